This design comes from an exercise in tuning for small area and few clock cycles per item on the open sky130 flow, not from production work.
Where RTL was checked, it was by simulation tests only, not by an equivalence proof against the original.
Runs are listed by start time; runs that overlapped did not see each other's results, and the first one shown may already differ from the original design.
Not every run is shown, and edits may drop behaviour that the tests do not exercise.
For runs 3 and 4, only the layout was checked, not whether the RTL still works.
Power is estimated from default activity; no workload was simulated.

--- flow/run.sh ---
#!/bin/bash
# synth_recipe.tcl (not shown) runs the flow's synth.tcl, then flattens the netlist and writes it again
# the make line also repeats each setting of config.mk as NAME=value (left out here)
make -C /OpenROAD-flow-scripts/flow DESIGN_CONFIG=/design/flow/config.mk WORK_HOME=/design/flow/orfs CLKGATE_MAP_FILE= SYNTH_SCRIPT=/design/flow/synth_recipe.tcl finish
--- flow/config.mk ---
export PLATFORM = sky130hd
export DESIGN_NAME = ppe_row_conv
export DESIGN_NICKNAME = ppe_row_conv
export VERILOG_FILES = /design/flow/design.v
export SDC_FILE = /design/flow/constraint.sdc
export NUM_CORES = 4
export LEC_CHECK = 0
export CAP_MARGIN = 20
export CORE_MARGIN = 2
export CORE_UTILIZATION = 40
export SETUP_SLACK_MARGIN = 0.2
export SLEW_MARGIN = 20
--- flow/constraint.sdc ---
create_clock -name core_clock -period 7.5 [get_ports {clk_i}]
set_input_delay 1.5000 -clock core_clock [delete_from_list [all_inputs] [get_ports {clk_i}]]
set_output_delay 1.5000 -clock core_clock [all_outputs]
set_load 0.01 [all_outputs]
--- flow/design.v ---
module ppe_row_conv #(
   parameter int ADDR_W   = 4,
   parameter int PE_ADDR  = 5,
   parameter int WEIGHT_W = 8,
   parameter int FILTER_W = 5,
   parameter int IFMAP_W  = 25,
   localparam int PKT_W   = ADDR_W + 1 + IFMAP_W,
   localparam int WPP     = IFMAP_W / WEIGHT_W,
   localparam int WPKTS   = (FILTER_W + WPP - 1) / WPP,
   localparam int OFMAP_W = IFMAP_W - FILTER_W + 1,
   localparam int PSUM_W  = WEIGHT_W + $clog2(FILTER_W + 1),
   localparam int IDX_W   = $clog2(OFMAP_W)
) (
   input  logic              clk_i,
   input  logic              reset_i,
   input  logic              in_valid_i,
   output logic              in_ready_o,
   input  logic [PKT_W-1:0]  in_pkt_i,
   output logic              out_valid_o,
   input  logic              out_ready_i,
   output logic [PSUM_W-1:0] out_psum_o,
   output logic [IDX_W-1:0]  out_idx_o,
   output logic              out_last_o,
   output logic              err_nowt_o
);
   localparam int CW = $clog2(WPKTS + 1);
   typedef enum logic [1:0] {WLOAD, READY, COMPUTE} state_t;
   state_t              state_q, state_d;
   logic [CW-1:0]       wcnt_q, wcnt_d, base;
   logic [IDX_W-1:0]    idx_q, idx_d;
   logic [WEIGHT_W-1:0] w_q [FILTER_W];
   logic [WEIGHT_W-1:0] w_d [FILTER_W];
   logic [IFMAP_W-1:0]  row_q, row_d;
   logic [PSUM_W-1:0]   psum [OFMAP_W];
   logic                err_q, err_d, rdy_q, hit, acc, wr, last, spk;
   assign hit = in_pkt_i[PKT_W-1:IFMAP_W+1] == ADDR_W'(PE_ADDR);
   assign spk  = in_pkt_i[IFMAP_W];
   assign acc  = in_valid_i & rdy_q & hit;
   assign last = (state_q == COMPUTE) && (idx_q == IDX_W'(OFMAP_W - 1));
   always_comb begin
      state_d = state_q;
      wcnt_d  = wcnt_q;
      idx_d   = idx_q;
      row_d   = row_q;
      err_d   = err_q;
      wr      = 1'b0;
      case (state_q)
         WLOAD: begin
            err_d = err_q | (acc & spk);
            wr    = acc & ~spk;
         end
         READY: begin
            wr = acc & ~spk;
            if (acc & spk) begin
               row_d   = in_pkt_i[IFMAP_W-1:0];
               idx_d   = '0;
               state_d = COMPUTE;
            end
         end
         COMPUTE: if (out_ready_i) begin
            idx_d   = last ? '0 : idx_q + IDX_W'(1);
            state_d = last ? READY : COMPUTE;
         end
         default: state_d = WLOAD;
      endcase
      base = (state_q == READY) ? '0 : wcnt_q;
      if (wr) begin
         wcnt_d  = (base == CW'(WPKTS - 1)) ? '0 : base + CW'(1);
         state_d = (base == CW'(WPKTS - 1)) ? READY : WLOAD;
      end
      for (int k = 0; k < FILTER_W; k++)
         w_d[k] = (wr && base == CW'(k / WPP)) ? in_pkt_i[WEIGHT_W*(k%WPP) +: WEIGHT_W] : w_q[k];
   end
   always_comb begin
      for (int j = 0; j < OFMAP_W; j++) begin
         psum[j] = '0;
         for (int k = 0; k < FILTER_W; k++)
            psum[j] = psum[j] + (row_q[j+k] ? PSUM_W'(w_q[k]) : '0);
      end
   end
   always_ff @(posedge clk_i or posedge reset_i) begin
      if (reset_i) begin
         state_q <= WLOAD;
         wcnt_q  <= '0;
         idx_q   <= '0;
         row_q   <= '0;
         err_q   <= 1'b0;
         rdy_q   <= 1'b0;
         for (int k = 0; k < FILTER_W; k++) w_q[k] <= '0;
      end else begin
         state_q <= state_d;
         wcnt_q  <= wcnt_d;
         idx_q   <= idx_d;
         row_q   <= row_d;
         err_q   <= err_d;
         rdy_q   <= state_d != COMPUTE;
         for (int k = 0; k < FILTER_W; k++) w_q[k] <= w_d[k];
      end
   end
   assign in_ready_o  = rdy_q;
   assign out_valid_o = state_q == COMPUTE;
   assign out_psum_o  = out_valid_o ? psum[idx_q] : '0;
   assign out_idx_o   = idx_q;
   assign out_last_o  = last;
   assign err_nowt_o  = err_q;
endmodule
==> results of run 1 <==
-- power by group through the flow --
stage / Clock [W] / Sequential, W / Combinational, W
6_report: 0.000509 / 0.000538 / 0.00105
5_1_grt: 0.000529 / 0.000543 / 0.00105
4_1_cts: 0.000519 / 0.000539 / 0.000968
3_5_place_dp: 0 / 0.000547 / 0.000950
3_3_place_gp: 0 / 0.000546 / 0.000958
2_1_floorplan: 0 / 0.000479 / 0.000429
-- state kept, by name, indices dropped and copies added, names as in the netlist --
signal   flops
w_q         40
row_q       25
idx_q        5
state_q      2
wcnt_q       2
err_q        1
rdy_q        1
-- per-stage QoR --
stage | instance area, sq um | utilization
2_1_floorplan | 29200 | -
4_1_cts | 32600 | 0.449
6_report | 33000 | 0.455
3_5_place_dp | 32200 | 0.443
5_1_grt | 33000 | 0.455
3_3_place_gp | 32200 | 0.443
-- layout by cell type, fill, tap and decap left out, drive strengths merged, types with 9 or more instances in the layout --
master / synthesis / layout
a211oi: 19 / 19
a21o: 22 / 22
a21oi: 87 / 87
a221oi: 15 / 15
a22o: 9 / 9
a31oi: 16 / 16
and2: 603 / 603
and3: 15 / 15
buf: 14 / 249
clkbuf: 178 / 12
clkdlybuf4s50: 0 / 47
dfrtp: 76 / 76
fa: 483 / 483
ha: 240 / 240
inv: 627 / 628
mux2: 66 / 66
mux2i: 14 / 14
nand2: 338 / 338
nand2b: 28 / 28
nand3: 63 / 63
nand4: 10 / 10
nor2: 87 / 87
nor2b: 32 / 32
nor3: 43 / 43
nor4: 12 / 12
o2111ai: 12 / 12
o211ai: 14 / 14
o21a: 17 / 17
o21ai: 65 / 65
o21bai: 15 / 15
o22ai: 42 / 42
or3: 20 / 20
xnor2: 54 / 54
xor2: 50 / 50
-- worst reg2reg max path, stage by stage (launching register included) --
cell and delay [ps]:
dfrtp_1 420, inv_1 100, ha_1 730, inv_1 570, nor2_1 270, a21oi_1 60
nand2_1 510, or3_1 220, a21oi_1 60, a21o_1 160
-- final cells by class --
| class | count | area (sq um) |
|---|---|---|
| Clock inverter | 6 | 71.3 |
| Inverter | 627 | 2350 |
| Tap cell | 959 | 1200 |
| Antenna cell | 6 | 15.0 |
| Clock buffer | 10 | 229 |
| Sequential cell | 76 | 1950 |
| Timing Repair Buffer | 303 | 2780 |
| Multi-Input combinational cell | 2606 | 24400 |
| Fill cell | 7306 | 39600 |
-- per-layer routing --
metal / track usage / share of wire / vias to the layer above
met3: 0.0718 / 0.11 / 323
met1: 0.441 / 0.40 / 13173
li1: - / - / 11241
met4: 0.149 / 0.058 / 6
met5: 0 / 0.00036 / -
met2: 0.497 / 0.43 / 1371
-- worst min-delay path by stage --
stage          slack [ps]  startpoint   endpoint  cells past startpoint
3_5_place_dp          450       err_q      err_q                      1
3_3_place_gp          450       err_q      err_q                      1
4_1_cts               460       err_q      err_q                      1
5_1_grt               480       err_q      err_q                      1
2_1_floorplan         470   wcnt_q[1]  wcnt_q[1]                      1
6_report              460       err_q      err_q                      1
-- kinds of logic (layout without fill, tap and decap cells) --
kind of cell | Yosys count | in the layout | synth area share
AND/OR/NAND/NOR | 1290 | 1290 | 0.238
flip-flops | 76 | 76 | 0.0651
AO/OA/AOI/OAI | 409 | 409 | 0.0947
buffers and inverters | 819 | 946 | 0.106
XOR/XNOR | 104 | 104 | 0.0312
adder cells (fa/ha/maj) | 723 | 723 | 0.434
multiplexers | 80 | 80 | 0.0303
other | 0 | 6 | 0
-- what timing repair did --
action | 4_1_cts | 5_1_grt
resized for setup | 41 | 53
setup buffers | 4 | 22
setup endpoints to repair | 6 | 8
pin swaps | 6 | 14
==> metrics.cfg, run 1 <==
[worst_setup_path]
crit_required_ps = 6000
rrSetupSlack_ps = 4320
critPathLaunchType = register
critPathSlowestCell = fa_1
r2r_end = idx_q[3]
critPathTopFamily = adder cells
crit_top_cell = fa_1
worstSetupEndpointType = output port
cp.buffers_inverters = 4
max_stage_delay_ps = 780
reg2reg_depth = 9
crit_fanout = 17
crit_arrival_ps = 5730
crit_chain = buf_4 > and2_1 > fa_1 > inv_1 > fa_1 > fa_1 > inv_1 > ha_1 > fa_1 > o21ai_0 > o32ai_1 > a221o_1 > nor3_1 > a21oi_1 > clkdlybuf4s50_1
worstReg2RegStart = state_q[0]
crit_type = register to output port
endpoint = out_psum_o[2]
crit_start = row_q[5]
worst-path-stages = 15

[sta]
max_slew_margin = 0.304
rsz0062_at_grt = true
finalSetupViolations = 0
finalMaxSlewViolations = 0
holdWs_ps = 463
setup-tns-final_ps = 0
worst_pin_slew_ps = 1040
fin_crit_sh = 0.964
finalHoldViolCount = 0
clock_skew_ps = 19.6
max_freq_mhz = 138
layout_setup_ws_ps = 272
period_minus_slack_ps = 7230

[logic_synthesis]
synth.net_count = 4258
ys.flop_type = dfrtp_1
syn_avg_cell_area_sq_um = 8.34
async_flop_share = 1.00
synth-seq-area-share = 0.0651
synth_edf_count = 0
synth_top_area_cell = fa_1
synth.area.top_cells = fa_1 33%, and2_1 13%, ha_1 10%
yosysWarningCount = 4
netlist_top_cells_count = 627 x inv_1, 601 x and2_1, 483 x fa_1, 338 x nand2_1, 240 x ha_1
synth_top_area_frac = 0.331
synth_cell_types = 77
syn_inst = 3501
yosys_register_bits = 76
synth_area_sq_mm = 0.0292
synth_most_common_cell = inv_1

[global_route]
grt_max_degree = 42
grt_pass1_vias = 25624
antenna_found_initial = 12
grt_pass1_wl_mm = 176
grt_util_all_layers = 0.326
grt-ovfl-total = 0

[placed_design]
dp_hpwl_mm = 95.3
placement.io_buffers = 53
dp_cells = 4545
place_congestion = 1.11
dp_slack_ps = 44.1

[drt]
routed-via-count = 26114
drt_iter0_drc = 2781
ant_nets = 0
via_per_inst = 5.69
wl_mm = 121
firstDrtPassIters = 6
wire_per_inst_um = 26.4
drc = 0

[pwr]
switching_share = 0.506
p_leak_nw = 16.7
internal_power_w = 0.00104
ir_drop_uv = 124
clkPwrFrac = 0.243
pwr-share-seq = 0.256
p_per_area_mw_per_mm2 = 63.5
pwr-share-comb = 0.501
power_w = 0.00210
power.switching_w = 0.00106

[clocking]
clock_tree.htree_level_count = 3
cts_buffers = 9
cts_max_path_buffers = 2
clkLatencyLatePin_ps = 400
hold_buffers = 0
cts_root_buffer = clkbuf_16
path_clk_slew_ps = 80
cts_tree = done
cts_sinks = 76

[flow_run]
max_cap_viol_count = 0

[die]
rows = 99
die_w_um = 274
start_util = 0.402
core_sq_mm = 0.0726
ios = 54
dieArea_sq_mm = 0.0752
die_y_um = 274

[layout]
drive_gt1_frac = 0.116
fin_nets = 4380
area_delta_synth_final_pct = 13.1
layoutNonFillerInstCount = 4593

[worst_hold_path]
hp-class = register to register

[run_status]
outcome = no timing/DRC/antenna violations

Testbench counts, summed over its fixed seeds: cycles 8,496, rows 384.
==> run 2: changes to the inputs <==
==> flow/design.v (replaced) <==
module ppe_row_conv #(
   parameter int ADDR_W   = 4,
   parameter int PE_ADDR  = 5,
   parameter int WEIGHT_W = 8,
   parameter int FILTER_W = 5,
   parameter int IFMAP_W  = 25,
   localparam int PKT_W   = ADDR_W + 1 + IFMAP_W,
   localparam int WPP     = IFMAP_W / WEIGHT_W,
   localparam int WPKTS   = (FILTER_W + WPP - 1) / WPP,
   localparam int OFMAP_W = IFMAP_W - FILTER_W + 1,
   localparam int PSUM_W  = WEIGHT_W + $clog2(FILTER_W + 1),
   localparam int IDX_W   = $clog2(OFMAP_W)
) (
   input  logic              clk_i,
   input  logic              reset_i,
   input  logic              in_valid_i,
   output logic              in_ready_o,
   input  logic [PKT_W-1:0]  in_pkt_i,
   output logic              out_valid_o,
   input  logic              out_ready_i,
   output logic [PSUM_W-1:0] out_psum_o,
   output logic [IDX_W-1:0]  out_idx_o,
   output logic              out_last_o,
   output logic              err_nowt_o
);
   localparam int CW = $clog2(WPKTS + 1);
   logic [CW-1:0]       wcnt_q;             
   logic                fv_q;               
   logic                busy_q;             
   logic                err_q;
   logic [IDX_W-1:0]    idx_q;
   logic [WEIGHT_W-1:0] w_q [FILTER_W];
   logic [IFMAP_W-1:0]  row_q;
   logic                hit, acc, spk, wr, load, last, done;
   logic [PSUM_W-1:0]   psum;
   assign hit = in_pkt_i[PKT_W-1:IFMAP_W+1] == ADDR_W'(PE_ADDR);
   assign spk  = in_pkt_i[IFMAP_W];
   assign last = idx_q == IDX_W'(OFMAP_W - 1);
   assign done = last & out_ready_i;
   assign in_ready_o = ~reset_i & (~busy_q | done);
   assign acc  = in_valid_i & in_ready_o & hit;
   assign wr   = acc & ~spk;
   assign load = acc & spk & fv_q;
   always_ff @(posedge clk_i or posedge reset_i) begin
      if (reset_i) begin
         wcnt_q <= '0;
         fv_q   <= 1'b0;
         busy_q <= 1'b0;
         err_q  <= 1'b0;
      end else begin
         if (wr) begin
            fv_q   <= wcnt_q == CW'(WPKTS - 1);
            wcnt_q <= (wcnt_q == CW'(WPKTS - 1)) ? '0 : wcnt_q + CW'(1);
         end
         if (acc & spk & ~fv_q) err_q <= 1'b1;
         busy_q <= load | (busy_q & ~done);
      end
   end
   always_ff @(posedge clk_i) begin
      if (load) begin
         row_q <= in_pkt_i[IFMAP_W-1:0];
         idx_q <= '0;
      end else if (out_ready_i) begin
         row_q <= row_q >> 1;
         idx_q <= idx_q + IDX_W'(1);
      end
      for (int k = 0; k < FILTER_W; k++)
         if (wr && wcnt_q == CW'(k / WPP)) w_q[k] <= in_pkt_i[WEIGHT_W*(k%WPP) +: WEIGHT_W];
   end
   always_comb begin
      psum = '0;
      for (int k = 0; k < FILTER_W; k++)
         psum = psum + (row_q[k] ? PSUM_W'(w_q[k]) : '0);
   end
   assign out_valid_o = busy_q;
   assign out_psum_o  = psum;
   assign out_idx_o   = idx_q;
   assign out_last_o  = last;
   assign err_nowt_o  = err_q;
endmodule
==> metrics.cfg, run 2 <==
[drt]
met1_length_mm = 3.16  ; -94%
via_per_inst = 4.48  ; -21%
wire_per_inst_um = 13.5  ; -49%
wl_mm = 6.47  ; -95%
firstDrtPassIters = 4  ; -2
routed-via-count = 2151  ; -92%
ant_nets = 0  ; unchanged
met2WireLength_mm = 2.98  ; -94%
top_layer = met4
dr_wl_met3_um = 259  ; -98%
drc = 0  ; unchanged
drt_iter0_drc = 65  ; -98%

[logic_synthesis]
synth_edf_count = 65  ; +65
synth_top_area_frac = 0.498  ; +0.167
synth.net_count = 349  ; -92%
synth-seq-area-share = 0.556  ; +0.491
synth_top_area_cell = edfxtp_1
ys.flop_type = edfxtp_1
synth_area_sq_mm = 0.00392  ; -87%
syn_avg_cell_area_sq_um = 14.0  ; +68%
synth.area.top_cells = edfxtp_1 50%, fa_1 12%, mux2_2 6.0%
yosys_register_bits = 75  ; -1.3%
syn_inst = 279  ; -92%
yosysWarningCount = 2  ; -2
synth_cell_types = 39  ; -49%
synth_most_common_cell = edfxtp_1
async_flop_share = 0.0667  ; -0.933
netlist_top_cells_count = 65 x edfxtp_1, 32 x inv_1, 31 x and2_1, 23 x fa_1, 21 x mux2_2

[worst_setup_path]
crit_arrival_ps = 4560  ; -1170 ps
crit_required_ps = 6000  ; about the same
crit_chain = and2_1 > fa_1 > inv_1 > fa_1 > inv_1 > fa_1 > ha_1 > inv_1 > fa_1 > nor2b_1 > o2111ai_1 > a31oi_1 > xor2_1 > clkdlybuf4s50_1
r2r_end = row_q[1]
max_stage_delay_ps = 550  ; -230 ps
endpoint = out_psum_o[9]
crit_start = row_q[4]
rrSetupSlack_ps = 4930  ; +610 ps
reg2reg_depth = 7  ; -2
worstReg2RegStart = idx_q[0]
crit_top_cell = fa_1
worstSetupEndpointType = output port
crit_fanout = 9  ; -8
crit_type = register to output port
critPathLaunchType = register
critPathSlowestCell = clkdlybuf4s50_1

[die]
rows = 36  ; -64%
die_y_um = 103  ; -62%
dieArea_sq_mm = 0.0106  ; -86%
ios = 54  ; unchanged
die_w_um = 103  ; -62%
core_sq_mm = 0.00964  ; -87%
start_util = 0.406  ; +0.00409

[worst_hold_path]
hp-class = register to register

[global_route]
grt_pass1_vias = 2228  ; -91%
antenna_found_initial = 0  ; -12
grt-ovfl-total = 0  ; unchanged
grt_max_degree = 32  ; -24%
grt_util_all_layers = 0.134  ; -0.192
grt_pass1_wl_mm = 10.7  ; -94%

[sta]
layout_setup_ws_ps = 1440  ; +1170 ps
max_slew_margin = 0.574  ; +0.270
worst_pin_slew_ps = 639  ; -405 ps
period_minus_slack_ps = 6060  ; -1170 ps
fin_crit_sh = 0.808  ; -0.156
finalMaxSlewViolations = 0  ; unchanged
clock_skew_ps = 9.46  ; -10.1 ps
setup-tns-final_ps = 0  ; unchanged
finalSetupViolations = 0  ; unchanged
rsz0062_at_grt = false
finalHoldViolCount = 0  ; unchanged
max_freq_mhz = 165  ; +19%

[clocking]
cts_buffers = 9  ; unchanged
post_cts_resized = 0  ; -100%
cts_sinks = 75  ; -1.3%
cts_max_path_buffers = 2  ; unchanged
post_cts_buffers = 0  ; -4
clkLatencyLatePin_ps = 340  ; -60 ps
clock_tree.htree_level_count = 3  ; unchanged
hold_buffers = 0  ; unchanged
cts_tree = done
cts_root_buffer = clkbuf_8
path_clk_slew_ps = 80  ; about the same

[run_status]
outcome = no timing/DRC/antenna violations

[pwr]
pwr-share-seq = 0.444  ; +0.188
pwr-share-comb = 0.247  ; -0.254
power_w = 0.00115  ; -45%
p_leak_nw = 1.86  ; -89%
internal_power_w = 0.000861  ; -17%
clkPwrFrac = 0.309  ; +0.066
switching_share = 0.254  ; -0.252
p_per_area_mw_per_mm2 = 239  ; +280%
ir_drop_uv = 140  ; +13%
power.switching_w = 0.000293  ; -72%

[placed_design]
dp_slack_ps = 1750  ; +1700 ps
dp_cells = 464  ; -90%
place_congestion = 0.761  ; -31%
dp_hpwl_mm = 4.84  ; -95%
placement.io_buffers = 53  ; unchanged

[layout]
area_delta_synth_final_pct = 23.5
top_register = w_q
fin_nets = 412  ; -91%
fin_util = 0.502  ; +0.0466
drive_gt1_frac = 0.130  ; +0.0136
layoutNonFillerInstCount = 480  ; -90%
reg_top3 = w_q x40, row_q x25, idx_q x5
final_cell_mix = 65 x edfxtp_1, 53 x clkdlybuf4s50_1, 32 x inv_1
largest_reg_flops = 40  ; unchanged
diodes = 0  ; -6
final_common_cell = edfxtp_1

[flow_run]
max_cap_viol_count = 0  ; unchanged

## run 2: cell types whose count changed after synthesis, sizes merged, moves of 71 or more
| cell | change |
|---|---|
| inv | -595 |
| and2 | -572 |
| clkbuf | -178 |
| nor2 | -78 |
| a21oi | -82 |
| fa | -460 |
| dfrtp | -71 |
| nand2 | -322 |
| ha | -227 |
## run 2: metrics by stage
stage | cell area (sq um) | hold slack (ps)
final | 4830 | 484
after global routing | 4830 | 503
after CTS | 4830 | 485
after detailed placement | 4600 | 464
after global placement | 4600 | 477
after floorplan | 3920 | 449
## run 2: worst max-delay path, delay by kind of cell (launching register included)
kind / cells / cell delay [ps]
DFF: 1 / 470
and+or+nand+nor: 2 / 360
xor gates and xnor gates: 1 / 150
adders and majority gates: 5 / 2170
AOI/OAI and AO/OA: 2 / 340
buffers and inverters: 4 / 720
## run 2: worst min path at each step
stage	start	end	slack [ps]	cells after the start
floorplan	fv_q	err_q	450	1
global placement	err_q	err_q	480	1
detailed placement	err_q	err_q	460	1
CTS	err_q	err_q	490	1
global route	err_q	err_q	500	1
finish	err_q	err_q	480	1
## run 2: layout make-up
cell class | count | area [sq um]
Fill cell | 886 | 4800
Sequential cell | 75 | 2180
Multi-Input combinational cell | 168 | 1590
Timing Repair Buffer | 56 | 553
Tap cell | 133 | 166
Clock buffer | 9 | 124
Inverter | 32 | 120
Clock inverter | 7 | 106
## run 2: logic make-up after synthesis
| kind of cell | after synthesis | synth area share |
|---|---|---|
| AND/OR/NAND/NOR | 76 | 0.112 |
| flip-flops | 75 | 0.556 |
| buffers and inverters | 36 | 0.0412 |
| adder cells (fa/ha/maj) | 36 | 0.159 |
| multiplexers | 26 | 0.0741 |
| AO/OA/AOI/OAI | 18 | 0.0304 |
| XOR/XNOR | 12 | 0.0268 |
## run 2: power groups by stage
stage	Sequential, W	Clock, W	Combinational [W]
2_1_floorplan	0.000523	0	0.000157
3_3_place_gp	0.000521	0	0.000286
3_5_place_dp	0.000521	0	0.000288
4_1_cts	0.000513	0.000366	0.000290
5_1_grt	0.000517	0.000385	0.000322
6_report	0.000512	0.000357	0.000285
## run 2: metal layers
metal,vias up,global-route usage
met5,-,0
met4,0,0.0395
met3,7,0.0373
met2,43,0.208
met1,1017,0.185
li1,1084,-
Testbench counts for the RTL of run 2, summed over its fixed seeds: cycles 8,120, rows 384.
==> run 3: changes to the inputs <==
--- a/flow/design.v
+++ b/flow/design.v
@@ -25,4 +25,3 @@
 );
-   localparam int CW = $clog2(WPKTS + 1);
-   logic [CW-1:0]       wcnt_q;             
+   logic                half_q;             
    logic                fv_q;               
@@ -37,3 +36,3 @@
    assign spk  = in_pkt_i[IFMAP_W];
-   assign last = idx_q == IDX_W'(OFMAP_W - 1);
+   assign last = idx_q[4] & idx_q[2];
    assign done = last & out_ready_i;
@@ -45,3 +44,3 @@
       if (reset_i) begin
-         wcnt_q <= '0;
+         half_q <= 1'b0;
          fv_q   <= 1'b0;
@@ -51,4 +50,4 @@
          if (wr) begin
-            fv_q   <= wcnt_q == CW'(WPKTS - 1);
-            wcnt_q <= (wcnt_q == CW'(WPKTS - 1)) ? '0 : wcnt_q + CW'(1);
+            fv_q   <= half_q;
+            half_q <= ~half_q;
          end
@@ -67,9 +66,72 @@
       for (int k = 0; k < FILTER_W; k++)
-         if (wr && wcnt_q == CW'(k / WPP)) w_q[k] <= in_pkt_i[WEIGHT_W*(k%WPP) +: WEIGHT_W];
+         if (wr && half_q == (k >= WPP)) w_q[k] <= in_pkt_i[WEIGHT_W*(k%WPP) +: WEIGHT_W];
    end
-   always_comb begin
-      psum = '0;
-      for (int k = 0; k < FILTER_W; k++)
-         psum = psum + (row_q[k] ? PSUM_W'(w_q[k]) : '0);
-   end
+   logic [WEIGHT_W-1:0] pp [FILTER_W];
+   always_comb for (int k = 0; k < FILTER_W; k++) pp[k] = w_q[k] & {WEIGHT_W{row_q[k]}};
+   logic fs1, fc2, fs3, fc4, fs5, fc6, fs7, fc8, fs9, fc10, fs11, fc12, fs13, fc14, fs15, fc16, hs17, hc18, fs19, fc20, fs21, fc22, fs23, fc24, fs25, fc26, fs27, fc28, fs29, fc30, fs31, fc32, fs33, fc34, fs35, fc36, fs37, fc38, fs39, fc40, fs41, fc42, fs43, fc44, fs45, fc46, fs47, fc48, fs49, fc50, fs51, fc52, fs53, fc54, fs55, fc56, fs57, fc58, fs59, fc60, hs61, hc62, hs63, hc64;
+   assign fs1 = pp[0][0] ^ pp[1][0] ^ pp[2][0];
+   assign fc2 = (pp[0][0] & pp[1][0]) | (pp[0][0] & pp[2][0]) | (pp[1][0] & pp[2][0]);
+   assign fs3 = pp[3][0] ^ pp[4][0] ^ fs1;
+   assign fc4 = (pp[3][0] & pp[4][0]) | (pp[3][0] & fs1) | (pp[4][0] & fs1);
+   assign fs5 = pp[0][1] ^ pp[1][1] ^ pp[2][1];
+   assign fc6 = (pp[0][1] & pp[1][1]) | (pp[0][1] & pp[2][1]) | (pp[1][1] & pp[2][1]);
+   assign fs7 = pp[3][1] ^ pp[4][1] ^ fc2;
+   assign fc8 = (pp[3][1] & pp[4][1]) | (pp[3][1] & fc2) | (pp[4][1] & fc2);
+   assign fs9 = fc4 ^ fs5 ^ fs7;
+   assign fc10 = (fc4 & fs5) | (fc4 & fs7) | (fs5 & fs7);
+   assign fs11 = pp[0][2] ^ pp[1][2] ^ pp[2][2];
+   assign fc12 = (pp[0][2] & pp[1][2]) | (pp[0][2] & pp[2][2]) | (pp[1][2] & pp[2][2]);
+   assign fs13 = pp[3][2] ^ pp[4][2] ^ fc6;
+   assign fc14 = (pp[3][2] & pp[4][2]) | (pp[3][2] & fc6) | (pp[4][2] & fc6);
+   assign fs15 = fc8 ^ fc10 ^ fs11;
+   assign fc16 = (fc8 & fc10) | (fc8 & fs11) | (fc10 & fs11);
+   assign hs17 = fs13 ^ fs15;
+   assign hc18 = fs13 & fs15;
+   assign fs19 = pp[0][3] ^ pp[1][3] ^ pp[2][3];
+   assign fc20 = (pp[0][3] & pp[1][3]) | (pp[0][3] & pp[2][3]) | (pp[1][3] & pp[2][3]);
+   assign fs21 = pp[3][3] ^ pp[4][3] ^ fc12;
+   assign fc22 = (pp[3][3] & pp[4][3]) | (pp[3][3] & fc12) | (pp[4][3] & fc12);
+   assign fs23 = fc14 ^ fc16 ^ hc18;
+   assign fc24 = (fc14 & fc16) | (fc14 & hc18) | (fc16 & hc18);
+   assign fs25 = fs19 ^ fs21 ^ fs23;
+   assign fc26 = (fs19 & fs21) | (fs19 & fs23) | (fs21 & fs23);
+   assign fs27 = pp[0][4] ^ pp[1][4] ^ pp[2][4];
+   assign fc28 = (pp[0][4] & pp[1][4]) | (pp[0][4] & pp[2][4]) | (pp[1][4] & pp[2][4]);
+   assign fs29 = pp[3][4] ^ pp[4][4] ^ fc20;
+   assign fc30 = (pp[3][4] & pp[4][4]) | (pp[3][4] & fc20) | (pp[4][4] & fc20);
+   assign fs31 = fc22 ^ fc24 ^ fc26;
+   assign fc32 = (fc22 & fc24) | (fc22 & fc26) | (fc24 & fc26);
+   assign fs33 = fs27 ^ fs29 ^ fs31;
+   assign fc34 = (fs27 & fs29) | (fs27 & fs31) | (fs29 & fs31);
+   assign fs35 = pp[0][5] ^ pp[1][5] ^ pp[2][5];
+   assign fc36 = (pp[0][5] & pp[1][5]) | (pp[0][5] & pp[2][5]) | (pp[1][5] & pp[2][5]);
+   assign fs37 = pp[3][5] ^ pp[4][5] ^ fc28;
+   assign fc38 = (pp[3][5] & pp[4][5]) | (pp[3][5] & fc28) | (pp[4][5] & fc28);
+   assign fs39 = fc30 ^ fc32 ^ fc34;
+   assign fc40 = (fc30 & fc32) | (fc30 & fc34) | (fc32 & fc34);
+   assign fs41 = fs35 ^ fs37 ^ fs39;
+   assign fc42 = (fs35 & fs37) | (fs35 & fs39) | (fs37 & fs39);
+   assign fs43 = pp[0][6] ^ pp[1][6] ^ pp[2][6];
+   assign fc44 = (pp[0][6] & pp[1][6]) | (pp[0][6] & pp[2][6]) | (pp[1][6] & pp[2][6]);
+   assign fs45 = pp[3][6] ^ pp[4][6] ^ fc36;
+   assign fc46 = (pp[3][6] & pp[4][6]) | (pp[3][6] & fc36) | (pp[4][6] & fc36);
+   assign fs47 = fc38 ^ fc40 ^ fc42;
+   assign fc48 = (fc38 & fc40) | (fc38 & fc42) | (fc40 & fc42);
+   assign fs49 = fs43 ^ fs45 ^ fs47;
+   assign fc50 = (fs43 & fs45) | (fs43 & fs47) | (fs45 & fs47);
+   assign fs51 = pp[0][7] ^ pp[1][7] ^ pp[2][7];
+   assign fc52 = (pp[0][7] & pp[1][7]) | (pp[0][7] & pp[2][7]) | (pp[1][7] & pp[2][7]);
+   assign fs53 = pp[3][7] ^ pp[4][7] ^ fc44;
+   assign fc54 = (pp[3][7] & pp[4][7]) | (pp[3][7] & fc44) | (pp[4][7] & fc44);
+   assign fs55 = fc46 ^ fc48 ^ fc50;
+   assign fc56 = (fc46 & fc48) | (fc46 & fc50) | (fc48 & fc50);
+   assign fs57 = fs51 ^ fs53 ^ fs55;
+   assign fc58 = (fs51 & fs53) | (fs51 & fs55) | (fs53 & fs55);
+   assign fs59 = fc52 ^ fc54 ^ fc56;
+   assign fc60 = (fc52 & fc54) | (fc52 & fc56) | (fc54 & fc56);
+   assign hs61 = fc58 ^ fs59;
+   assign hc62 = fc58 & fs59;
+   assign hs63 = fc60 ^ hc62;
+   assign hc64 = fc60 & hc62;
+   assign psum = {hc64, hs63, hs61, fs57, fs49, fs41, fs33, fs25, hs17, fs9, fs3};
    assign out_valid_o = busy_q;
==> flow/flow/run.sh (new file) <==
#!/bin/bash
# Own layout flow: the standard flow (standard.sh, unchanged synthesis) with
#  - port buffers of the smallest buffer cell instead of the resizer's default pick,
#  - no CTS dummy loads,
#  - power/area recovery (downsizing of non-critical gates) after global routing.
set -euo pipefail
export BUFFER_PORTS_ARGS="-buffer_cell sky130_fd_sc_hd__buf_1"
export CTS_ARGS="-sink_clustering_enable -repair_clock_nets -dont_use_dummy_load"
export RECOVER_POWER=100
bash standard.sh > standard.log 2>&1
==> flow/standard.sh (new file) <==
#!/bin/bash
# synth_recipe.tcl (not shown) runs the flow's synth.tcl, then flattens the netlist and writes it again
# the make line also repeats each setting of config.mk as NAME=value (left out here)
make -C /OpenROAD-flow-scripts/flow DESIGN_CONFIG=/design/flow/config.mk WORK_HOME=/design/flow/orfs CLKGATE_MAP_FILE= SYNTH_SCRIPT=/design/flow/synth_recipe.tcl "${@:-finish}"
removed: flow/run.sh
==> metrics.cfg, run 3 <==
[run_status]
outcome = finished with violations
violations = capacitance limit, slew limit, setup timing

[logic_synthesis]
async_flop_share = 0.0541  ; -0.0126
synth_edf_count = 65  ; unchanged
synth_area_sq_mm = 0.00379  ; -3.2%
yosys.area_share.adder = 0.166  ; +0.00729
synth_most_common_cell = edfxtp_1
synth_comb_area_leader = adder cells
synth_xor_area_frac = 0.0116  ; -0.0153
yosysWarningCount = 3  ; +1
synth_mux_area_frac = 0.0997  ; +0.0256
synth_simple_gate_area_frac = 0.0878  ; -0.0246
syn_avg_cell_area_sq_um = 16.3  ; +16%
ys.flop_type = edfxtp_1
syn_inst = 232  ; -17%
synth_top_area_cell = edfxtp_1
netlist_top_cells_count = 65 x edfxtp_1, 33 x and2_1, 29 x fa_1, 23 x mux2_4
synth.area.top_cells = edfxtp_1 52%, fa_1 15%, mux2_4 9.1%
synth.net_count = 299  ; -14%
synth_compound_area_frac = 0.0132  ; -0.0171
synth-seq-area-share = 0.568  ; +0.0119
synth_top_area_frac = 0.515  ; +0.0166
yosys_register_bits = 74  ; -1.3%
synth_cell_types = 29  ; -26%

[layout]
largest_reg_flops = 40  ; unchanged
layoutNonFillerInstCount = 395  ; -18%
top_register = w_q
fin_nets = 353  ; -14%
diodes = 0  ; unchanged
area_delta_synth_final_pct = 8.65
reg_top3 = w_q x40, row_q x25, idx_q x5
final_common_cell = edfxtp_1
drive_gt1_frac = 0.134  ; +0.00412
final_cell_mix = 65 x edfxtp_1, 46 x buf_1, 30 x and2_1

[sta]
rsz0062_at_grt = true
finalHoldViolCount = 0  ; unchanged
max_slew_margin = -0.152  ; -0.726
clock_skew_ps = 18.1  ; +8.63 ps
worst_pin_slew_ps = 1730  ; +1090 ps
layout_setup_ws_ps = -1440  ; -2880 ps
period_minus_slack_ps = 8940  ; +2880 ps
finalSetupViolations = 5  ; +5
max_freq_mhz = 112  ; -32%
finalMaxSlewViolations = 26  ; +26
fin_crit_sh = 1.19  ; +0.384

[clocking]
cts_root_buffer = clkbuf_8
cts_buffers = 9  ; unchanged
cts_tree = done
hold_buffers = 0  ; unchanged
path_clk_slew_ps = 70  ; about the same
clock_tree.htree_level_count = 3  ; unchanged
clkLatencyLatePin_ps = 340  ; about the same
cts_max_path_buffers = 2  ; unchanged
cts_sinks = 74  ; -1.3%

[pwr]
pwr-share-comb = 0.192  ; -0.055
p_leak_nw = 1.50  ; -20%
clkPwrFrac = 0.257  ; -0.052
switching_share = 0.263  ; +0.00924
pwr-share-seq = 0.550  ; +0.106
power.switching_w = 0.000238  ; -19%
p_per_area_mw_per_mm2 = 219  ; -8.2%
power_w = 0.000903  ; -22%
ir_drop_uv = 155  ; +11%
internal_power_w = 0.000665  ; -23%

[global_route]
grt-ovfl-total = 0  ; unchanged
antenna_found_initial = 0  ; unchanged
grt_pass1_wl_mm = 10.3  ; -3.9%
grt_pass1_vias = 1938  ; -13%
grt_max_degree = 32  ; unchanged
grt_util_all_layers = 0.138  ; +0.00377

[worst_setup_path]
crit_start = w_q[0][0]
crit_required_ps = 6000  ; about the same
crit_arrival_ps = 7440  ; +2880 ps
crit_fanout = 1  ; -8
worstReg2RegStart = idx_q[2]
critPathLaunchType = register
worstSetupEndpointType = output port
crit_type = register to output port

[worst_hold_path]
hp-class = register to register
hold_start = err_q

[drt]
drt_iter0_drc = 80  ; +23%
wl_mm = 6.22  ; -3.8%
via_per_inst = 4.62  ; +3.1%
firstDrtPassIters = 5  ; +1
routed-via-count = 1825  ; -15%
wire_per_inst_um = 15.7  ; +17%
drc = 0  ; unchanged
ant_nets = 0  ; unchanged

[placed_design]
placement.io_buffers = 53  ; unchanged
dp_cells = 386  ; -17%
dp_hpwl_mm = 4.50  ; -7.1%
place_congestion = 0.747  ; -1.8%

[die]
die_w_um = 101  ; -1.6%
core_sq_mm = 0.00920  ; -4.6%
dieArea_sq_mm = 0.0103  ; -3.1%
start_util = 0.412  ; +0.00583
rows = 35  ; -2.8%
die_y_um = 101  ; -1.6%
ios = 54  ; unchanged

[flow_run]
max_cap_viol_count = 1  ; +1

## run 3: layout make-up
type                            count  area, sq um
Inverter                           14         52.6
Tap cell                          111          139
Timing Repair Buffer               59          273
Sequential cell                    74         2150
Fill cell                         836         5080
Clock buffer                        9          124
Multi-Input combinational cell    128         1380
## run 3: kinds of logic (layout without fill, tap and decap cells)
logic type / after synthesis / after routing
compound gates: 4 / 4
xor+xnor: 5 / 5
fa+ha+maj: 33 / 33
buf+inv: 30 / 82
flops: 74 / 74
mux: 26 / 26
simple gates: 60 / 60
## run 3: per-layer routing
metal  vias up  wire length [um]  global-route usage
li1        885                 -                   -
met1       889              2920               0.195
met2        45              2910               0.203
met3         6               342              0.0393
met4         0                38              0.0530
met5         -                 0                   0
## run 3: worst max-delay path, stage by stage (launching register included)
cell,delay (ps)
edfxtp_1,370
and2_4,170
fa_1,520
inv_1,50
fa_2,350
fa_2,390
inv_2,60
fa_1,410
ha_2,180
fa_1,460
fa_2,360
fa_1,480
fa_2,350
fa_1,460
fa_2,360
fa_1,460
fa_2,350
fa_2,430
fa_2,370
ha_4,170
ha_4,260
buf_6,90
## run 3: power by group through the flow
stage | logic, W | registers, W | clock network, W
after floorplan | 0.000140 | 0.000511 | 0
after global placement | 0.000171 | 0.000505 | 0
after detailed placement | 0.000174 | 0.000506 | 0
after CTS | 0.000185 | 0.000498 | 0.000239
after global routing | 0.000201 | 0.000500 | 0.000257
final | 0.000174 | 0.000497 | 0.000232
## run 3: worst paths after layout
check                           cells after the start  slack (ps)             to
max in group asynchronous                           2        6290         half_q
worst max register to register                      4        3130      row_q[11]
worst min-delay path                                1         490          err_q
worst min register to register                      1         490          err_q
worst max-delay path                               21       -1440  out_psum_o[9]
min in group asynchronous                           2        1070           fv_q
## run 3: what timing repair did
| item | CTS | global route |
|---|---|---|
| pin swaps | 0 | 1 |
| gates resized for setup | 8 | 2 |
| setup buffers | 0 | 0 |
| endpoints found under the setup margin | 5 | 6 |
## run 3: stage by stage
step	TNS [ps]	instance area [sq um]	hold slack (ps)	setup WS [ps]	utilization
final	-5730	4120	485	-1440	0.448
after global routing	-6860	4120	503	-1670	0.448
after CTS	-6020	4230	486	-1490	0.460
after detailed placement	-4300	4080	472	-1170	0.443
after global placement	-4070	4080	452	-1130	0.443
after floorplan	-3570	3850	471	-1000	-
==> run 4: changes to the inputs <==
==> flow/run.sh (new file) <==
#!/bin/bash
# synth_recipe.tcl (not shown) runs the flow's synth.tcl, then flattens the netlist and writes it again
# the make line also repeats each setting of config.mk as NAME=value (left out here)
make -C /OpenROAD-flow-scripts/flow DESIGN_CONFIG=/design/flow/config.mk WORK_HOME=/design/flow/orfs CLKGATE_MAP_FILE= SYNTH_SCRIPT=/design/flow/synth_recipe.tcl finish
removed: flow/flow/run.sh
removed: flow/standard.sh
==> metrics.cfg, run 4 <==
[logic_synthesis]
syn_avg_cell_area_sq_um = 16.3  ; unchanged
netlist_top_cells_count = 65 x edfxtp_1, 33 x and2_1, 29 x fa_1, 23 x mux2_4
syn_inst = 232  ; unchanged
synth_cell_types = 29  ; unchanged
yosysWarningCount = 3  ; unchanged
synth_top_area_frac = 0.515  ; unchanged
ys.flop_type = edfxtp_1
synth.net_count = 299  ; unchanged
async_flop_share = 0.0541  ; unchanged
synth.area.top_cells = edfxtp_1 52%, fa_1 15%, mux2_4 9.1%
synth_top_area_cell = edfxtp_1
synth_most_common_cell = edfxtp_1
yosys_register_bits = 74  ; unchanged
synth_edf_count = 65  ; unchanged
synth-seq-area-share = 0.568  ; unchanged
synth_area_sq_mm = 0.00379  ; unchanged

[drt]
wl_mm = 6.44  ; +3.5%
drc = 0  ; unchanged
ant_nets = 0  ; unchanged
routed-via-count = 1880  ; +3.0%
firstDrtPassIters = 6  ; +1
via_per_inst = 4.67  ; +0.97%
drt_iter0_drc = 121  ; +51%
wire_per_inst_um = 16.0  ; +1.5%

[worst_setup_path]
crit_start = row_q[0]
worstSetupEndpointType = output port
crit_required_ps = 6000  ; about the same
worstReg2RegStart = idx_q[2]
critPathLaunchType = register
crit_arrival_ps = 7440  ; about the same
crit_fanout = 2  ; +1
crit_type = register to output port

[flow_run]
max_cap_viol_count = 0  ; -1

[pwr]
switching_share = 0.242  ; -0.0210
p_leak_nw = 1.74  ; +16%
power.switching_w = 0.000254  ; +6.8%
internal_power_w = 0.000793  ; +19%
p_per_area_mw_per_mm2 = 226  ; +3.2%
ir_drop_uv = 151  ; -2.9%
pwr-share-seq = 0.475  ; -0.075
clkPwrFrac = 0.307  ; +0.050
pwr-share-comb = 0.218  ; +0.026

[layout]
diodes = 0  ; unchanged
drive_gt1_frac = 0.257  ; +0.123
reg_top3 = w_q x40, row_q x25, idx_q x5
area_delta_synth_final_pct = 22.2
largest_reg_flops = 40  ; unchanged
final_common_cell = edfxtp_1
top_register = w_q
fin_area_sq_mm = 0.00463  ; +12%
fin_nets = 354  ; +0.28%
final_cell_mix = 65 x edfxtp_1, 47 x clkdlybuf4s50_1, 31 x and2_1

[die]
rows = 35  ; unchanged
dieArea_sq_mm = 0.0103  ; unchanged
start_util = 0.412  ; unchanged
die_y_um = 101  ; unchanged
die_w_um = 101  ; unchanged
ios = 54  ; unchanged
core_sq_mm = 0.00920  ; unchanged

[clocking]
clock_tree.htree_level_count = 3  ; unchanged
cts_sinks = 74  ; unchanged
cts_max_path_buffers = 2  ; unchanged
cts_root_buffer = clkbuf_8
path_clk_slew_ps = 70  ; about the same
cts_tree = done
cts_buffers = 9  ; unchanged
clkLatencyLatePin_ps = 330  ; about the same

[global_route]
grt-ovfl-total = 0  ; unchanged
grt_util_met2 = 0.206  ; +0.00306
antenna_found_initial = 0  ; unchanged
grt_pass1_wl_mm = 10.5  ; +2.6%
grt_pass1_vias = 2016  ; +4.0%
met1_usage = 0.203  ; +0.00804
grt_max_degree = 32  ; unchanged
top_usage_layer = met2
grt_util_all_layers = 0.137  ; -0.000484
globalRouteMet3Util = 0.0248  ; -0.0145

[sta]
rsz0062_at_grt = true
setup-tns-final_ps = -5760  ; -26.6 ps
period_minus_slack_ps = 8940  ; +0.190 ps
max_slew_margin = 0.376  ; +0.529
worst_pin_slew_ps = 936  ; -793 ps
layout_setup_ws_ps = -1440  ; -0.190 ps
finalHoldViolCount = 0  ; unchanged
max_freq_mhz = 112  ; about the same
finalSetupViolations = 5  ; unchanged
fin_crit_sh = 1.19  ; about the same
finalMaxSlewViolations = 0  ; -100%
clock_skew_ps = 11.1  ; -6.96 ps

[worst_hold_path]
hp-class = register to register
hold_start = err_q

[run_status]
violations = setup timing
outcome = finished with violations

[placed_design]
place_congestion = 0.731  ; -2.2%
dp_hpwl_mm = 4.54  ; +1.0%
placement.io_buffers = 53  ; unchanged
place_area_sq_mm = 0.00441  ; +8.1%

run 4: changes by cell type in the layout (fill, tap and decap cells not counted), moves of 3 or more:
cell,delta
clkdlybuf4s50_1,+47
buf_1,-46
mux2_1,-23
mux2_4,+23
clkinv_1,+3
run 4: layout make-up:
type	count	area, sq um
Tap cell	111	139
Fill cell	803	4570
Clock inverter	7	83.8
Inverter	14	52.6
Sequential cell	74	2150
Timing Repair Buffer	60	584
Multi-Input combinational cell	128	1490
Clock buffer	9	124
run 4: power groups by stage:
stage / registers, W / logic [W] / clock network (W)
2_1_floorplan: 0.000511 / 0.000140 / 0
3_3_place_gp: 0.000506 / 0.000230 / 0
3_5_place_dp: 0.000506 / 0.000231 / 0
4_1_cts: 0.000498 / 0.000235 / 0.000331
5_1_grt: 0.000503 / 0.000253 / 0.000347
6_report: 0.000497 / 0.000229 / 0.000321
run 4: kinds of logic (layout without fill, tap and decap cells):
family | after synthesis | count (layout) | synth area share
AO/OA/AOI/OAI | 4 | 4 | 0.0132
AND/OR/NAND/NOR | 60 | 60 | 0.0878
XOR/XNOR | 5 | 5 | 0.0116
adder cells (fa/ha/maj) | 33 | 33 | 0.166
flip-flops | 74 | 74 | 0.568
buffers and inverters | 30 | 90 | 0.0535
multiplexers | 26 | 26 | 0.0997
run 4: worst paths after layout:
check                                      to  slack, ps  depth (start not counted)
worst min-delay path                    err_q        480                          1
worst max-delay path            out_psum_o[9]      -1440                         21
max in group asynchronous              busy_q       5840                          2
worst max register to register      row_q[16]       4480                          4
worst min register to register          err_q        480                          1
min in group asynchronous               err_q       1490                          2
run 4: worst max-delay path, cell delays in order, from the launching register on:
cell	delay, ps
edfxtp_1	380
and2_4	150
fa_2	560
inv_2	40
fa_2	340
fa_2	400
inv_2	60
fa_1	410
ha_2	180
fa_1	460
fa_2	360
fa_1	470
fa_2	350
fa_1	460
fa_2	360
fa_1	460
fa_2	350
fa_2	430
fa_2	370
ha_4	170
ha_4	250
buf_6	90
run 4: routing by layer:
layer	up-vias	part of all wire
met3	4	0.040
met2	49	0.47
li1	894	-
met1	933	0.48
met5	-	0
met4	0	0.0056
run 4: repair_timing:
action,4_1_cts,5_1_grt
setup buffers,0,1
hold buffers,0,0
cloned,0,0
endpoints found under the hold margin,0,0
resized for setup,26,5
setup endpoints to repair,6,6
pin swaps,0,0
run 4: through the flow:
step	hold WS, ps	total power (W)	utilization	setup WS, ps	instances
2_1_floorplan	471	0.000651	-	-1000	232
3_3_place_gp	459	0.000735	0.479	-1530	386
3_5_place_dp	462	0.000737	0.479	-1530	386
4_1_cts	483	0.00106	0.502	-1490	402
5_1_grt	514	0.00110	0.503	-1650	403
6_report	478	0.00105	0.503	-1440	403
==> run 5: changes to the inputs <==
==> flow/design.v (replaced) <==
module ppe_row_conv #(
   parameter int ADDR_W   = 4,
   parameter int PE_ADDR  = 5,
   parameter int WEIGHT_W = 8,
   parameter int FILTER_W = 5,
   parameter int IFMAP_W  = 25,
   localparam int PKT_W   = ADDR_W + 1 + IFMAP_W,
   localparam int WPP     = IFMAP_W / WEIGHT_W,
   localparam int WPKTS   = (FILTER_W + WPP - 1) / WPP,
   localparam int OFMAP_W = IFMAP_W - FILTER_W + 1,
   localparam int PSUM_W  = WEIGHT_W + $clog2(FILTER_W + 1),
   localparam int IDX_W   = $clog2(OFMAP_W)
) (
   input  logic              clk_i,
   input  logic              reset_i,
   input  logic              in_valid_i,
   output logic              in_ready_o,
   input  logic [PKT_W-1:0]  in_pkt_i,
   output logic              out_valid_o,
   input  logic              out_ready_i,
   output logic [PSUM_W-1:0] out_psum_o,
   output logic [IDX_W-1:0]  out_idx_o,
   output logic              out_last_o,
   output logic              err_nowt_o
);
   logic                half_q;             
   logic                fv_q;               
   logic                busy_q;             
   logic                err_q;
   logic [IDX_W-1:0]    idx_q;
   logic [WEIGHT_W-1:0] w_q [FILTER_W];
   logic [IFMAP_W-1:0]  row_q;
   logic                hit, acc, spk, wr, load, last, done;
   logic [PSUM_W-1:0]   psum;
   assign hit = in_pkt_i[PKT_W-1:IFMAP_W+1] == ADDR_W'(PE_ADDR);
   assign spk  = in_pkt_i[IFMAP_W];
   assign last = idx_q[4] & idx_q[2];
   assign done = last & out_ready_i;
   assign in_ready_o = ~reset_i & (~busy_q | done);
   assign acc  = in_valid_i & in_ready_o & hit;
   assign wr   = acc & ~spk;
   assign load = acc & spk & fv_q;
   always_ff @(posedge clk_i or posedge reset_i) begin
      if (reset_i) begin
         half_q <= 1'b0;
         fv_q   <= 1'b0;
         busy_q <= 1'b0;
         err_q  <= 1'b0;
      end else begin
         if (wr) begin
            fv_q   <= half_q;
            half_q <= ~half_q;
         end
         if (acc & spk & ~fv_q) err_q <= 1'b1;
         busy_q <= load | (busy_q & ~done);
      end
   end
   always_ff @(posedge clk_i) begin
      if (load) begin
         row_q <= in_pkt_i[IFMAP_W-1:0];
         idx_q <= '0;
      end else if (out_ready_i) begin
         row_q <= row_q >> 1;
         idx_q <= idx_q + IDX_W'(1);
      end
      for (int k = 0; k < FILTER_W; k++)
         if (wr && half_q == (k >= WPP)) w_q[k] <= in_pkt_i[WEIGHT_W*(k%WPP) +: WEIGHT_W];
   end
   logic [WEIGHT_W-1:0] pp [FILTER_W];
   always_comb for (int k = 0; k < FILTER_W; k++) pp[k] = w_q[k] & {WEIGHT_W{row_q[k]}};
   logic hs1, hc2, fs3, fc4, fs5, fc6, fs7, fc8, fs9, fc10, fs11, fc12, fs13, fc14, fs15, fc16, hs17, hc18, fs19, fc20, fs21, fc22, fs23, fc24, fs25, fc26, fs27, fc28, fs29, fc30, fs31, fc32, hs33, hc34, fs35, fc36, fs37, fc38, fs39, fc40, fs41, fc42, fs43, fc44, fs45, fc46, fs47, fc48, hs49, hc50, hs51, hc52, fs53, fc54, fs55, fc56, fs57, fc58, fs59, fc60, fs61, fc62, fs63, fc64, fs65, fc66, fs67, fc68, hs69, hc70;
   assign hs1 = pp[0][0] ^ pp[1][0];
   assign hc2 = pp[0][0] & pp[1][0];
   assign fs3 = pp[0][1] ^ pp[1][1] ^ pp[2][1];
   assign fc4 = (pp[0][1] & pp[1][1]) | (pp[0][1] & pp[2][1]) | (pp[1][1] & pp[2][1]);
   assign fs5 = pp[0][2] ^ pp[1][2] ^ pp[2][2];
   assign fc6 = (pp[0][2] & pp[1][2]) | (pp[0][2] & pp[2][2]) | (pp[1][2] & pp[2][2]);
   assign fs7 = pp[0][3] ^ pp[1][3] ^ pp[2][3];
   assign fc8 = (pp[0][3] & pp[1][3]) | (pp[0][3] & pp[2][3]) | (pp[1][3] & pp[2][3]);
   assign fs9 = pp[0][4] ^ pp[1][4] ^ pp[2][4];
   assign fc10 = (pp[0][4] & pp[1][4]) | (pp[0][4] & pp[2][4]) | (pp[1][4] & pp[2][4]);
   assign fs11 = pp[0][5] ^ pp[1][5] ^ pp[2][5];
   assign fc12 = (pp[0][5] & pp[1][5]) | (pp[0][5] & pp[2][5]) | (pp[1][5] & pp[2][5]);
   assign fs13 = pp[0][6] ^ pp[1][6] ^ pp[2][6];
   assign fc14 = (pp[0][6] & pp[1][6]) | (pp[0][6] & pp[2][6]) | (pp[1][6] & pp[2][6]);
   assign fs15 = pp[0][7] ^ pp[1][7] ^ pp[2][7];
   assign fc16 = (pp[0][7] & pp[1][7]) | (pp[0][7] & pp[2][7]) | (pp[1][7] & pp[2][7]);
   assign hs17 = pp[2][0] ^ pp[3][0];
   assign hc18 = pp[2][0] & pp[3][0];
   assign fs19 = pp[3][1] ^ pp[4][1] ^ fs3;
   assign fc20 = (pp[3][1] & pp[4][1]) | (pp[3][1] & fs3) | (pp[4][1] & fs3);
   assign fs21 = pp[3][2] ^ pp[4][2] ^ fs5;
   assign fc22 = (pp[3][2] & pp[4][2]) | (pp[3][2] & fs5) | (pp[4][2] & fs5);
   assign fs23 = pp[3][3] ^ pp[4][3] ^ fs7;
   assign fc24 = (pp[3][3] & pp[4][3]) | (pp[3][3] & fs7) | (pp[4][3] & fs7);
   assign fs25 = pp[3][4] ^ pp[4][4] ^ fs9;
   assign fc26 = (pp[3][4] & pp[4][4]) | (pp[3][4] & fs9) | (pp[4][4] & fs9);
   assign fs27 = pp[3][5] ^ pp[4][5] ^ fs11;
   assign fc28 = (pp[3][5] & pp[4][5]) | (pp[3][5] & fs11) | (pp[4][5] & fs11);
   assign fs29 = pp[3][6] ^ pp[4][6] ^ fs13;
   assign fc30 = (pp[3][6] & pp[4][6]) | (pp[3][6] & fs13) | (pp[4][6] & fs13);
   assign fs31 = pp[3][7] ^ pp[4][7] ^ fs15;
   assign fc32 = (pp[3][7] & pp[4][7]) | (pp[3][7] & fs15) | (pp[4][7] & fs15);
   assign hs33 = pp[4][0] ^ hs1;
   assign hc34 = pp[4][0] & hs1;
   assign fs35 = hc2 ^ fs19 ^ hc18;
   assign fc36 = (hc2 & fs19) | (hc2 & hc18) | (fs19 & hc18);
   assign fs37 = fc4 ^ fs21 ^ fc20;
   assign fc38 = (fc4 & fs21) | (fc4 & fc20) | (fs21 & fc20);
   assign fs39 = fc6 ^ fs23 ^ fc22;
   assign fc40 = (fc6 & fs23) | (fc6 & fc22) | (fs23 & fc22);
   assign fs41 = fc8 ^ fs25 ^ fc24;
   assign fc42 = (fc8 & fs25) | (fc8 & fc24) | (fs25 & fc24);
   assign fs43 = fc10 ^ fs27 ^ fc26;
   assign fc44 = (fc10 & fs27) | (fc10 & fc26) | (fs27 & fc26);
   assign fs45 = fc12 ^ fs29 ^ fc28;
   assign fc46 = (fc12 & fs29) | (fc12 & fc28) | (fs29 & fc28);
   assign fs47 = fc14 ^ fs31 ^ fc30;
   assign fc48 = (fc14 & fs31) | (fc14 & fc30) | (fs31 & fc30);
   assign hs49 = fc16 ^ fc32;
   assign hc50 = fc16 & fc32;
   assign hs51 = hs17 ^ hs33;
   assign hc52 = hs17 & hs33;
   assign fs53 = fs35 ^ hc34 ^ hc52;
   assign fc54 = (fs35 & hc34) | (fs35 & hc52) | (hc34 & hc52);
   assign fs55 = fs37 ^ fc36 ^ fc54;
   assign fc56 = (fs37 & fc36) | (fs37 & fc54) | (fc36 & fc54);
   assign fs57 = fs39 ^ fc38 ^ fc56;
   assign fc58 = (fs39 & fc38) | (fs39 & fc56) | (fc38 & fc56);
   assign fs59 = fs41 ^ fc40 ^ fc58;
   assign fc60 = (fs41 & fc40) | (fs41 & fc58) | (fc40 & fc58);
   assign fs61 = fs43 ^ fc42 ^ fc60;
   assign fc62 = (fs43 & fc42) | (fs43 & fc60) | (fc42 & fc60);
   assign fs63 = fs45 ^ fc44 ^ fc62;
   assign fc64 = (fs45 & fc44) | (fs45 & fc62) | (fc44 & fc62);
   assign fs65 = fs47 ^ fc46 ^ fc64;
   assign fc66 = (fs47 & fc46) | (fs47 & fc64) | (fc46 & fc64);
   assign fs67 = hs49 ^ fc48 ^ fc66;
   assign fc68 = (hs49 & fc48) | (hs49 & fc66) | (fc48 & fc66);
   assign hs69 = hc50 ^ fc68;
   assign hc70 = hc50 & fc68;
   assign psum = {hc70, hs69, fs67, fs65, fs63, fs61, fs59, fs57, fs55, fs53, hs51};
   assign out_valid_o = busy_q;
   assign out_psum_o  = psum;
   assign out_idx_o   = idx_q;
   assign out_last_o  = last;
   assign err_nowt_o  = err_q;
endmodule
==> flow/flow/run.sh (new file) <==
#!/bin/bash
# Own layout flow: the standard flow (standard.sh, unchanged synthesis) with
#  - every port still buffered, with the smallest buffer cell (buf_1),
#  - no CTS dummy loads,
#  - downsizing of non-critical gates after global routing (RECOVER_POWER).
# ORFS's output goes to standard.log here; its per-step logs stay under orfs/logs.
set -euo pipefail
export BUFFER_PORTS_ARGS="-buffer_cell sky130_fd_sc_hd__buf_1"
export CTS_ARGS="-sink_clustering_enable -repair_clock_nets -dont_use_dummy_load"
export RECOVER_POWER=100
bash standard.sh > standard.log 2>&1
==> flow/standard.sh (new file) <==
#!/bin/bash
# synth_recipe.tcl (not shown) runs the flow's synth.tcl, then flattens the netlist and writes it again
# the make line also repeats each setting of config.mk as NAME=value (left out here)
make -C /OpenROAD-flow-scripts/flow DESIGN_CONFIG=/design/flow/config.mk WORK_HOME=/design/flow/orfs CLKGATE_MAP_FILE= SYNTH_SCRIPT=/design/flow/synth_recipe.tcl "${@:-finish}"
removed: flow/run.sh
==> metrics.cfg, run 5 <==
[logic_synthesis]
syn_avg_cell_area_sq_um = 14.8  ; -9.7%
yosysWarningCount = 3  ; unchanged
syn_inst = 254  ; +9.5%
ys.flop_type = edfxtp_1
synth_top_area_cell = edfxtp_1
synth.net_count = 324  ; +8.4%
synth_most_common_cell = edfxtp_1
synth.area.top_cells = edfxtp_1 52%, fa_1 15%, mux2_1 7.2%
async_flop_share = 0.0541  ; unchanged
synth-seq-area-share = 0.574  ; +0.00645
synth_top_area_frac = 0.521  ; +0.00585
synth_edf_count = 65  ; unchanged
synth_cell_types = 29  ; unchanged
netlist_top_cells_count = 65 x edfxtp_1, 30 x nand2_1, 29 x fa_1, 29 x inv_1, 24 x mux2_1
yosys_register_bits = 74  ; unchanged
synth_area_sq_mm = 0.00375  ; -1.1%

[drt]
ant_nets = 0  ; unchanged
routed-via-count = 1947  ; +3.6%
drc = 0  ; unchanged
firstDrtPassIters = 4  ; -2
wl_mm = 6.28  ; -2.5%
drt_iter0_drc = 76  ; -37%
wire_per_inst_um = 15.2  ; -5.1%
via_per_inst = 4.70  ; +0.81%

[sta]
setup-tns-final_ps = 0  ; +5760 ps
finalHoldViolCount = 0  ; unchanged
max_slew_margin = -0.197  ; -0.573
finalMaxSlewViolations = 26  ; +26
clock_skew_ps = 18.7  ; +7.58 ps
finalSetupViolations = 0  ; -5
fin_crit_sh = 0.954  ; -0.238
period_minus_slack_ps = 7160  ; -1780 ps
rsz0062_at_grt = true
holdWs_ps = 473  ; -4.51 ps
max_freq_mhz = 140  ; +25%
worst_pin_slew_ps = 1800  ; +860 ps

[global_route]
antenna_found_initial = 0  ; unchanged
grt_pass1_wl_mm = 10.0  ; -4.8%
grt_util_all_layers = 0.135  ; -0.00271
grt_pass1_vias = 1971  ; -2.2%
grt_max_degree = 31  ; -3.1%
grt-ovfl-total = 0  ; unchanged

[worst_setup_path]
critPathLaunchType = register
worstSetupEndpointType = output port
crit_arrival_ps = 5660  ; -1780 ps
r2r_end = row_q[20]
reg2reg_depth = 4  ; unchanged
critPathSlowestCell = fa_1
crit_top_cell = fa_1
crit_type = register to output port
rrSetupSlack_ps = 3640  ; -840 ps
crit_fanout = 2  ; unchanged
crit_chain = and2_0 > fa_1 > inv_1 > fa_1 > inv_1 > fa_1 > inv_1 > fa_1 > inv_1 > fa_2 > fa_2 > fa_2 > fa_2 > fa_2 > fa_1 > fa_1 > ha_1 > clkbuf_1
worstReg2RegStart = idx_q[2]
max_stage_delay_ps = 550  ; about the same
crit_required_ps = 6000  ; about the same
endpoint = out_psum_o[9]
crit_start = row_q[0]

[placed_design]
place_congestion = 0.720  ; -1.5%
dp_hpwl_mm = 4.68  ; +3.1%
placement.io_buffers = 53  ; unchanged

[pwr]
power_w = 0.000881  ; -16%
p_per_area_mw_per_mm2 = 215  ; -5.1%
pwr-share-seq = 0.569  ; +0.094
pwr-share-comb = 0.174  ; -0.044
p_leak_nw = 1.58  ; -9.4%
power.switching_w = 0.000233  ; -8.1%
clkPwrFrac = 0.257  ; -0.050
internal_power_w = 0.000648  ; -18%
ir_drop_uv = 149  ; -0.85%
switching_share = 0.265  ; +0.0224

[clocking]
cts_tree = done
clock_tree.htree_level_count = 3  ; unchanged
cts_buffers = 9  ; unchanged
cts_sinks = 74  ; unchanged
cts_root_buffer = clkbuf_8
path_clk_slew_ps = 70  ; about the same
clkLatencyLatePin_ps = 330  ; about the same
cts_max_path_buffers = 2  ; unchanged

[layout]
drive_gt1_frac = 0.0627  ; -0.194
final_cell_mix = 65 x edfxtp_1, 51 x buf_1, 30 x nand2_1
fin_util = 0.448  ; -0.0553
seqCellArea_sq_mm = 0.00215  ; unchanged
top_register = w_q
final_common_cell = edfxtp_1
fin_nets = 375  ; +5.9%
reg_top3 = w_q x40, row_q x25, idx_q x5
multi_input_area_sq_mm = 0.00136  ; -9.2%
area_delta_synth_final_pct = 9.45
diodes = 0  ; unchanged
largest_reg_flops = 40  ; unchanged
fill_cells = 845  ; +5.2%

[die]
core_sq_mm = 0.00915  ; -0.48%
rows = 35  ; unchanged
die_y_um = 101  ; -0.54%
dieArea_sq_mm = 0.0102  ; -1.1%
start_util = 0.409  ; -0.00268
die_w_um = 101  ; -0.54%
ios = 54  ; unchanged

[flow_run]
max_cap_viol_count = 1  ; +1

[run_status]
violations = capacitance limit, slew limit
outcome = finished with violations

[worst_hold_path]
hp-class = register to register

run 5: how the worst min path moves through the flow:
stage	from	to	slack [ps]	depth (start not counted)
final	err_q	err_q	470	1
after global routing	err_q	err_q	500	1
after CTS	err_q	err_q	480	1
after detailed placement	err_q	err_q	460	1
after global placement	err_q	err_q	450	1
after floorplan	half_q	half_q	470	1
run 5: cell families (layout without fill, tap and decap cells):
| kind of cell | after synthesis | in the layout | share of synthesized area |
|---|---|---|---|
| and+or+nand+nor | 64 | 64 | 0.0868 |
| DFF | 74 | 74 | 0.574 |
| buffers and inverters | 46 | 95 | 0.0641 |
| xor gates and xnor gates | 5 | 5 | 0.0117 |
| adders and majority gates | 36 | 36 | 0.178 |
| muxes | 26 | 26 | 0.0778 |
| AOI/OAI and AO/OA | 3 | 3 | 0.00701 |
run 5: what timing repair did:
action                                 4_1_cts  5_1_grt
setup endpoints to repair                    3        2
hold buffers                                 0        0
setup buffers                                1        0
resized for setup                            5        2
endpoints found under the hold margin        0        0
run 5: cell type report:
cell class                 instances  share of cell area
inverter                          29              0.0265
clock buffer                       9              0.0302
multi-input combinational        134               0.331
tap                              111              0.0339
timing repair buffer              57              0.0540
sequential                        74               0.525
run 5: critical path: cells and delay by family (launching register included):
kind	cells	cell delay, ps
flops	1	370
buf+inv	5	380
simple gates	1	180
fa+ha+maj	12	4400
run 5: power by group through the flow:
stage / Combinational, W / Sequential, W / Clock (W)
floorplan: 0.000121 / 0.000511 / 0
global placement: 0.000152 / 0.000508 / 0
detailed placement: 0.000157 / 0.000509 / 0
CTS: 0.000160 / 0.000500 / 0.000234
global route: 0.000180 / 0.000505 / 0.000250
finish: 0.000153 / 0.000501 / 0.000226
run 5: metrics by stage:
step           instance area, sq um  instances  setup WS (ps)
2_1_floorplan                  3750        254            554
3_3_place_gp                   3980        404            330
3_5_place_dp                   3980        404            223
4_1_cts                        4120        414            240
5_1_grt                        4100        414            112
6_report                       4100        414            341
run 5: metal layers:
layer | vias to the layer above | track usage | routed length (um)
li1 | 937 | - | -
met1 | 947 | 0.182 | 2890
met2 | 55 | 0.209 | 2980
met3 | 8 | 0.0257 | 314
met4 | 0 | 0.0653 | 84
met5 | - | 0 | 0
Testbench counts for the RTL of run 5, summed over its fixed seeds: cycles 8,120, rows 384.
==> run 6: changes to the inputs <==
==> flow/flow/run.sh (replaced) <==
#!/bin/bash
# Own layout flow: the standard flow (standard.sh, unchanged synthesis) with
#  - every port still buffered, with the smallest buffer cell (buf_1),
#  - no CTS dummy loads.
# ORFS's output goes to standard.log here; its per-step logs stay under orfs/logs.
set -euo pipefail
export BUFFER_PORTS_ARGS="-buffer_cell sky130_fd_sc_hd__buf_1"
export CTS_ARGS="-sink_clustering_enable -repair_clock_nets -dont_use_dummy_load"
bash standard.sh > standard.log 2>&1
==> metrics.cfg, run 6 <==
[worst_setup_path]
worstSetupEndpointType = output port
max_stage_delay_ps = 540  ; about the same
crit_start = row_q[0]
crit_chain = and2_4 > fa_1 > inv_1 > fa_1 > inv_1 > fa_1 > inv_1 > fa_1 > inv_1 > fa_2 > fa_2 > fa_2 > fa_2 > fa_2 > fa_1 > fa_1 > ha_1 > buf_2
crit_fanout = 2  ; unchanged
crit_arrival_ps = 5620  ; -40 ps
crit_required_ps = 6000  ; about the same
crit_top_cell = fa_1
critPathSlowestCell = fa_1
cp.buffers_inverters = 5  ; unchanged
critPathLaunchType = register
critPathTopFamily = adder cells
crit_type = register to output port
worstReg2RegStart = idx_q[2]

[logic_synthesis]
synth_xor_area_frac = 0.0117  ; unchanged
synth_most_common_cell = edfxtp_1
synth_edf_count = 65  ; unchanged
async_flop_share = 0.0541  ; unchanged
synth_top_area_cell = edfxtp_1
synth_comb_area_leader = adder cells
synth.net_count = 324  ; unchanged
ys.flop_type = edfxtp_1
yosys.area_share.adder = 0.178  ; unchanged
synth.area.top_cells = edfxtp_1 52%, fa_1 15%, mux2_1 7.2%
synth_compound_area_frac = 0.00701  ; unchanged
syn_inst = 254  ; unchanged
synth-seq-area-share = 0.574  ; unchanged
synth_cell_types = 29  ; unchanged
synth_mux_area_frac = 0.0778  ; unchanged
yosysWarningCount = 3  ; unchanged
netlist_top_cells_count = 65 x edfxtp_1, 30 x nand2_1, 29 x fa_1, 29 x inv_1, 24 x mux2_1
syn_avg_cell_area_sq_um = 14.8  ; unchanged
yosys_register_bits = 74  ; unchanged
synth_simple_gate_area_frac = 0.0868  ; unchanged
synth_top_area_frac = 0.521  ; unchanged
synth_area_sq_mm = 0.00375  ; unchanged

[worst_hold_path]
hp-class = register to register
hold_start = err_q

[layout]
drive_gt1_frac = 0.0891  ; +0.0264
fin_util = 0.451  ; +0.00273
fin_nets = 375  ; unchanged
fin_area_sq_mm = 0.00413  ; +0.61%
largest_reg_flops = 40  ; unchanged
top_register = w_q
layoutNonFillerInstCount = 414  ; unchanged
final_cell_mix = 65 x edfxtp_1, 52 x buf_1, 30 x nand2_1
reg_top3 = w_q x40, row_q x25, idx_q x5
final_common_cell = edfxtp_1
area_delta_synth_final_pct = 10.1
diodes = 0  ; unchanged

[pwr]
ir_drop_uv = 149  ; about the same
p_leak_nw = 1.59  ; +1.1%
p_per_area_mw_per_mm2 = 214  ; -0.54%

[sta]
period_minus_slack_ps = 7120  ; -42.9 ps
finalSetupViolations = 0  ; unchanged
worst_pin_slew_ps = 844  ; -951 ps
rsz0062_at_grt = true
setup-tns-final_ps = 0  ; unchanged
fin_crit_sh = 0.949  ; -0.00573
finalHoldViolCount = 0  ; unchanged
clock_skew_ps = 18.0  ; -0.686 ps
finalMaxSlewViolations = 0  ; -100%
max_slew_margin = 0.437  ; +0.634
max_freq_mhz = 141  ; +0.60%

[placed_design]
dp_cells = 404  ; unchanged
placement.io_buffers = 53  ; unchanged
place_area_sq_mm = 0.00398  ; unchanged
place_congestion = 0.720  ; unchanged
dp_hpwl_mm = 4.68  ; unchanged

[die]
core_sq_mm = 0.00915  ; unchanged
die_w_um = 101  ; unchanged
dieArea_sq_mm = 0.0102  ; unchanged
ios = 54  ; unchanged
rows = 35  ; unchanged
die_y_um = 101  ; unchanged
start_util = 0.409  ; unchanged

[drt]
drc = 0  ; unchanged
drt_iter0_drc = 80  ; +5.3%
wire_per_inst_um = 15.1  ; -0.25%
wl_mm = 6.26  ; -0.25%
routed-via-count = 1948  ; +0.051%
ant_nets = 0  ; unchanged
firstDrtPassIters = 4  ; unchanged
via_per_inst = 4.71  ; about the same

[clocking]
clkLatencyLatePin_ps = 330  ; about the same
cts_root_buffer = clkbuf_8
cts_tree = done
cts_buffers = 9  ; unchanged
cts_max_path_buffers = 2  ; unchanged
path_clk_slew_ps = 70  ; about the same
clock_tree.htree_level_count = 3  ; unchanged
cts_sinks = 74  ; unchanged

[global_route]
grt_util_all_layers = 0.135  ; unchanged
grt_max_degree = 31  ; unchanged
antenna_found_initial = 0  ; unchanged
grt-ovfl-total = 0  ; unchanged
grt_pass1_wl_mm = 10.0  ; unchanged
grt_pass1_vias = 1971  ; unchanged

[flow_run]
max_cap_viol_count = 0  ; -1

[run_status]
outcome = no timing/DRC/antenna violations

run 6: changes by cell type in the layout (fill, tap and decap cells not counted), sizes merged:
cell    change
buf         +4
clkbuf      -4
run 6: area by class of cell:
cell class,count,area (sq um)
Clock buffer,9,124
Fill cell,838,5030
Inverter,29,109
Multi-Input combinational cell,134,1370
Sequential cell,74,2150
Tap cell,111,139
Timing Repair Buffer,57,230
run 6: kinds of logic (layout without fill, tap and decap cells):
| family | Yosys count | count (layout) |
|---|---|---|
| buffers and inverters | 46 | 95 |
| DFF | 74 | 74 |
| and+or+nand+nor | 64 | 64 |
| AOI/OAI and AO/OA | 3 | 3 |
| xor gates and xnor gates | 5 | 5 |
| adders and majority gates | 36 | 36 |
| muxes | 26 | 26 |
run 6: final timing paths:
check | slack, ps | endpoint | cells after the start
max | 380 | out_psum_o[9] | 18
max reg2reg | 5220 | row_q[21] | 4
min | 470 | err_q | 1
min in group asynchronous | 1060 | busy_q | 2
min reg2reg | 470 | err_q | 1
max in group asynchronous | 6270 | half_q | 2
run 6: layer usage:
layer | routed length (um) | track usage
met1 | 2870 | 0.182
met2 | 3010 | 0.209
met3 | 306 | 0.0257
met4 | 74 | 0.0653
met5 | 0 | 0
run 6: what timing repair did:
item / in CTS / in global routing
hold endpoints to repair: 0 / 0
endpoints found under the setup margin: 3 / 2
setup buffers: 1 / 0
gates resized for setup: 5 / 2
hold buffers: 0 / 0
gates cloned: 0 / 0
run 6: power by group:
group          total (W)  switching [W]  internal, W
clock           0.000226       0.000119     0.000107
sequential      0.000500      0.0000246     0.000476
combinational   0.000155      0.0000893    0.0000654
run 6: through the flow:
step	hold slack, ps	power [W]	setup WS, ps
3_3_place_gp	455	0.000660	330
2_1_floorplan	471	0.000632	554
6_report	473	0.000881	384
5_1_grt	503	0.000935	170
3_5_place_dp	458	0.000666	223
4_1_cts	480	0.000894	240
==> run 7: changes to the inputs <==
==> flow/flow/run.sh (replaced) <==
#!/bin/bash
# Own layout flow: the standard flow (standard.sh, unchanged synthesis) with
#  - every port still buffered, with the smallest buffer cell (buf_1),
#  - no CTS dummy loads, clock tree of clkbuf_4 cells.
# ORFS's output goes to standard.log here; its per-step logs stay under orfs/logs.
set -euo pipefail
export BUFFER_PORTS_ARGS="-buffer_cell sky130_fd_sc_hd__buf_1"
export CTS_ARGS="-sink_clustering_enable -repair_clock_nets -dont_use_dummy_load -buf_list sky130_fd_sc_hd__clkbuf_4"
bash standard.sh > standard.log 2>&1
==> metrics.cfg, run 7 <==
[logic_synthesis]
async_flop_share = 0.0541  ; unchanged
synth.net_count = 324  ; unchanged
synth.area.top_cells = edfxtp_1 52%, fa_1 15%, mux2_1 7.2%
synth-seq-area-share = 0.574  ; unchanged
synth_top_area_frac = 0.521  ; unchanged
synth_top_area_cell = edfxtp_1
yosys_register_bits = 74  ; unchanged
yosysWarningCount = 3  ; unchanged
synth_cell_types = 29  ; unchanged
netlist_top_cells_count = 65 x edfxtp_1, 30 x nand2_1, 29 x fa_1, 29 x inv_1, 24 x mux2_1
ys.flop_type = edfxtp_1
synth_edf_count = 65  ; unchanged
synth_most_common_cell = edfxtp_1
syn_inst = 254  ; unchanged
syn_avg_cell_area_sq_um = 14.8  ; unchanged
synth_area_sq_mm = 0.00375  ; unchanged

[worst_setup_path]
worstReg2RegStart = idx_q[2]
r2r_end = row_q[21]
critPathTopFamily = adder cells
worstSetupEndpointType = output port
crit_fanout = 2  ; unchanged
critPathSlowestCell = fa_1
crit_required_ps = 6000  ; about the same
cp.buffers_inverters = 5  ; unchanged
critPathLaunchType = register
crit_arrival_ps = 5640  ; +20 ps
reg2reg_depth = 4  ; unchanged
crit_chain = and2_1 > fa_1 > inv_1 > fa_1 > inv_1 > fa_1 > inv_2 > fa_1 > inv_1 > fa_2 > fa_2 > fa_2 > fa_2 > fa_2 > fa_2 > fa_1 > ha_1 > buf_2
crit_type = register to output port
crit_top_cell = fa_2
rrSetupSlack_ps = 5200  ; -20 ps
max_stage_delay_ps = 510  ; -30 ps
crit_start = row_q[1]

[pwr]
p_leak_nw = 1.57  ; -1.6%
internal_power_w = 0.000597  ; -7.9%
ir_drop_uv = 152  ; +2.0%
pwr-share-comb = 0.188  ; +0.012
p_per_area_mw_per_mm2 = 203  ; -4.9%
pwr-share-seq = 0.604  ; +0.036
clkPwrFrac = 0.208  ; -0.049
power.switching_w = 0.000230  ; -1.2%
switching_share = 0.279  ; +0.0139

[layout]
final_cell_mix = 65 x edfxtp_1, 52 x buf_1, 30 x nand2_1
final_common_cell = edfxtp_1
area_delta_synth_final_pct = 8.68
fill_cells = 854  ; +1.9%
fin_nets = 375  ; unchanged
fin_util = 0.445  ; -0.00588
diodes = 0  ; unchanged
seqCellArea_sq_mm = 0.00215  ; unchanged
multi_input_area_sq_mm = 0.00138  ; +0.18%
largest_reg_flops = 40  ; unchanged
top_register = w_q
reg_top3 = w_q x40, row_q x25, idx_q x5
drive_gt1_frac = 0.0957  ; +0.00660

[global_route]
antenna_found_initial = 0  ; unchanged
grt_util_all_layers = 0.135  ; +0.000894
grt_max_degree = 31  ; unchanged
grt_pass1_wl_mm = 10.1  ; +0.21%
grt-ovfl-total = 0  ; unchanged
grt_pass1_vias = 1967  ; -0.20%

[drt]
wire_per_inst_um = 15.2  ; +0.64%
drc = 0  ; unchanged
wl_mm = 6.30  ; +0.64%
via_per_inst = 4.69  ; -0.31%
routed-via-count = 1942  ; -0.31%
drt_iter0_drc = 78  ; -2.5%
ant_nets = 0  ; unchanged
firstDrtPassIters = 4  ; unchanged

[die]
die_y_um = 101  ; unchanged
die_w_um = 101  ; unchanged
dieArea_sq_mm = 0.0102  ; unchanged
rows = 35  ; unchanged
ios = 54  ; unchanged
core_sq_mm = 0.00915  ; unchanged
start_util = 0.409  ; unchanged

[clocking]
path_clk_slew_ps = 110  ; +40 ps
clkLatencyLatePin_ps = 400  ; +70 ps
cts_buffers = 9  ; unchanged
cts_tree = done
cts_sinks = 74  ; unchanged
cts_max_path_buffers = 2  ; unchanged
cts_root_buffer = clkbuf_4
clock_tree.htree_level_count = 3  ; unchanged
hold_buffers = 0  ; unchanged

[worst_hold_path]
hold_start = err_q
hp-class = register to register
holdPathStages = 1  ; unchanged
worstHoldEndpoint = err_q

[sta]
finalMaxSlewViolations = 0  ; unchanged
finalSetupViolations = 0  ; unchanged
fin_crit_sh = 0.952  ; +0.00348
holdWs_ps = 482  ; +9.18 ps
max_freq_mhz = 140  ; -0.37%
finalHoldViolCount = 0  ; unchanged
worst_pin_slew_ps = 851  ; +6.50 ps
setup-tns-final_ps = 0  ; unchanged
period_minus_slack_ps = 7140  ; +26.1 ps
clock_skew_ps = 30.3  ; +12.3 ps
rsz0062_at_grt = true
max_slew_margin = 0.433  ; -0.00434

[run_status]
outcome = no timing/DRC/antenna violations

[placed_design]
place_congestion = 0.720  ; unchanged
placement.io_buffers = 53  ; unchanged
dp_hpwl_mm = 4.68  ; unchanged

[flow_run]
max_cap_viol_count = 0  ; unchanged

==> run 7: cell counts after synthesis <==
No cell type changed its count.
==> run 7: worst max path at each step <==
stage                          to  cells past startpoint  slack, ps
floorplan           out_psum_o[9]                     18        550
global placement    out_psum_o[9]                     18        330
detailed placement  out_psum_o[9]                     18        220
CTS                 out_psum_o[9]                     18        220
global route        out_psum_o[9]                     18        140
finish              out_psum_o[9]                     18        360
==> run 7: kinds of logic (layout without fill, tap and decap cells) <==
| logic type | after synthesis | in the layout | synth area share |
|---|---|---|---|
| flops | 74 | 74 | 0.574 |
| compound gates | 3 | 3 | 0.00701 |
| simple gates | 64 | 64 | 0.0868 |
| buf+inv | 46 | 95 | 0.0641 |
| mux | 26 | 26 | 0.0778 |
| xor+xnor | 5 | 5 | 0.0117 |
| fa+ha+maj | 36 | 36 | 0.178 |
==> run 7: layout make-up <==
cell class	count	share of cell area
flip-flops and latches	74	0.528
multi-input cells	134	0.338
clock buffers	9	0.0166
inverters	29	0.0267
repair buffers	57	0.0565
well taps	111	0.0341
==> run 7: power groups by stage <==
| stage | sequential (W) | clock (W) | combinational [W] |
|---|---|---|---|
| 2_1_floorplan | 0.000511 | 0 | 0.000121 |
| 6_report | 0.000500 | 0.000172 | 0.000155 |
| 4_1_cts | 0.000500 | 0.000178 | 0.000160 |
| 5_1_grt | 0.000504 | 0.000193 | 0.000182 |
| 3_5_place_dp | 0.000509 | 0 | 0.000157 |
| 3_3_place_gp | 0.000508 | 0 | 0.000152 |
==> run 7: timing repair <==
| item | CTS | global route |
|---|---|---|
| gates resized for setup | 6 | 3 |
| endpoints found under the setup margin | 3 | 2 |
| setup buffers | 1 | 0 |
| gates cloned | 0 | 0 |
==> run 7: layer usage <==
layer / vias up / global-route usage / share of wire
li1: 941 / - / -
met2: 51 / 0.209 / 0.48
met3: 9 / 0.0277 / 0.050
met1: 941 / 0.183 / 0.46
met4: 0 / 0.0685 / 0.017
met5: - / 0 / 0
==> run 7: stage by stage <==
stage                     setup WS, ps  cells  area (sq um)  total power [W]
final                              358    414          4070         0.000827
after floorplan                    554    254          3750         0.000632
after CTS                          222    414          4070         0.000838
after global routing               140    414          4070         0.000879
after detailed placement           223    404          3980         0.000666
after global placement             330    404          3980         0.000660

what the ideal ports hide:
In the flow no input, the clock included, has a driving cell. The finished layouts below were timed again as built, in two steps. Step 1 assumes that a clkbuf_16 drives the clock port and a buf_2 every other input. Step 2, shift: input delay + t, output delay - t, t = (earliest + latest rising clock arrival at the registers) / 2. This alone moves slack from input paths to output paths. Slacks: no drivers / after step 1 / after step 2; pairs: no drivers / after step 1.
| run | t (ns) | setup slack, ns | hold WS [ns] | clock arrival spread, ns |
|---|---|---|---|---|
| run 1 | 0.450 | 0.272 / 0.214 / 0.664 | 0.463 / 0.463 / 0.463 | 0.019 / 0.019 |
| run 2 | 0.363 | 1.441 / 1.415 / 1.778 | 0.484 / 0.484 / 0.484 | 0.009 / 0.010 |
| run 3 | 0.358 | -1.441 / -1.468 / -1.109 | 0.485 / 0.485 / 0.485 | 0.019 / 0.019 |
| run 4 | 0.354 | -1.442 / -1.469 / -1.114 | 0.478 / 0.478 / 0.478 | 0.012 / 0.011 |
| run 5 | 0.352 | 0.341 / 0.312 / 0.664 | 0.473 / 0.473 / 0.473 | 0.019 / 0.019 |
| run 6 | 0.351 | 0.384 / 0.355 / 0.706 | 0.473 / 0.473 / 0.473 | 0.019 / 0.018 |
| run 7 | 0.417 | 0.358 / 0.330 / 0.748 | 0.482 / 0.482 / 0.482 | 0.031 / 0.031 |
